Background: an optimization exercise with open tools, aiming at small area, a short achievable clock period and few clock cycles. Do not read the settings as production practice.
The RTL was checked by simulation tests, not by an equivalence proof against the original design.
Runs are listed by start time; runs that overlapped did not see each other's results, and the first one shown may already differ from the original design.
Some runs may be left out. An edit can pass the tests and still lose a function that they never use.
No activity file was given, so power comes from the tool's default toggle rates.

==> flow/design.v <==
module mdu_seq #(
  parameter int XLEN = 64
) (
  input  logic            clk,
  input  logic            rst,
  input  logic            start,
  input  logic [2:0]      mdu_op,
  input  logic            word,
  input  logic [XLEN-1:0] op1,
  input  logic [XLEN-1:0] op2,
  input  logic            flush,
  output logic            busy,
  output logic            stall_req,
  output logic            done,
  output logic [XLEN-1:0] result
);
  typedef enum logic [2:0] {IDLE, PREP, CALC, FIXUP, DONE} state_t;
  state_t        state;
  logic [63:0]   a_reg, b_reg, mag_reg;
  logic [2:0]    op_reg;
  logic          word_reg, negq_reg, negr_reg;
  logic [6:0]    cnt_reg;
  logic [127:0]  acc_reg;
  function automatic logic [63:0] sext32(input logic [31:0] v);
    sext32 = {{32{v[31]}}, v};
  endfunction
  logic        is_div, sgn1, sgn2, neg1, neg2, div0, ovf;
  logic [63:0] ext1, ext2, mag1, mag2, dvd, short_res;
  always_comb begin
    is_div = op_reg[2];
    sgn1   = is_div ? ~op_reg[0] : (~word_reg & (op_reg[1] ^ op_reg[0]));
    sgn2   = is_div ? ~op_reg[0] : (~word_reg & (op_reg[1:0] == 2'b01));
    ext1   = word_reg ? (sgn1 ? sext32(a_reg[31:0]) : {32'd0, a_reg[31:0]}) : a_reg;
    ext2   = word_reg ? (sgn2 ? sext32(b_reg[31:0]) : {32'd0, b_reg[31:0]}) : b_reg;
    neg1   = sgn1 & ext1[63];
    neg2   = sgn2 & ext2[63];
    mag1   = neg1 ? (~ext1 + 64'd1) : ext1;
    mag2   = neg2 ? (~ext2 + 64'd1) : ext2;
    dvd    = word_reg ? sext32(a_reg[31:0]) : a_reg;
    div0   = is_div & (word_reg ? (b_reg[31:0] == 32'd0) : (b_reg == 64'd0));
    ovf    = is_div & sgn1 &
             (word_reg ? ((a_reg[31:0] == 32'h8000_0000) && (b_reg[31:0] == 32'hFFFF_FFFF))
                       : ((a_reg == 64'h8000_0000_0000_0000) && (b_reg == 64'hFFFF_FFFF_FFFF_FFFF)));
    if (div0)
      short_res = op_reg[1] ? dvd : 64'hFFFF_FFFF_FFFF_FFFF;
    else
      short_res = op_reg[1] ? 64'd0 : dvd;
  end
  logic [64:0]  mul_sum, div_sh, div_diff;
  logic [127:0] calc_next;
  always_comb begin
    mul_sum  = {1'b0, acc_reg[127:64]} + (acc_reg[0] ? {1'b0, mag_reg} : 65'd0);
    div_sh   = {acc_reg[127:64], acc_reg[63]};
    div_diff = div_sh - {1'b0, mag_reg};
    if (is_div)
      calc_next = div_diff[64] ? {div_sh[63:0], acc_reg[62:0], 1'b0}
                               : {div_diff[63:0], acc_reg[62:0], 1'b1};
    else
      calc_next = {mul_sum, acc_reg[63:1]};
  end
  logic [127:0] prod;
  logic [63:0]  quo, rem, fix_val, fix_res;
  always_comb begin
    prod = negq_reg ? (~acc_reg + 128'd1) : acc_reg;
    quo  = negq_reg ? (~acc_reg[63:0] + 64'd1) : acc_reg[63:0];
    rem  = negr_reg ? (~acc_reg[127:64] + 64'd1) : acc_reg[127:64];
    if (is_div)
      fix_val = op_reg[1] ? rem : quo;
    else if (word_reg)
      fix_val = {32'd0, acc_reg[63:32]};
    else
      fix_val = (op_reg[1:0] == 2'b00) ? prod[63:0] : prod[127:64];
    fix_res = word_reg ? sext32(fix_val[31:0]) : fix_val;
  end
  always_ff @(posedge clk or posedge rst) begin
    if (rst) begin
      state    <= IDLE;
      done     <= 1'b0;
      result   <= '0;
      a_reg    <= '0;
      b_reg    <= '0;
      mag_reg  <= '0;
      op_reg   <= '0;
      word_reg <= 1'b0;
      negq_reg <= 1'b0;
      negr_reg <= 1'b0;
      cnt_reg  <= '0;
      acc_reg  <= '0;
    end else begin
      done <= 1'b0;
      case (state)
        IDLE: if (start && !flush) begin
          a_reg    <= op1;
          b_reg    <= op2;
          op_reg   <= mdu_op;
          word_reg <= word;
          state    <= PREP;
        end
        PREP: if (flush) begin
          state <= IDLE;
        end else if (div0 || ovf) begin
          result <= short_res;
          done   <= 1'b1;
          state  <= DONE;
        end else begin
          mag_reg  <= is_div ? mag2 : mag1;
          acc_reg  <= is_div ? {64'd0, (word_reg ? {mag1[31:0], 32'd0} : mag1)} : {64'd0, mag2};
          negq_reg <= neg1 ^ neg2;
          negr_reg <= neg1;
          cnt_reg  <= word_reg ? 7'd32 : 7'd64;
          state    <= CALC;
        end
        CALC: if (flush) begin
          state <= IDLE;
        end else begin
          acc_reg <= calc_next;
          cnt_reg <= cnt_reg - 7'd1;
          if (cnt_reg == 7'd1)
            state <= FIXUP;
        end
        FIXUP: if (flush) begin
          state <= IDLE;
        end else begin
          result <= fix_res;
          done   <= 1'b1;
          state  <= DONE;
        end
        DONE:    state <= IDLE;
        default: state <= IDLE;
      endcase
    end
  end
  assign busy      = (state != IDLE);
  assign stall_req = (start && (state == IDLE)) || (state == PREP) || (state == CALC) || (state == FIXUP);
endmodule
==> flow/run.sh <==
#!/bin/bash
# synth_recipe.tcl (not shown) runs the flow's synth.tcl, then flattens the netlist and writes it again
# the make line also repeats each setting of config.mk as NAME=value (left out here)
make -C /OpenROAD-flow-scripts/flow DESIGN_CONFIG=/design/flow/config.mk WORK_HOME=/design/flow/orfs CLKGATE_MAP_FILE= SYNTH_SCRIPT=/design/flow/synth_recipe.tcl finish
==> flow/config.mk <==
export PLATFORM = sky130hd
export DESIGN_NAME = mdu_seq
export DESIGN_NICKNAME = mdu_seq
export VERILOG_FILES = /design/flow/design.v
export SDC_FILE = /design/flow/constraint.sdc
export NUM_CORES = 4
export LEC_CHECK = 0
export CAP_MARGIN = 20
export CORE_MARGIN = 2
export CORE_UTILIZATION = 40
export SLEW_MARGIN = 20
==> flow/constraint.sdc <==
create_clock -name core_clock -period 8.0 [get_ports {clk}]
set_input_delay 1.6000 -clock core_clock [delete_from_list [all_inputs] [get_ports {clk}]]
set_output_delay 1.6000 -clock core_clock [all_outputs]
set_load 0.01 [all_outputs]
==> results of run 1 <==
final cells by class:
type,count,area [um^2],area share [%]
inverter,130,494,1.17
sequential,401,10100,23.8
clock buffer,60,1370,3.25
tap,1254,1570,3.72
clock inverter,32,464,1.10
antenna,1,2.50,0.00593
multi-input combinational,4008,25700,61.0
timing repair buffer,256,2480,5.89
synth_stat cells, types with 47 or more instances:
cell type                  count  share of area [%]
sky130_fd_sc_hd__o22ai_1      57               0.94
sky130_fd_sc_hd__nand3_1      75               0.99
sky130_fd_sc_hd__clkbuf_1    295                2.9
sky130_fd_sc_hd__nor4_1       51               0.84
sky130_fd_sc_hd__a21oi_1     393                5.2
sky130_fd_sc_hd__nor3_1      128                1.7
sky130_fd_sc_hd__o21ai_0     517                6.9
sky130_fd_sc_hd__a22oi_1      64                1.3
sky130_fd_sc_hd__xor2_1      187                4.3
sky130_fd_sc_hd__buf_2        53               0.70
sky130_fd_sc_hd__nand4_1      53               0.88
sky130_fd_sc_hd__a21o_1       71                1.4
sky130_fd_sc_hd__nor2_1      439                4.4
sky130_fd_sc_hd__o31ai_1      87                1.7
sky130_fd_sc_hd__mux2i_1      98                2.6
sky130_fd_sc_hd__or3_1        47               0.78
sky130_fd_sc_hd__inv_1       127                1.3
sky130_fd_sc_hd__xnor2_1     204                4.7
sky130_fd_sc_hd__nand2_1     582                5.8
sky130_fd_sc_hd__dfrtp_1     401                 27
sky130_fd_sc_hd__mux2_2      145                4.3
sky130_fd_sc_hd__ha_1        137                4.5
final timing paths:
path,from,to,cells after the start
max in group asynchronous,rst,acc_reg[121]$_DFFE_PP0P_,4
hold reg to reg,mag_reg[57]$_DFFE_PP0P_,mag_reg[57]$_DFFE_PP0P_,2
setup / recovery,word_reg$_DFFE_PP0P_,mag_reg[43]$_DFFE_PP0P_,10
hold / removal,mag_reg[57]$_DFFE_PP0P_,mag_reg[57]$_DFFE_PP0P_,2
setup reg to reg,word_reg$_DFFE_PP0P_,mag_reg[43]$_DFFE_PP0P_,10
min in group asynchronous,rst,b_reg[19]$_DFFE_PP0P_,3
critical path, stage by stage, from the launching register on:
cell,delay (ns)
sky130_fd_sc_hd__dfrtp_4,0.79
sky130_fd_sc_hd__buf_12,0.50
sky130_fd_sc_hd__and2_1,0.83
sky130_fd_sc_hd__nand3_1,0.66
sky130_fd_sc_hd__nand2_1,0.35
sky130_fd_sc_hd__nor3_1,0.09
sky130_fd_sc_hd__nor2_1,0.19
sky130_fd_sc_hd__xor2_1,0.63
sky130_fd_sc_hd__nor2_1,0.08
sky130_fd_sc_hd__a21oi_1,0.77
sky130_fd_sc_hd__o21ai_0,0.16
stage by stage:
step	std cells	worst slack [ns]	hold slack (ns)
final	6142	2.65	0.479
after floorplan	4933	1.00	0.446
after global placement	6048	2.61	0.462
after detailed placement	6048	2.84	0.470
after CTS	6140	2.83	0.483
after global routing	6141	2.41	0.512
cells by family (layout without fill, tap and decap cells):
| group | count (synthesis) | in the layout | share of synthesized area [%] |
|---|---|---|---|
| buf+inv | 524 | 478 | 5.55 |
| mux | 244 | 244 | 6.96 |
| simple gates | 1610 | 1610 | 20.0 |
| compound gates | 1600 | 1600 | 26.6 |
| flops | 401 | 401 | 26.6 |
| other cells | 0 | 1 | 0 |
| xor+xnor | 391 | 391 | 9.07 |
| fa+ha+maj | 163 | 163 | 5.28 |
layer usage:
metal,vias to the layer above,global-route usage (%),wire length (um)
met2,2464,50.7,72400
met5,-,0,13
li1,17800,-,-
met3,460,7.61,19300
met1,19100,47.1,70600
met4,2,20.7,12400
==> summary.md, run 1 <==
| Metric | Value |
|---|---|
| Status | finished clean |
| Max Root-Sink Buffers | 3 |
| Post-route fraction of the period consumed by the critical path | about two thirds |
| Ratio of cells with drive above 1 in the final layout | just under 8% |
| Detail-routed net length per standard cell | ~28 um |
| FILL cells | ~9400 |
| Final cell area excluding filler cells | ~42000 um^2 |
| CTS buffer count | 50 |
| Flop2flop setup slack | 2.65 ns |
| Commonest register cell after synthesis | sky130_fd_sc_hd__dfrtp_1 |
| # DRC | 0 |
| Share of synthesized registers carrying an async set or reset | between 90% and 100% |
| Setup CP Type | reg -> reg |
| Element type at the critical path start | flip-flop |
| Critical path required time | approximately 8.5 ns |
| Effective utilization at floorplan | between 40% and 50% |
| Post-DRT Antenna Nets | 0 |
| Worst path arrival time | approximately 6 ns |
| Count of hold-fix buffers inserted at cts | 0 |
| Final core utilization | a little under half |
| Total number of vias | 39900 |
| Global-route wire length before repair | ~250000 um |
| Area Growth Syn to Fin | 11.7% |
| Library cell used as clock root buffer | sky130_fd_sc_hd__clkbuf_16 |
| Via-to-Cell Ratio | between 6 and 7 |
| Post-Synthesis Mean Instance Area | 7.66 um^2 |
| IO Port Bufs | between 200 and 250 |
| Class of the tightest hold or removal check | reg -> reg |
| Commonest cells after routing, fill and taps aside | sky130_fd_sc_hd__nand2_1, sky130_fd_sc_hd__o21ai_0, sky130_fd_sc_hd__nor2_1 |
| Crit Path Max Fanout | roughly 120 |
| Leading cell type in the layout, fill and taps excluded | sky130_fd_sc_hd__nand2_1 |
| Number of optimization iterations in the first detailed-route pass | 6 |
| Weighted congestion reported at the end of routability-driven placement | about 1.1 |
| Clk Latency, worst-skew pair | approximately 0.66 ns |
| Row cnt | 112 |
| Final Setup Violations | 0 |
| Total global routing overflow | 0 |
| Largest net degree at the start of global routing | 181 |
| Die H | just over 300 um |
| Number of maximum-capacitance constraint violations | 0 |
| Number of storage elements in the synthesis netlist | ~400 |
| EDFF count, synth | 0 |
| Unrepaired setup endpoints after global routing | no |
| H-tree lvl count | 2 |
| Vias in the first global route | approximately 37000 |
| Netlist area before placement | 37800 um^2 |
| Placed wire-length estimate | 133000 um |
| Horiz. Die Dim | 311 um |
| Initial antenna violation count | 2 |
| Number of DRC violations after detailed-routing iteration 0 | around 5500 |
| Minimum period implied by the final worst setup slack | approximately 5.4 ns |
| Clock slew seen by the registers of the worst setup and hold paths | ~0.06 ns |
| Total Negative Setup Slacks | 0 ns |
| Number of instances resized during post-cts repair | 0 |
| Number of pins exceeding their max-slew limit in the final report | 0 |
| Final net count | between 5000 and 6000 |
| Highest achievable clock rate | between 150 and 200 MHz |
| Boundary pin count | 203 |
| Detailed-route wire length | around 170000 um |
| Transition time at the pin with the least slew margin | 1.18 ns |
| Net count of the mapped netlist | roughly 5200 |
| Core Region | slightly above 90000 um^2 |
| Synthesized instance count | roughly 4900 |
| Max-Slew Margin vs Limit | between 20% and 30% |
| Number of distinct library cells after synthesis | 110 |
| Fin Clk Skew | between 0.03 and 0.04 ns |
| CTS tree | built |
| GRT Overall Usage | 34.8% |
| Post-placement cell area | a little over 40000 um^2 |
| Die area | slightly below 100000 um^2 |
| Nature of the critical path endpoint | flip-flop |
| Number of failing hold endpoints at the final stage | 0 |
| Sequential share of the synthesized area | 26.6% |
| Largest register FFs | 128 |
| Warning count from the yosys run | 1 |
| Post-CTS setup repair buffer count | 0 |
| Num Clock Sinks | between 400 and 500 |
Testbench counts, summed over its fixed seeds: cycles 227,288.
Power of run 1 is not shown: the default activity estimate is doubtful for this run.
==> run 2, diff against run 1 <==
==> flow/design.v (replaced) <==
module mdu_seq #(
  parameter int XLEN = 64
) (
  input  logic            clk,
  input  logic            rst,
  input  logic            start,
  input  logic [2:0]      mdu_op,
  input  logic            word,
  input  logic [XLEN-1:0] op1,
  input  logic [XLEN-1:0] op2,
  input  logic            flush,
  output logic            busy,
  output logic            stall_req,
  output logic            done,
  output logic [XLEN-1:0] result
);
  localparam logic [2:0] P_IDLE = 3'd0, P_STEP = 3'd1, P_NEG = 3'd2, P_MOVE = 3'd3,
                         P_DONE = 3'd4;
  logic [2:0]  ph;
  logic [64:0] H;           
  logic [63:0] L;           
  logic [63:0] B;           
  logic [6:0]  cnt;         
  logic        xprev;       
  logic        is_div, wrd, bsg;   
  logic        corr;        
  logic        hi_res;      
  logic        nega, negq;  
  function automatic logic [63:0] sx32(input logic [31:0] v);
    sx32 = {{32{v[31]}}, v};
  endfunction
  logic        ld_sa, ld_sb, ld_swap, ld_nega, ld_negb;
  logic [63:0] ld_a, ld_b, ld_x, ld_m, ld_l;
  logic [1:0]  cls_a, cls_b;
  logic        a16, a32, ld_bz;
  logic [6:0]  ld_cnt;
  function automatic logic [1:0] mcls(input logic [63:0] v);
    if (v[63:15] == '0 || v[63:15] == '1)      mcls = 2'd0;
    else if (v[63:31] == '0 || v[63:31] == '1) mcls = 2'd1;
    else                                       mcls = 2'd2;
  endfunction
  always_comb begin
    if (mdu_op[2]) begin
      ld_sa = ~mdu_op[0];
      ld_sb = ~mdu_op[0];
    end else begin
      ld_sa = word | (mdu_op[1:0] != 2'b11);
      ld_sb = word | ~mdu_op[1];
    end
    ld_a = word ? (ld_sa ? sx32(op1[31:0]) : {32'd0, op1[31:0]}) : op1;
    ld_b = word ? (ld_sb ? sx32(op2[31:0]) : {32'd0, op2[31:0]}) : op2;
    cls_a   = mcls(ld_a);
    cls_b   = mcls(ld_b);
    ld_swap = (cls_a < cls_b);
    ld_x    = ld_swap ? ld_a : ld_b;
    ld_m    = ld_swap ? ld_b : ld_a;
    ld_nega = ld_sa & ld_a[63];
    ld_negb = ld_sb & ld_b[63];
    ld_bz = (ld_b == '0);
    a16 = ~ld_bz & (ld_nega ? (ld_a[63:15] == '1) : (ld_a[63:16] == '0));
    a32 = (~ld_bz | word) & (ld_nega ? (ld_a[63:31] == '1) : (ld_a[63:32] == '0));
    if (a16)      begin ld_l = {ld_a[15:0], 48'd0}; ld_cnt = 7'd16; end
    else if (a32) begin ld_l = {ld_a[31:0], 32'd0}; ld_cnt = 7'd32; end
    else          begin ld_l = ld_a;                ld_cnt = 7'd64; end
    if (!mdu_op[2]) begin
      ld_l   = ld_x;
      ld_cnt = 7'd64;
    end
  end
  logic [2:0]  bd;           
  logic        m_skip, d_skip, bzero;
  logic [66:0] add_a, add_b, sum;
  logic        add_inv;
  logic [66:0] bext;
  logic [63:0] bb, dmask;
  logic [71:0] rafter;
  logic        ge, run;
  always_comb begin
    bd     = {L[1], L[0], xprev};
    m_skip = (cnt >= 7'd16) && (({L[15:0], xprev} == '0) || ({L[15:0], xprev} == '1));
    bzero  = (B == '0);
    bb     = bsg ? ~B : B;
    run = 1'b1;
    for (int j = 63; j >= 0; j--) begin
      dmask[j] = run;
      run      = run & ~bb[j];
    end
    rafter = {H[63:0], L[63:56]};
    d_skip = (cnt >= 7'd8) && !bzero && (rafter[71:64] == '0) && ((rafter[63:0] & dmask) == '0);
    bext   = {{3{bsg & B[63]}}, B};
    add_a   = '0;
    add_b   = '0;
    add_inv = 1'b0;
    if (ph == P_STEP && !is_div) begin
      add_a = {{2{H[64]}}, H};
      case (bd)
        3'b001, 3'b010: add_b = bext;
        3'b101, 3'b110: begin add_b = bext; add_inv = 1'b1; end
        3'b011:         add_b = {bext[65:0], 1'b0};
        3'b100:         begin add_b = {bext[65:0], 1'b0}; add_inv = 1'b1; end
        default:        add_b = '0;
      endcase
    end else if (ph == P_STEP) begin
      add_a   = {2'b00, H[63:0], L[63]};
      add_b   = bext;
      add_inv = ~bsg;
    end else if (ph == P_MOVE) begin
      add_a = {{2{H[64]}}, H};
      add_b = corr ? bext : '0;
    end else begin  
      add_b   = {3'b000, L};
      add_inv = 1'b1;
    end
    sum = add_a + (add_b ^ {67{add_inv}}) + {66'd0, add_inv};
    ge  = ~sum[66];
  end
  logic [6:0] cnt_n;
  logic       fin_step;
  always_comb begin
    if (!is_div) cnt_n = cnt - (m_skip ? 7'd16 : 7'd2);
    else         cnt_n = cnt - (d_skip ? 7'd8 : 7'd1);
    fin_step = (cnt_n == 7'd0);
  end
  always_ff @(posedge clk or posedge rst) begin
    if (rst) begin
      ph   <= P_IDLE;
      done <= 1'b0;
    end else begin
      done <= 1'b0;
      case (ph)
        P_IDLE: if (start && !flush) begin
          ph <= (mdu_op[2] && ld_nega) ? P_NEG : P_STEP;
        end
        P_STEP: if (flush) ph <= P_IDLE;
          else if (fin_step) begin
            if (hi_res) ph <= P_MOVE;
            else if (is_div && negq && !bzero) ph <= P_NEG;
            else begin ph <= P_DONE; done <= 1'b1; end
          end
        P_NEG: if (flush) ph <= P_IDLE;
          else if (cnt == 7'd0) begin ph <= P_DONE; done <= 1'b1; end
          else ph <= P_STEP;
        P_MOVE: if (flush) ph <= P_IDLE;
          else if (is_div && nega) ph <= P_NEG;
          else begin ph <= P_DONE; done <= 1'b1; end
        default: ph <= P_IDLE;
      endcase
    end
  end
  always_ff @(posedge clk) begin
    H <= '0;
    L <= ld_l;
    case (ph)
      P_IDLE: begin
        B      <= mdu_op[2] ? ld_b : ld_m;
        cnt    <= ld_cnt;
        xprev  <= 1'b0;
        is_div <= mdu_op[2];
        wrd    <= word;
        bsg    <= mdu_op[2] ? ld_negb : (ld_swap ? ld_sb : ld_sa);
        corr   <= ~mdu_op[2] & ~(ld_swap ? ld_sa : ld_sb) & ld_x[63];
        hi_res <= mdu_op[2] ? mdu_op[1] : (~word & (mdu_op[1:0] != 2'b00));
        nega   <= ld_nega;
        negq   <= ld_nega ^ ld_negb;
      end
      P_STEP: begin
        cnt <= cnt_n;
        if (!is_div) begin
          if (m_skip) begin
            H     <= {{16{H[64]}}, H[64:16]};
            L     <= {H[15:0], L[63:16]};
            xprev <= L[15];
          end else begin
            H     <= sum[66:2];
            L     <= {sum[1:0], L[63:2]};
            xprev <= L[1];
          end
        end else begin
          if (d_skip) begin
            H <= {1'b0, H[55:0], L[63:56]};
            L <= {L[55:0], 8'd0};
          end else begin
            H <= {1'b0, ge ? sum[63:0] : add_a[63:0]};
            L <= {L[62:0], ge};
          end
        end
      end
      P_NEG, P_MOVE: L <= sum[63:0];
      default: ;
    endcase
  end
  assign busy      = (ph != P_IDLE);
  assign stall_req = (start & ~busy) | (busy & ~done);
  assign result    = {wrd ? {32{L[31]}} : L[63:32], L[31:0]};
endmodule
==> summary.md, run 2 <==
| Metric | Value |
|---|---|
| Worst R2R Path Depth | 20 (+10) |
| Post-Synthesis Mean Instance Area | 7.44 um^2 (-2.9%) |
| Warning count from the yosys run | 1 (unchanged) |
| Most congested layer reported by global routing | met1 |
| # DRC | 0 (unchanged) |
| Boundary pin count | 203 (unchanged) |
| Synth top cells by count | sky130_fd_sc_hd__nand2_1, sky130_fd_sc_hd__a21oi_1, sky130_fd_sc_hd__o21ai_0, sky130_fd_sc_hd__clkbuf_1, sky130_fd_sc_hd__nand3_1 |
| Total Negative Setup Slacks | 0 ns (unchanged) |
| Largest register FFs | 65 (-49%) |
| Unrepaired setup endpoints after global routing | no |
| Number of optimization iterations in the first detailed-route pass | 9 (+3) |
| Clk Latency, worst-skew pair | 0.60 ns (-0.06 ns) |
| Number of instances resized during post-cts repair | 0 (unchanged) |
| Number of failing hold endpoints at the final stage | 0 (unchanged) |
| Met2 track demand over resource in global routing | 57.2% (+6.6 points) |
| Netlist area before placement | 23300 um^2 (-38%) |
| Total number of vias | 27500 (-31%) |
| CTS buffer count | 27 (-46%) |
| Commonest register cell after synthesis | sky130_fd_sc_hd__dfxtp_1 |
| Post-route fraction of the period consumed by the critical path | 88.1% (+21 points) |
| Min-Delay Path Depth | 2 (unchanged) |
| Leading cell type in the layout, fill and taps excluded | sky130_fd_sc_hd__nand2_1 |
| Ranking of synthesized cells by area | sky130_fd_sc_hd__dfxtp_1, sky130_fd_sc_hd__edfxtp_1, sky130_fd_sc_hd__nand2_1 |
| Vias in the first global route | 25000 (-32%) |
| Critical path required time | 8.44 ns (-0.05 ns) |
| Number of storage elements in the synthesis netlist | 212 (-47%) |
| Number of maximum-capacitance constraint violations | 0 (unchanged) |
| Row cnt | 88 (-21%) |
| Final net count | 3330 (-35%) |
| Total global routing overflow | 0 (unchanged) |
| Transition time at the pin with the least slew margin | 1.21 ns (+0.0304 ns) |
| Share of Yosys cell area claimed by the top area cell type | 11.1% (-15 points) |
| Hold Worst Slack | 0.576 ns (+0.0971 ns) |
| Weighted congestion reported at the end of routability-driven placement | 1.08 (-2.2%) |
| Flop2flop setup slack | 0.95 ns (-1.70 ns) |
| Fin Clk Skew | 0.0317 ns (-0.00508 ns) |
| Max-Slew Margin vs Limit | 18.3% (-2.7 points) |
| Met1 Resource Use GR | 57.8% (+11 points) |
| Effective utilization at floorplan | 40.4% (+0.041 points) |
| Terminus of the critical flop-to-flop path | H[53]$_SDFF_PN0_ |
| Net count of the mapped netlist | 3345 (-36%) |
| Clock slew seen by the registers of the worst setup and hold paths | 0.08 ns (+0.02 ns) |
| Placed wire-length estimate | 98500 um (-26%) |
| Horiz. Die Dim | 245 um (-21%) |
| Most common cell in the netlist | sky130_fd_sc_hd__nand2_1 |
| Highest achievable clock rate | 142 MHz (-24%) |
| Min-delay src | H[55]$_SDFF_PN0_ |
| H-tree lvl count | 1 (-1) |
| Library cell used as clock root buffer | sky130_fd_sc_hd__clkbuf_16 |
| Final Setup Violations | 0 (unchanged) |
| CTS tree | built |
| Critical register-to-register path startpoint | L[0]$_DFF_P_ |
| Max Root-Sink Buffers | 3 (unchanged) |
| Commonest cells after routing, fill and taps aside | sky130_fd_sc_hd__nand2_1, sky130_fd_sc_hd__a21oi_1, sky130_fd_sc_hd__o21ai_0 |
| Worst path arrival time | 7.49 ns (+1.65 ns) |
| Sequential share of the synthesized area | 21.7% (-4.9 points) |
| Core Region | 57600 um^2 (-38%) |
| Grt met3 use | 11.3% (+3.7 points) |
| Synthesized instance count | 3132 (-37%) |
| Number of DRC violations after detailed-routing iteration 0 | 4716 (-14%) |
| Largest registers in the final layout | H (65), B (64), L (64) |
| Ratio of cells with drive above 1 in the final layout | 6.69% (-1.2 points) |
| Area Growth Syn to Fin | 13.6% |
| Share of synthesized registers carrying an async set or reset | 1.89% (-98 points) |
| Die area | 60200 um^2 (-38%) |
| Num Clock Sinks | 212 (-47%) |
| Element type at the critical path start | flip-flop |
| Number of pins exceeding their max-slew limit in the final report | 0 (unchanged) |
| Via-to-Cell Ratio | 7.05 (+8.6%) |
| Crit Path Max Fanout | 21 (-82%) |
| Nature of the critical path endpoint | flip-flop |
| Count of hold-fix buffers inserted at cts | 0 (unchanged) |
| Worst hold path endpoint | H[39]$_SDFF_PN0_ |
| Largest net degree at the start of global routing | 72 (-60%) |
| Minimum period implied by the final worst setup slack | 7.05 ns (+1.70 ns) |
| EDFF count, synth | 79 (+79) |
| Die H | 245 um (-21%) |
| Number of distinct library cells after synthesis | 95 (-14%) |
| Setup CP Type | reg -> reg |
| Library cell with the largest summed area after synthesis | sky130_fd_sc_hd__dfxtp_1 |
| Post-DRT Antenna Nets | 0 (unchanged) |
| Detail-routed net length per standard cell | 33.2 um (+17%) |
| Initial antenna violation count | 2 (unchanged) |
| IO Port Bufs | 202 (unchanged) |
| Post-CTS setup repair buffer count | 0 (unchanged) |
| GRT Overall Usage | 41.3% (+6.5 points) |
| Detailed-route wire length | 130000 um (-26%) |
| Status | finished clean |
| Class of the tightest hold or removal check | reg -> reg |
| Global-route wire length before repair | 183000 um (-28%) |
-- run 2: per-stage QoR --
step                utilization, %  std cells  instance area, um^2  setup WS, ns
finish                        45.9       3907                26400         0.951
global route                  45.9       3903                26400         0.941
CTS                           45.9       3902                26400          1.12
detailed placement            44.1       3852                25400          1.19
global placement              44.1       3852                25400          1.09
floorplan                        -       3132                23300          2.84
-- run 2: area by class of cell --
cell class	count	area [um^2]
multi-input cells	2526	16600
fillers	5775	31100
repair buffers	257	2450
well taps	765	957
inverters	93	349
clock buffers	32	714
clock inverters	18	280
diodes	4	10.0
flip-flops and latches	212	5050
-- run 2: logic make-up (layout without fill, tap and decap cells) --
family / count (synthesis) / count (layout) / share of synthesized area [%]
AO/OA/AOI/OAI: 1128 / 1128 / 32.6
XOR/XNOR: 136 / 136 / 5.15
adder cells (fa/ha/maj): 77 / 77 / 4.20
buffers and inverters: 394 / 400 / 7.35
flip-flops: 212 / 212 / 21.7
multiplexers: 194 / 194 / 8.62
other: 0 / 4 / 0
AND/OR/NAND/NOR: 991 / 991 / 20.4
-- run 2: per-layer routing --
| metal | wire length [um] | vias up |
|---|---|---|
| met3 | 16600 | 358 |
| met1 | 53500 | 13100 |
| met2 | 51200 | 2233 |
| li1 | - | 11800 |
| met5 | 0 | - |
| met4 | 8260 | 0 |
-- run 2: worst max-delay path, cell delays in order, from the launching register on --
cell                       delay, ns
sky130_fd_sc_hd__dfxtp_1        0.74
sky130_fd_sc_hd__inv_1          0.19
sky130_fd_sc_hd__ha_1           0.24
sky130_fd_sc_hd__nor3_1         0.49
sky130_fd_sc_hd__o22ai_1        0.28
sky130_fd_sc_hd__nor2_4         0.51
sky130_fd_sc_hd__buf_4          0.36
sky130_fd_sc_hd__xnor2_1        0.11
sky130_fd_sc_hd__ha_1           0.33
sky130_fd_sc_hd__nor2b_1        0.16
sky130_fd_sc_hd__o31a_1         0.29
sky130_fd_sc_hd__o41ai_1        0.64
sky130_fd_sc_hd__o21ba_2        0.30
sky130_fd_sc_hd__o311a_1        0.37
sky130_fd_sc_hd__a21oi_1        0.21
sky130_fd_sc_hd__o21ai_1        0.48
sky130_fd_sc_hd__nor2b_2        0.25
sky130_fd_sc_hd__buf_4          0.29
sky130_fd_sc_hd__nor2_2         0.16
sky130_fd_sc_hd__a221oi_1       0.33
sky130_fd_sc_hd__a21oi_1        0.10
-- run 2: worst max path at each step --
stage	startpoint	to	slack [ns]	depth (start not counted)
finish	L[0]$_DFF_P_	H[53]$_SDFF_PN0_	0.95	20
global route	L[0]$_DFF_P_	H[53]$_SDFF_PN0_	0.94	20
detailed placement	L[0]$_DFF_P_	H[53]$_SDFF_PN0_	1.19	20
floorplan	L[0]$_DFF_P_	H[23]$_SDFF_PN0_	2.84	20
global placement	L[0]$_DFF_P_	H[53]$_SDFF_PN0_	1.09	20
CTS	L[0]$_DFF_P_	H[58]$_SDFF_PN0_	1.12	20
Testbench counts for the RTL of run 2, summed over its fixed seeds: cycles 70,242.
Power of run 2 is not shown: default switching activity piles up to over one toggle a cycle in this logic, so the estimate is an artifact.
==> run 3, diff against run 2 <==
==> flow/design.v (replaced) <==
module mdu_seq #(
  parameter int XLEN = 64
) (
  input  logic            clk,
  input  logic            rst,
  input  logic            start,
  input  logic [2:0]      mdu_op,
  input  logic            word,
  input  logic [XLEN-1:0] op1,
  input  logic [XLEN-1:0] op2,
  input  logic            flush,
  output logic            busy,
  output logic            stall_req,
  output logic            done,
  output logic [XLEN-1:0] result
);
  localparam logic [2:0] P_IDLE = 3'd0, P_STEP = 3'd1, P_NEG = 3'd2, P_MOVE = 3'd3,
                         P_DONE = 3'd4;
  logic [2:0]  ph;
  logic [64:0] H;           
  logic [63:0] L;           
  logic [63:0] B;           
  logic [6:0]  cnt;         
  logic        xprev;       
  logic        is_div, wrd, bsg;   
  logic        corr;        
  logic        hi_res;      
  logic        nega, negq;  
  logic        c_b1, c_b2, c_neg, c_l, c_ah, c_ash;
  function automatic logic [63:0] sx32(input logic [31:0] v);
    sx32 = {{32{v[31]}}, v};
  endfunction
  function automatic logic [1:0] mcls(input logic [63:0] v);
    if (v[63:15] == '0 || v[63:15] == '1)      mcls = 2'd0;
    else if (v[63:31] == '0 || v[63:31] == '1) mcls = 2'd1;
    else                                       mcls = 2'd2;
  endfunction
  logic        ld_sa, ld_sb, ld_swap, ld_nega, ld_negb, ld_bz, a16, a32;
  logic [63:0] ld_a, ld_b, ld_x, ld_m, ld_l;
  logic [1:0]  cls_a, cls_b;
  logic [6:0]  ld_cnt;
  always_comb begin
    if (mdu_op[2]) begin
      ld_sa = ~mdu_op[0];
      ld_sb = ~mdu_op[0];
    end else begin
      ld_sa = word | (mdu_op[1:0] != 2'b11);
      ld_sb = word | ~mdu_op[1];
    end
    ld_a = word ? (ld_sa ? sx32(op1[31:0]) : {32'd0, op1[31:0]}) : op1;
    ld_b = word ? (ld_sb ? sx32(op2[31:0]) : {32'd0, op2[31:0]}) : op2;
    cls_a   = mcls(ld_a);
    cls_b   = mcls(ld_b);
    ld_swap = (cls_a < cls_b);
    ld_x    = ld_swap ? ld_a : ld_b;
    ld_m    = ld_swap ? ld_b : ld_a;
    ld_nega = ld_sa & ld_a[63];
    ld_negb = ld_sb & ld_b[63];
    ld_bz   = (ld_b == '0);
    a16 = ~ld_bz & (ld_nega ? (ld_a[63:15] == '1) : (ld_a[63:16] == '0));
    a32 = (~ld_bz | word) & (ld_nega ? (ld_a[63:31] == '1) : (ld_a[63:32] == '0));
    if (!mdu_op[2])  begin ld_l = ld_x;                 ld_cnt = 7'd64; end
    else if (a16)    begin ld_l = {ld_a[15:0], 48'd0};  ld_cnt = 7'd16; end
    else if (a32)    begin ld_l = {ld_a[31:0], 32'd0};  ld_cnt = 7'd32; end
    else             begin ld_l = ld_a;                 ld_cnt = 7'd64; end
  end
  logic        m_skip, d_skip, bzero, ge, run;
  logic [66:0] add_a, add_b, sum, bext;
  logic [63:0] dmask;
  logic [71:0] rafter;
  always_comb begin
    m_skip = (cnt >= 7'd16) && (({L[15:0], xprev} == '0) || ({L[15:0], xprev} == '1));
    bzero  = (B == '0);
    run = 1'b1;
    for (int j = 63; j >= 0; j--) begin
      dmask[j] = run;
      run      = run & ~(B[j] ^ bsg);
    end
    rafter = {H[63:0], L[63:56]};
    d_skip = (cnt >= 7'd8) && !bzero && (rafter[71:64] == '0) && ((rafter[63:0] & dmask) == '0);
    bext  = {{3{bsg & B[63]}}, B};
    add_a = ({67{c_ah}} & {{2{H[64]}}, H}) | ({67{c_ash}} & {2'b00, H[63:0], L[63]});
    add_b = ({67{c_b1}} & bext) | ({67{c_b2}} & {bext[65:0], 1'b0}) | ({67{c_l}} & {3'b000, L});
    sum   = add_a + (add_b ^ {67{c_neg}}) + {66'd0, c_neg};
    ge    = ~sum[66];
  end
  logic [6:0] cnt_n, cm16, cm2, cm8, cm1;
  logic       fin_step, div_n, corr_n, bsg_n;
  logic [2:0] ph_n, win;
  always_comb begin
    cm16 = cnt - 7'd16;
    cm2  = cnt - 7'd2;
    cm8  = cnt - 7'd8;
    cm1  = cnt - 7'd1;
    if (!is_div) cnt_n = m_skip ? cm16 : cm2;
    else         cnt_n = d_skip ? cm8 : cm1;
    if (!is_div) fin_step = m_skip ? (cnt == 7'd16) : (cnt == 7'd2);
    else         fin_step = d_skip ? (cnt == 7'd8)  : (cnt == 7'd1);
    ph_n = ph;
    case (ph)
      P_IDLE: if (start && !flush) ph_n = (mdu_op[2] && ld_nega) ? P_NEG : P_STEP;
      P_STEP: if (flush) ph_n = P_IDLE;
        else if (fin_step) begin
          if (hi_res) ph_n = P_MOVE;
          else if (is_div && negq && !bzero) ph_n = P_NEG;
          else ph_n = P_DONE;
        end
      P_NEG:  if (flush || cnt == 7'd0) ph_n = flush ? P_IDLE : P_DONE;
        else ph_n = P_STEP;
      P_MOVE: if (flush) ph_n = P_IDLE;
        else if (is_div && nega) ph_n = P_NEG;
        else ph_n = P_DONE;
      default: ph_n = P_IDLE;
    endcase
    if (ph == P_IDLE) begin
      win    = {ld_x[1:0], 1'b0};
      div_n  = mdu_op[2];
      corr_n = ~mdu_op[2] & ~(ld_swap ? ld_sa : ld_sb) & ld_x[63];
      bsg_n  = mdu_op[2] ? ld_negb : (ld_swap ? ld_sb : ld_sa);
    end else begin
      win    = m_skip ? L[17:15] : L[3:1];
      div_n  = is_div;
      corr_n = corr;
      bsg_n  = bsg;
    end
  end
  always_ff @(posedge clk or posedge rst) begin
    if (rst) begin
      ph   <= P_IDLE;
      done <= 1'b0;
    end else begin
      ph   <= ph_n;
      done <= (ph_n == P_DONE) && (ph != P_DONE);
    end
  end
  always_ff @(posedge clk) begin
    c_b1  <= 1'b0;
    c_b2  <= 1'b0;
    c_neg <= 1'b0;
    c_l   <= 1'b0;
    c_ah  <= 1'b0;
    c_ash <= 1'b0;
    case (ph_n)
      P_STEP: if (div_n) begin
          c_b1  <= 1'b1;
          c_neg <= ~bsg_n;
          c_ash <= 1'b1;
        end else begin
          c_ah  <= 1'b1;
          c_b1  <= (win[1] ^ win[0]);
          c_b2  <= (win == 3'b011) || (win == 3'b100);
          c_neg <= win[2] & ~(win[1] & win[0]);
        end
      P_MOVE: begin
        c_ah <= 1'b1;
        c_b1 <= corr_n;
      end
      P_NEG: begin
        c_l   <= 1'b1;
        c_neg <= 1'b1;
      end
      default: ;
    endcase
  end
  always_ff @(posedge clk) begin
    H <= '0;
    L <= ld_l;
    case (ph)
      P_IDLE: begin
        B      <= mdu_op[2] ? ld_b : ld_m;
        cnt    <= ld_cnt;
        xprev  <= 1'b0;
        is_div <= mdu_op[2];
        wrd    <= word;
        bsg    <= bsg_n;
        corr   <= corr_n;
        hi_res <= mdu_op[2] ? mdu_op[1] : (~word & (mdu_op[1:0] != 2'b00));
        nega   <= ld_nega;
        negq   <= ld_nega ^ ld_negb;
      end
      P_STEP: begin
        cnt <= cnt_n;
        if (!is_div) begin
          if (m_skip) begin
            H     <= {{16{H[64]}}, H[64:16]};
            L     <= {H[15:0], L[63:16]};
            xprev <= L[15];
          end else begin
            H     <= sum[66:2];
            L     <= {sum[1:0], L[63:2]};
            xprev <= L[1];
          end
        end else begin
          if (d_skip) begin
            H <= {1'b0, H[55:0], L[63:56]};
            L <= {L[55:0], 8'd0};
          end else begin
            H <= {1'b0, ge ? sum[63:0] : {H[62:0], L[63]}};
            L <= {L[62:0], ge};
          end
        end
      end
      P_NEG, P_MOVE: L <= sum[63:0];
      default: ;
    endcase
  end
  assign busy      = (ph != P_IDLE);
  assign stall_req = (start & ~busy) | (busy & ~done);
  assign result    = {wrd ? {32{L[31]}} : L[63:32], L[31:0]};
endmodule
--- a/flow/config.mk
+++ b/flow/config.mk
@@ -9,3 +9,4 @@
 export CORE_MARGIN = 2
 export CORE_UTILIZATION = 40
+export SETUP_SLACK_MARGIN = 3.2
 export SLEW_MARGIN = 20
==> summary.md, run 3 <==
| Metric | Value |
|---|---|
| Max-Slew Margin vs Limit | 22.9% (+4.6 points) |
| EDFF count, synth | 78 (-1.3%) |
| Critical path required time | 8.41 ns (-0.03 ns) |
| Relative contribution of sequential cells to total power | between 20% and 30% |
| Worst R2R Path Depth | 12 (-40%) |
| Internal cell power | ~5500 uW |
| Global-route wire length before repair | 171000 um (-6.5%) |
| Boundary pin count | 203 (unchanged) |
| Net count of the mapped netlist | 3122 (-6.7%) |
| Highest achievable clock rate | 207 MHz (+46%) |
| Initial antenna violation count | 1 (-1) |
| Delay of the slowest cell on the worst path | 0.60 ns (-0.14 ns) |
| Flop2flop setup slack | 3.20 ns (+2.25 ns) |
| Detailed-route wire length | 122000 um (-5.9%) |
| Number of failing hold endpoints at the final stage | 0 (unchanged) |
| Detail-routed net length per standard cell | 32.5 um (-2.0%) |
| Total power | 12400 uW |
| Cell with the most instances on the worst path | sky130_fd_sc_hd__nand4_1 |
| Commonest register cell after synthesis | sky130_fd_sc_hd__dfxtp_1 |
| Ranking of synthesized cells by area | sky130_fd_sc_hd__dfxtp_1, sky130_fd_sc_hd__edfxtp_1, sky130_fd_sc_hd__a21oi_1 |
| Commonest cells after routing, fill and taps aside | sky130_fd_sc_hd__nand2_1, sky130_fd_sc_hd__a21oi_1, sky130_fd_sc_hd__o21ai_0 |
| Max Root-Sink Buffers | 3 (unchanged) |
| Area Growth Syn to Fin | 19.6% |
| Effective utilization at floorplan | 40.4% (about the same) |
| Total number of vias | 26300 (-4.6%) |
| Total Negative Setup Slacks | 0 ns (unchanged) |
| Placed wire-length estimate | 91700 um (-6.8%) |
| Num Clock Sinks | 218 (+2.8%) |
| Number of distinct library cells after synthesis | 95 (unchanged) |
| Die area | 57600 um^2 (-4.3%) |
| Horiz. Die Dim | 240 um (-2.2%) |
| Number of optimization iterations in the first detailed-route pass | 8 (-1) |
| Net switching power | ~6900 uW |
| Number of pins exceeding their max-slew limit in the final report | 0 (unchanged) |
| Final std cells w/o fill | 3750 (-4.0%) |
| Core Region | 55100 um^2 (-4.3%) |
| Netlist area before placement | 22300 um^2 (-4.4%) |
| Share of synthesized registers carrying an async set or reset | 1.83% (-0.052 points) |
| Element type at the critical path start | input pin |
| Via-to-Cell Ratio | 7.00 (-0.59%) |
| Clk Latency, worst-skew pair | 0.58 ns (-0.02 ns) |
| # DRC | 0 (unchanged) |
| Switch share | 55.6% |
| Share of Yosys cell area claimed by the top area cell type | 12.2% (+1.1 points) |
| Number of DRC violations after detailed-routing iteration 0 | 4958 (+5.1%) |
| Vias in the first global route | 23500 (-5.9%) |
| Number of storage elements in the synthesis netlist | 218 (+2.8%) |
| Largest net degree at the start of global routing | 74 (+2.8%) |
| Post-Synthesis Mean Instance Area | 7.67 um^2 (+3.1%) |
| Min-Delay Path Depth | 2 (unchanged) |
| Cell count after placement | 3647 (-5.3%) |
| Total global routing overflow | 0 (unchanged) |
| Library cell with the largest summed area after synthesis | sky130_fd_sc_hd__dfxtp_1 |
| Die H | 240 um (-2.2%) |
| Leading cell type in the layout, fill and taps excluded | sky130_fd_sc_hd__nand2_1 |
| Worst path arrival time | 5.24 ns (-2.25 ns) |
| Transition time at the pin with the least slew margin | 1.15 ns (-0.0656 ns) |
| Number of maximum-capacitance constraint violations | 0 (unchanged) |
| Warning count from the yosys run | 1 (unchanged) |
| Largest registers in the final layout | H (65), B (64), L (64) |
| Final Setup Violations | 0 (unchanged) |
| CTS buffer count | 26 (-3.7%) |
| Weighted congestion reported at the end of routability-driven placement | 1.06 (-1.7%) |
| Worst vdd rail ir drop | 356 uV |
| Library cell used as clock root buffer | sky130_fd_sc_hd__clkbuf_16 |
| Fin Clk Skew | 0.0266 ns (-0.00503 ns) |
| Largest register FFs | 65 (unchanged) |
| Row cnt | 86 (-2.3%) |
| CP max stage cell | sky130_fd_sc_hd__clkdlybuf4s50_1 |
| CTS tree | built |
| Logic pwr share | 66.1% |
| CP Cell Sequence | clkdlybuf4s50_1 -> nand4_1 -> nor4_2 -> nand4_1 -> a211oi_4 -> o32ai_4 -> buf_8 -> inv_2 -> o21ai_1 -> a221oi_1 -> nor2_1 -> o21ai_0 -> o211ai_1 |
| Synthesized instance count | 2905 (-7.2%) |
| Minimum period implied by the final worst setup slack | 4.83 ns (-2.22 ns) |
| Crit Path Max Fanout | 17 (-19%) |
| Final core utilization | 48.4% (+2.4 points) |
| Post-DRT Antenna Nets | 0 (unchanged) |
| Unrepaired setup endpoints after global routing | yes |
| Synth top cells by count | sky130_fd_sc_hd__nand2_1, sky130_fd_sc_hd__a21oi_1, sky130_fd_sc_hd__o21ai_0, sky130_fd_sc_hd__clkbuf_1, sky130_fd_sc_hd__nor2_1 |
| Most common cell in the netlist | sky130_fd_sc_hd__nand2_1 |
| Setup CP Type | in -> reg |
| Power Dens Cells | ~460 nW/um^2 |
| IO Port Bufs | 202 (unchanged) |
| Class of the tightest hold or removal check | reg -> reg |
| GRT Overall Usage | 40.5% (-0.80 points) |
| Status | finished clean |
| FILL cells | 5500 (-4.8%) |
| Ratio of cells with drive above 1 in the final layout | 11.1% (+4.4 points) |
| Sequential share of the synthesized area | 23.2% (+1.5 points) |
| Clock slew seen by the registers of the worst setup and hold paths | 0.07 ns (about the same) |
| Post-route fraction of the period consumed by the critical path | 60.3% (-28 points) |
| Static power due to leakage | between 0.01 and 0.015 uW |
| Clock power frac | between 10 and 15% |
| Nature of the critical path endpoint | flip-flop |
| H-tree lvl count | 1 (unchanged) |
| Final net count | 3198 (-4.0%) |
[run 3: changes by cell type after synthesis, moves of 56 or more]
cell	previous run	this run
sky130_fd_sc_hd__a21oi_1	262	318
sky130_fd_sc_hd__a221oi_1	88	26
sky130_fd_sc_hd__a222oi_1	0	69
sky130_fd_sc_hd__a22oi_1	73	17
sky130_fd_sc_hd__nand2_1	403	329
sky130_fd_sc_hd__nand3_1	158	41
sky130_fd_sc_hd__o211ai_1	118	39
[run 3: routing by layer]
| layer | GRT usage, % | vias to the layer above | wire length [um] |
|---|---|---|---|
| li1 | - | 11200 | - |
| met1 | 56.1 | 12500 | 48400 |
| met2 | 57.6 | 2140 | 48900 |
| met3 | 8.70 | 399 | 15400 |
| met4 | 23.6 | 0 | 9080 |
| met5 | 0 | - | 0 |
[run 3: layout make-up]
| type | count | area (um^2) | share of cell area (%) |
|---|---|---|---|
| multi-input cells | 2342 | 16200 | 60.8 |
| flip-flops and latches | 218 | 5190 | 19.5 |
| repair buffers | 305 | 3110 | 11.7 |
| well taps | 748 | 936 | 3.51 |
| clock buffers | 37 | 786 | 2.95 |
| inverters | 88 | 334 | 1.25 |
| clock inverters | 11 | 98.8 | 0.371 |
| diodes | 1 | 2.50 | 0.00939 |
[run 3: cell families after synthesis]
group	synth area share [%]
AOI/OAI and AO/OA	33.7
and+or+nand+nor	16.9
buffers and inverters	6.94
DFF	23.2
muxes	8.96
xor gates and xnor gates	5.74
adders and majority gates	4.58
[run 3: worst max-delay path: cells and delay by family]
kind                   cells  cell delay, ns
AO/OA/AOI/OAI              6            1.80
buffers and inverters      3            1.07
AND/OR/NAND/NOR            4            0.76
[run 3: worst paths after layout]
path | from | endpoint
worst max-delay path | op1[37] | L[48]$_DFF_P_
worst min-delay path | H[64]$_SDFFE_PN0P_ | H[64]$_SDFFE_PN0P_
worst max register to register | B[55]$_DFFE_PP_ | H[63]$_SDFF_PN0_
worst min register to register | H[64]$_SDFFE_PN0P_ | H[64]$_SDFFE_PN0P_
max in group asynchronous | rst | ph[0]$_DFF_PP0_
min in group asynchronous | rst | done$_DFF_PP0_
[run 3: timing repair]
action	in CTS	in global routing
endpoints found under the setup margin	205	172
gates resized for setup	73	100
setup buffers	17	27
gates cloned	7	3
hold buffers	0	0
pin swaps	14	44
[run 3: power by group through the flow]
stage / clock network [uW] / registers, uW / logic, uW
after CTS: 1250 / 2830 / 7500
after global routing: 1290 / 2910 / 8480
after floorplan: 0 / 2120 / 5120
final: 1260 / 2930 / 8160
after detailed placement: 0 / 2860 / 7130
after global placement: 0 / 2860 / 7110
[run 3: through the flow]
step / area (um^2) / setup slack [ns] / hold WS (ns)
final: 26600 / 3.17 / 0.565
after global routing: 26600 / 3.17 / 0.588
after CTS: 26000 / 3.18 / 0.558
after detailed placement: 24500 / 1.58 / 0.551
after global placement: 24500 / 1.47 / 0.541
after floorplan: 22300 / 3.51 / 0.497
Testbench counts for the RTL of run 3, summed over its fixed seeds: cycles 70,242.
==> run 4, diff against run 3 <==
--- a/flow/design.v
+++ b/flow/design.v
@@ -27,16 +27,11 @@
   logic        hi_res;      
   logic        nega, negq;  
-  logic        c_b1, c_b2, c_neg, c_l, c_ah, c_ash;
+  logic        c_b1, c_b2, c_neg, c_cin, c_l, c_ah, c_ash;
   function automatic logic [63:0] sx32(input logic [31:0] v);
     sx32 = {{32{v[31]}}, v};
   endfunction
-  function automatic logic [1:0] mcls(input logic [63:0] v);
-    if (v[63:15] == '0 || v[63:15] == '1)      mcls = 2'd0;
-    else if (v[63:31] == '0 || v[63:31] == '1) mcls = 2'd1;
-    else                                       mcls = 2'd2;
-  endfunction
-  logic        ld_sa, ld_sb, ld_swap, ld_nega, ld_negb, ld_bz, a16, a32;
+  logic        ld_sa, ld_sb, ld_swap, ld_nega, ld_negb, a16, a32;
   logic [63:0] ld_a, ld_b, ld_x, ld_m, ld_l;
-  logic [1:0]  cls_a, cls_b;
+  logic        f16_a, f16_b, f32_a, f32_b;
   logic [6:0]  ld_cnt;
   always_comb begin
@@ -50,14 +45,15 @@
     ld_a = word ? (ld_sa ? sx32(op1[31:0]) : {32'd0, op1[31:0]}) : op1;
     ld_b = word ? (ld_sb ? sx32(op2[31:0]) : {32'd0, op2[31:0]}) : op2;
-    cls_a   = mcls(ld_a);
-    cls_b   = mcls(ld_b);
-    ld_swap = (cls_a < cls_b);
+    f16_a = word ? (op1[31:15] == '0 || op1[31:15] == '1) : (op1[63:15] == '0 || op1[63:15] == '1);
+    f16_b = word ? (op2[31:15] == '0 || op2[31:15] == '1) : (op2[63:15] == '0 || op2[63:15] == '1);
+    f32_a = word | (op1[63:31] == '0) | (op1[63:31] == '1);
+    f32_b = word | (op2[63:31] == '0) | (op2[63:31] == '1);
+    ld_swap = (f16_a & ~f16_b) | (f32_a & ~f32_b);
     ld_x    = ld_swap ? ld_a : ld_b;
     ld_m    = ld_swap ? ld_b : ld_a;
     ld_nega = ld_sa & ld_a[63];
     ld_negb = ld_sb & ld_b[63];
-    ld_bz   = (ld_b == '0);
-    a16 = ~ld_bz & (ld_nega ? (ld_a[63:15] == '1) : (ld_a[63:16] == '0));
-    a32 = (~ld_bz | word) & (ld_nega ? (ld_a[63:31] == '1) : (ld_a[63:32] == '0));
+    a16 = ld_nega ? (ld_a[63:15] == '1) : (ld_a[63:16] == '0);
+    a32 = ld_nega ? (ld_a[63:31] == '1) : (ld_a[63:32] == '0);
     if (!mdu_op[2])  begin ld_l = ld_x;                 ld_cnt = 7'd64; end
     else if (a16)    begin ld_l = {ld_a[15:0], 48'd0};  ld_cnt = 7'd16; end
@@ -82,5 +78,5 @@
     add_a = ({67{c_ah}} & {{2{H[64]}}, H}) | ({67{c_ash}} & {2'b00, H[63:0], L[63]});
     add_b = ({67{c_b1}} & bext) | ({67{c_b2}} & {bext[65:0], 1'b0}) | ({67{c_l}} & {3'b000, L});
-    sum   = add_a + (add_b ^ {67{c_neg}}) + {66'd0, c_neg};
+    sum   = add_a + (add_b ^ {67{c_neg}}) + {66'd0, c_cin};
     ge    = ~sum[66];
   end
@@ -103,5 +99,5 @@
         else if (fin_step) begin
           if (hi_res) ph_n = P_MOVE;
-          else if (is_div && negq && !bzero) ph_n = P_NEG;
+          else if (is_div && (negq || bzero)) ph_n = P_NEG;   
           else ph_n = P_DONE;
         end
@@ -114,5 +110,5 @@
     endcase
     if (ph == P_IDLE) begin
-      win    = {ld_x[1:0], 1'b0};
+      win    = ld_swap ? {op1[1:0], 1'b0} : {op2[1:0], 1'b0};
       div_n  = mdu_op[2];
       corr_n = ~mdu_op[2] & ~(ld_swap ? ld_sa : ld_sb) & ld_x[63];
@@ -138,4 +134,5 @@
     c_b2  <= 1'b0;
     c_neg <= 1'b0;
+    c_cin <= 1'b0;
     c_l   <= 1'b0;
     c_ah  <= 1'b0;
@@ -145,4 +142,5 @@
           c_b1  <= 1'b1;
           c_neg <= ~bsg_n;
+          c_cin <= ~bsg_n;
           c_ash <= 1'b1;
         end else begin
@@ -151,4 +149,5 @@
           c_b2  <= (win == 3'b011) || (win == 3'b100);
           c_neg <= win[2] & ~(win[1] & win[0]);
+          c_cin <= win[2] & ~(win[1] & win[0]);
         end
       P_MOVE: begin
@@ -156,7 +155,8 @@
         c_b1 <= corr_n;
       end
-      P_NEG: begin
-        c_l   <= 1'b1;
+      P_NEG: begin   
+        c_l   <= ~(ph == P_STEP && bzero);
         c_neg <= 1'b1;
+        c_cin <= ~(ph == P_STEP && bzero);
       end
       default: ;
--- a/flow/config.mk
+++ b/flow/config.mk
@@ -8,5 +8,5 @@
 export CAP_MARGIN = 20
 export CORE_MARGIN = 2
-export CORE_UTILIZATION = 40
-export SETUP_SLACK_MARGIN = 3.2
+export CORE_UTILIZATION = 38
+export SETUP_SLACK_MARGIN = 3.3
 export SLEW_MARGIN = 20
==> summary.md, run 4 <==
| Metric | Value |
|---|---|
| Status | finished clean |
| Library cell with the largest summed area after synthesis | sky130_fd_sc_hd__dfxtp_1 |
| Worst path arrival time | 5.18 ns (-0.06 ns) |
| Num Clock Sinks | 219 (+0.46%) |
| Total number of vias | 26300 (+0.14%) |
| Ratio of cells with drive above 1 in the final layout | 10.1% (-1.0 points) |
| Unrepaired setup endpoints after global routing | yes |
| Area of all sequential standard cells | 5210 um^2 (+0.43%) |
| Die area | 59100 um^2 (+2.7%) |
| Most common cell in the netlist | sky130_fd_sc_hd__nand2_1 |
| Critical path required time | 8.46 ns (+0.05 ns) |
| Max Root-Sink Buffers | 3 (unchanged) |
| Crit Path Max Fanout | 16 (-1) |
| Library cell used as clock root buffer | sky130_fd_sc_hd__clkbuf_16 |
| Number of failing hold endpoints at the final stage | 0 (unchanged) |
| Horiz. Die Dim | 243 um (+1.3%) |
| Element type at the critical path start | input pin |
| Weighted congestion reported at the end of routability-driven placement | 0.997 (-6.0%) |
| Fin Clk Skew | 0.0234 ns (-0.00318 ns) |
| Row cnt | 87 (+1.2%) |
| Top metal layer carrying routed signals | met5 |
| Die H | 243 um (+1.3%) |
| Min-delay src | L[40]$_DFF_P_ |
| Class of the tightest hold or removal check | reg -> reg |
| Net count of the mapped netlist | 3196 (+2.4%) |
| Initial antenna violation count | 2 (+1) |
| Vias in the first global route | 23500 (-0.24%) |
| Placed wire-length estimate | 89500 um (-2.4%) |
| Share of synthesized registers carrying an async set or reset | 1.83% (-0.0084 points) |
| Number of optimization iterations in the first detailed-route pass | 12 (+4) |
| Core Region | 56500 um^2 (+2.5%) |
| Boundary pin count | 203 (unchanged) |
| CTS tree | built |
| EDFF count, synth | 78 (unchanged) |
| Area Growth Syn to Fin | 21.3% |
| Min-Delay Path Depth | 2 (unchanged) |
| Commonest register cell after synthesis | sky130_fd_sc_hd__dfxtp_1 |
| Sequential share of the synthesized area | 23.9% (+0.67 points) |
| Worst R2R Path Depth | 16 (+4) |
| CTS buffer count | 27 (+3.8%) |
| Met2 routed wirelength | 49000 um (+0.23%) |
| Metal1 wirelength | 48100 um (-0.71%) |
| Critical register-to-register path startpoint | c_b2$_SDFF_PP0_ |
| Number of distinct library cells after synthesis | 82 (-14%) |
| Global-route wire length before repair | 168000 um (-1.9%) |
| Setup CP Type | in -> reg |
| Nature of the critical path endpoint | flip-flop |
| Number of storage elements in the synthesis netlist | 219 (+0.46%) |
| Warning count from the yosys run | 1 (unchanged) |
| Post-route fraction of the period consumed by the critical path | 59.0% (-1.3 points) |
| Netlist area before placement | 21700 um^2 (-2.4%) |
| Max-Slew Margin vs Limit | 29.7% (+6.8 points) |
| # DRC | 0 (unchanged) |
| Minimum period implied by the final worst setup slack | 4.72 ns (-0.106 ns) |
| FILL cells | 5620 (+2.2%) |
| Post-Synthesis Mean Instance Area | 7.30 um^2 (-4.9%) |
| Number of DRC violations after detailed-routing iteration 0 | 5029 (+1.4%) |
| IO Port Bufs | 202 (unchanged) |
| Detailed-route wire length | 120000 um (-1.3%) |
| Post-DRT Antenna Nets | 0 (unchanged) |
| Area occupied by multi-input gates | 15800 um^2 (-2.5%) |
| Commonest cells after routing, fill and taps aside | sky130_fd_sc_hd__nand2_1, sky130_fd_sc_hd__a21oi_1, sky130_fd_sc_hd__o21ai_0 |
| Synthesized instance count | 2979 (+2.5%) |
| Number of maximum-capacitance constraint violations | 0 (unchanged) |
| Share of Yosys cell area claimed by the top area cell type | 12.6% (+0.40 points) |
| Largest net degree at the start of global routing | 73 (-1.4%) |
| Transition time at the pin with the least slew margin | 1.05 ns (-0.0968 ns) |
| Synth top cells by count | sky130_fd_sc_hd__nand2_1, sky130_fd_sc_hd__a21oi_1, sky130_fd_sc_hd__o21ai_0, sky130_fd_sc_hd__clkbuf_1, sky130_fd_sc_hd__nor2_1 |
| Largest register FFs | 65 (unchanged) |
| Number of antenna cells inserted | 0 (-1) |
| Detail-routed net length per standard cell | 31.3 um (-3.7%) |
| Flop2flop setup slack | 3.29 ns (+0.09 ns) |
| Highest achievable clock rate | 212 MHz (+2.2%) |
| Number of pins exceeding their max-slew limit in the final report | 0 (unchanged) |
| Final net count | 3283 (+2.7%) |
| Final Setup Violations | 0 (unchanged) |
| H-tree lvl count | 1 (unchanged) |
| Source of the critical timing path | op1[58] |
| Leading cell type in the layout, fill and taps excluded | sky130_fd_sc_hd__nand2_1 |
| Effective utilization at floorplan | 38.5% (-2.0 points) |
| Total Negative Setup Slacks | 0 ns (unchanged) |
| Routed length on met3 | 15600 um (+1.3%) |
| Total global routing overflow | 0 (unchanged) |
| Ranking of synthesized cells by area | sky130_fd_sc_hd__dfxtp_1, sky130_fd_sc_hd__edfxtp_1, sky130_fd_sc_hd__a21oi_1 |
| Clk Latency, worst-skew pair | 0.58 ns (about the same) |
| Clock slew seen by the registers of the worst setup and hold paths | 0.07 ns (about the same) |
| Via-to-Cell Ratio | 6.85 (-2.3%) |
| Largest registers in the final layout | H (65), B (64), L (64) |
| GRT Overall Usage | 38.1% (-2.5 points) |
run 4: final cells by class:
cell class | count | area share (%)
multi-input combinational | 2395 | 59.9
sequential | 219 | 19.8
timing repair buffer | 321 | 11.8
tap | 756 | 3.59
clock buffer | 36 | 2.93
inverter | 102 | 1.45
clock inverter | 13 | 0.569
run 4: stage by stage:
| step | hold WS, ns | util (%) | worst slack, ns | area, um^2 | cells |
|---|---|---|---|---|---|
| floorplan | 0.487 | - | 3.31 | 21800 | 2979 |
| global placement | 0.553 | 42.6 | 2.07 | 24100 | 3719 |
| detailed placement | 0.541 | 42.6 | 2.04 | 24100 | 3719 |
| CTS | 0.556 | 45.2 | 3.26 | 25500 | 3794 |
| global route | 0.612 | 46.7 | 3.25 | 26400 | 3842 |
| finish | 0.567 | 46.7 | 3.28 | 26400 | 3842 |
run 4: final timing paths:
kind,endpoint
setup / recovery,L[34]$_DFF_P_
hold / removal,L[41]$_DFF_P_
setup reg to reg,H[56]$_SDFF_PN0_
hold reg to reg,L[41]$_DFF_P_
max in group asynchronous,ph[1]$_DFF_PP0_
min in group asynchronous,done$_DFF_PP0_
run 4: timing repair:
item                                   in CTS  in global routing
endpoints found under the hold margin       0                  0
setup endpoints to repair                 209                133
pin swaps                                  31                 67
setup buffers                              23                 46
hold buffers                                0                  0
resized for setup                          98                111
gates cloned                                3                  2
run 4: cells by family after synthesis:
| logic type | Yosys count | synth area share (%) |
|---|---|---|
| AOI/OAI and AO/OA | 1114 | 33.6 |
| buffers and inverters | 369 | 7.04 |
| xor gates and xnor gates | 145 | 5.84 |
| adders and majority gates | 81 | 4.73 |
| DFF | 219 | 23.9 |
| muxes | 115 | 5.32 |
| and+or+nand+nor | 936 | 19.7 |
run 4: worst max-delay path, cell delays in order:
cell and delay [ns]:
sky130_fd_sc_hd__clkdlybuf4s50_1 0.48, sky130_fd_sc_hd__nor4_1 0.29, sky130_fd_sc_hd__nand4_1 0.25, sky130_fd_sc_hd__o31a_1 0.34
sky130_fd_sc_hd__or3_1 0.35, sky130_fd_sc_hd__o31ai_2 0.09, sky130_fd_sc_hd__buf_6 0.14, sky130_fd_sc_hd__nor2_1 0.05
sky130_fd_sc_hd__buf_4 0.22, sky130_fd_sc_hd__a222oi_1 0.89, sky130_fd_sc_hd__o22ai_1 0.21, sky130_fd_sc_hd__a211o_1 0.27
run 4: per-layer routing:
| layer | track usage (%) | vias up |
|---|---|---|
| li1 | - | 11300 |
| met1 | 53.4 | 12500 |
| met2 | 55.2 | 2141 |
| met3 | 8.18 | 360 |
| met4 | 18.1 | 2 |
| met5 | 0 | - |
Testbench counts for the RTL of run 4, summed over its fixed seeds: cycles 70,242.
Power of run 4 is not shown: the default activity estimate is doubtful for this run.
==> run 5, diff against run 4 <==
==> flow/flow/run.sh (new file) <==
#!/bin/bash
# The standard layout, except that the port buffers are plain buffers (buf_*) rather
# than the slow clock-delay cells buffer_ports would pick: the delay cells are barred
# only while global placement (where buffer_ports runs) is set up.
set -e
export PRE_GLOBAL_PLACE_TCL="$PWD/flow/pre_global_place.tcl"
bash standard.sh > standard.log 2>&1
==> flow/flow/pre_global_place.tcl (new file) <==
# Run by ORFS before global placement: keep buffer_ports off the delay cells.
set_dont_use [get_lib_cells {sky130_fd_sc_hd__clkdlybuf4s* sky130_fd_sc_hd__dlymetal6s* sky130_fd_sc_hd__dlygate4sd* sky130_fd_sc_hd__dlybuf4s*}]
==> flow/standard.sh (new file) <==
#!/bin/bash
# synth_recipe.tcl (not shown) runs the flow's synth.tcl, then flattens the netlist and writes it again
# the make line also repeats each setting of config.mk as NAME=value (left out here)
make -C /OpenROAD-flow-scripts/flow DESIGN_CONFIG=/design/flow/config.mk WORK_HOME=/design/flow/orfs CLKGATE_MAP_FILE= SYNTH_SCRIPT=/design/flow/synth_recipe.tcl "${@:-finish}"
removed: flow/run.sh
==> summary.md, run 5 <==
| Metric | Value |
|---|---|
| Status | finished clean |
| Warning count from the yosys run | 1 (unchanged) |
| Num Clock Sinks | 219 (unchanged) |
| Leading cell type in the layout, fill and taps excluded | sky130_fd_sc_hd__nand2_1 |
| Global-route wire length before repair | 165000 um (-1.5%) |
| Most common cell in the netlist | sky130_fd_sc_hd__nand2_1 |
| FILL cells | 5790 (+3.0%) |
| Delay of the slowest cell on the worst path | 0.91 ns (+0.02 ns) |
| Transition time at the pin with the least slew margin | 1.20 ns (+0.150 ns) |
| Highest achievable clock rate | 209 MHz (-1.2%) |
| IO Port Bufs | 202 (unchanged) |
| Largest net degree at the start of global routing | 77 (+5.5%) |
| Effective utilization at floorplan | 38.5% (unchanged) |
| Detail-routed net length per standard cell | 31.1 um (-0.62%) |
| Commonest cells after routing, fill and taps aside | sky130_fd_sc_hd__nand2_1, sky130_fd_sc_hd__a21oi_1, sky130_fd_sc_hd__o21ai_0 |
| CP max stage cell | sky130_fd_sc_hd__o41ai_2 |
| Clk Latency, worst-skew pair | 0.57 ns (about the same) |
| Final std cells w/o fill | 3841 (-0.026%) |
| Total number of vias | 26600 (+1.0%) |
| Number of antenna cells inserted | 0 (unchanged) |
| Post-placement cell area | 22700 um^2 (-5.7%) |
| Commonest register cell after synthesis | sky130_fd_sc_hd__dfxtp_1 |
| Setup CP Type | reg -> reg |
| Ratio of cells with drive above 1 in the final layout | 9.24% (-0.87 points) |
| Number of maximum-capacitance constraint violations | 0 (unchanged) |
| Largest registers in the final layout | H (65), B (64), L (64) |
| Critical path required time | 8.43 ns (-0.03 ns) |
| Number of failing hold endpoints at the final stage | 0 (unchanged) |
| Library cell with the largest summed area after synthesis | sky130_fd_sc_hd__dfxtp_1 |
| Horiz. Die Dim | 243 um (unchanged) |
| Detailed-route wire length | 119000 um (-0.65%) |
| CTS tree | built |
| Netlist area before placement | 21700 um^2 (unchanged) |
| Fin Clk Skew | 0.0223 ns (-0.00114 ns) |
| Die area | 59100 um^2 (unchanged) |
| Vias in the first global route | 23600 (+0.31%) |
| Unrepaired setup endpoints after global routing | yes |
| Row cnt | 87 (unchanged) |
| EDFF count, synth | 78 (unchanged) |
| Minimum period implied by the final worst setup slack | 4.78 ns (+0.0593 ns) |
| Number of DRC violations after detailed-routing iteration 0 | 4841 (-3.7%) |
| Number of optimization iterations in the first detailed-route pass | 11 (-1) |
| Sequential share of the synthesized area | 23.9% (unchanged) |
| Net count of the mapped netlist | 3196 (unchanged) |
| Via-to-Cell Ratio | 6.92 (+1.0%) |
| Crit Path Max Fanout | 63 (+47) |
| Post-DRT Antenna Nets | 0 (unchanged) |
| Number of storage elements in the synthesis netlist | 219 (unchanged) |
| Area Growth Syn to Fin | 15.3% |
| Number of pins exceeding their max-slew limit in the final report | 0 (unchanged) |
| Total global routing overflow | 0 (unchanged) |
| Boundary pin count | 203 (unchanged) |
| Placed wire-length estimate | 87200 um (-2.7%) |
| Class of the tightest hold or removal check | reg -> reg |
| Final Setup Violations | 0 (unchanged) |
| Die H | 243 um (unchanged) |
| Share of synthesized registers carrying an async set or reset | 1.83% (unchanged) |
| Nature of the critical path endpoint | flip-flop |
| Cell count after placement | 3721 (+0.054%) |
| Area of all sequential standard cells | 5210 um^2 (about the same) |
| Largest register FFs | 65 (unchanged) |
| Library cell used as clock root buffer | sky130_fd_sc_hd__clkbuf_16 |
| Total Negative Setup Slacks | 0 ns (unchanged) |
| GRT Overall Usage | 37.5% (-0.59 points) |
| Share of Yosys cell area claimed by the top area cell type | 12.6% (unchanged) |
| Number of distinct library cells after synthesis | 82 (unchanged) |
| Weighted congestion reported at the end of routability-driven placement | 1.07 (+7.3%) |
| Clock slew seen by the registers of the worst setup and hold paths | 0.07 ns (about the same) |
| Core Region | 56500 um^2 (unchanged) |
| Post-route fraction of the period consumed by the critical path | 59.7% (+0.74 points) |
| Worst path arrival time | 5.21 ns (+0.03 ns) |
| Final cell area excluding filler cells | 25100 um^2 (-5.0%) |
| CTS buffer count | 27 (unchanged) |
| Ranking of synthesized cells by area | sky130_fd_sc_hd__dfxtp_1, sky130_fd_sc_hd__edfxtp_1, sky130_fd_sc_hd__a21oi_1 |
| Synth top cells by count | sky130_fd_sc_hd__nand2_1, sky130_fd_sc_hd__a21oi_1, sky130_fd_sc_hd__o21ai_0, sky130_fd_sc_hd__clkbuf_1, sky130_fd_sc_hd__nor2_1 |
| Area occupied by multi-input gates | 15800 um^2 (+0.14%) |
| Synthesized instance count | 2979 (unchanged) |
| Cell with the most instances on the worst path | sky130_fd_sc_hd__buf_4 |
| Element type at the critical path start | flip-flop |
| H-tree lvl count | 1 (unchanged) |
| Post-Synthesis Mean Instance Area | 7.30 um^2 (unchanged) |
| # DRC | 0 (unchanged) |
| Initial antenna violation count | 1 (-1) |
| Max Root-Sink Buffers | 3 (unchanged) |
| Max-Slew Margin vs Limit | 19.8% (-9.9 points) |
| CP Cell Sequence | nand4_1 -> o41ai_2 -> o41ai_1 -> buf_1 -> a21oi_4 -> buf_4 -> buf_4 -> nor2_1 -> a221oi_1 -> o21ai_0 |
| Final net count | 3282 (-0.030%) |
==> run 5: critical path: cells and delay by family, from the launching register on <==
family	cells	cell delay, ns
AND/OR/NAND/NOR	2	0.50
flip-flops	1	0.59
AO/OA/AOI/OAI	5	1.94
buffers and inverters	3	1.57
==> run 5: what timing repair did <==
action / 4_1_cts / 5_1_grt
hold buffers: 0 / 0
resized for setup: 71 / 104
setup endpoints to repair: 170 / 140
cloned: 4 / 8
pin swaps: 23 / 72
setup buffers: 21 / 37
==> run 5: layer usage <==
metal / global-route usage, % / wire, um
met1: 50.9 / 46000
met2: 54.5 / 47700
met3: 8.52 / 16000
met4: 21.0 / 9660
met5: 0.163 / 13
==> run 5: layout make-up <==
| class | instances | area share [%] |
|---|---|---|
| Inverter | 102 | 1.54 |
| Multi-Input combinational cell | 2398 | 63.1 |
| Sequential cell | 219 | 20.8 |
| Clock inverter | 14 | 0.759 |
| Timing Repair inverter | 1 | 0.0200 |
| Tap cell | 756 | 3.77 |
| Clock buffer | 35 | 2.90 |
| Timing Repair Buffer | 316 | 7.08 |
==> run 5: kinds of logic after synthesis <==
group,after synthesis,share of synthesized area (%)
AO/OA/AOI/OAI,1114,33.6
XOR/XNOR,145,5.84
adder cells (fa/ha/maj),81,4.73
buffers and inverters,369,7.04
flip-flops,219,23.9
multiplexers,115,5.32
AND/OR/NAND/NOR,936,19.7
==> run 5: final timing paths <==
path                            cells past startpoint            start  slack (ns)                to
max in group asynchronous                           2              rst        6.96   ph[1]$_DFF_PP0_
worst min-delay path                                2   corr$_DFFE_PP_        0.58    corr$_DFFE_PP_
worst max register to register                     10  xprev$_DFFE_PP_        3.22  H[54]$_SDFF_PN0_
min in group asynchronous                           2              rst        0.88   ph[0]$_DFF_PP0_
worst max-delay path                               10  xprev$_DFFE_PP_        3.22  H[54]$_SDFF_PN0_
worst min register to register                      2   corr$_DFFE_PP_        0.58    corr$_DFFE_PP_
==> run 5: metrics by stage <==
step / worst slack, ns / hold WS (ns) / utilization [%]
6_report: 3.22 / 0.585 / 44.4
5_1_grt: 3.21 / 0.626 / 44.4
4_1_cts: 3.29 / 0.571 / 42.8
3_5_place_dp: 2.04 / 0.547 / 40.1
3_3_place_gp: 2.03 / 0.551 / 40.1
2_1_floorplan: 3.31 / 0.487 / -
Power of run 5 is not shown: the default activity estimate is doubtful for this run.
==> run 6, diff against run 5 <==
--- a/flow/config.mk
+++ b/flow/config.mk
@@ -9,4 +9,5 @@
 export CORE_MARGIN = 2
 export CORE_UTILIZATION = 38
+export PLACE_DENSITY = 0.5
 export SETUP_SLACK_MARGIN = 3.3
 export SLEW_MARGIN = 20
==> summary.md, run 6 <==
| Metric | Value |
|---|---|
| Ratio of cells with drive above 1 in the final layout | 10.2% (+0.94 points) |
| Horiz. Die Dim | 243 um (unchanged) |
| Critical path required time | 8.49 ns (+0.06 ns) |
| GRT Overall Usage | 39.5% (+2.0 points) |
| EDFF count, synth | 78 (unchanged) |
| Total number of vias | 26000 (-2.1%) |
| Transition time at the pin with the least slew margin | 1.15 ns (-0.0502 ns) |
| Minimum period implied by the final worst setup slack | 4.78 ns (+0.00446 ns) |
| Commonest cells after routing, fill and taps aside | sky130_fd_sc_hd__nand2_1, sky130_fd_sc_hd__a21oi_1, sky130_fd_sc_hd__o21ai_0 |
| Element type at the critical path start | flip-flop |
| Num Clock Sinks | 219 (unchanged) |
| Placed wire-length estimate | 93800 um (+7.6%) |
| CTS tree | built |
| Max-Slew Margin vs Limit | 23.2% (+3.3 points) |
| Core Region | 56500 um^2 (unchanged) |
| Setup CP Type | reg -> reg |
| Number of storage elements in the synthesis netlist | 219 (unchanged) |
| Die H | 243 um (unchanged) |
| CTS buffer count | 28 (+3.7%) |
| FILL cells | 5869 (+1.4%) |
| Final Setup Violations | 0 (unchanged) |
| Timing endpoint of the critical path | c_l$_SDFF_PN0_ |
| Leading cell type in the layout, fill and taps excluded | sky130_fd_sc_hd__nand2_1 |
| Unrepaired setup endpoints after global routing | yes |
| Largest register FFs | 65 (unchanged) |
| Area of all sequential standard cells | 5210 um^2 (about the same) |
| Weighted congestion reported at the end of routability-driven placement | 0.983 (-8.1%) |
| Synth top cells by count | sky130_fd_sc_hd__nand2_1, sky130_fd_sc_hd__a21oi_1, sky130_fd_sc_hd__o21ai_0, sky130_fd_sc_hd__clkbuf_1, sky130_fd_sc_hd__nor2_1 |
| Worst R2R Path Depth | 12 (+2) |
| Commonest register cell after synthesis | sky130_fd_sc_hd__dfxtp_1 |
| Fin Clk Skew | 0.0167 ns (-0.00562 ns) |
| Initial antenna violation count | 3 (+2) |
| Status | finished clean |
| Clock slew seen by the registers of the worst setup and hold paths | 0.06 ns (about the same) |
| Total global routing overflow | 0 (unchanged) |
| Final core utilization | 44.5% (+0.14 points) |
| # DRC | 0 (unchanged) |
| Nature of the critical path endpoint | flip-flop |
| Terminus of the critical flop-to-flop path | c_l$_SDFF_PN0_ |
| Boundary pin count | 203 (unchanged) |
| Post-route fraction of the period consumed by the critical path | 59.8% (about the same) |
| Max Root-Sink Buffers | 3 (unchanged) |
| Synthesized instance count | 2979 (unchanged) |
| Number of failing hold endpoints at the final stage | 0 (unchanged) |
| Row cnt | 87 (unchanged) |
| Largest registers in the final layout | H (65), B (64), L (64) |
| Detail-routed net length per standard cell | 32.2 um (+3.7%) |
| Vias in the first global route | 23300 (-0.97%) |
| Number of pins exceeding their max-slew limit in the final report | 0 (unchanged) |
| Ranking of synthesized cells by area | sky130_fd_sc_hd__dfxtp_1, sky130_fd_sc_hd__edfxtp_1, sky130_fd_sc_hd__a21oi_1 |
| Sequential share of the synthesized area | 23.9% (unchanged) |
| Global-route wire length before repair | 171000 um (+3.7%) |
| IO Port Bufs | 202 (unchanged) |
| Detailed-route wire length | 124000 um (+3.7%) |
| Worst path arrival time | 5.28 ns (+0.07 ns) |
| Number of maximum-capacitance constraint violations | 0 (unchanged) |
| Area Growth Syn to Fin | 15.7% |
| Crit Path Max Fanout | 7 (-89%) |
| Library cell used as clock root buffer | sky130_fd_sc_hd__clkbuf_16 |
| Number of DRC violations after detailed-routing iteration 0 | 4994 (+3.2%) |
| Library cell with the largest summed area after synthesis | sky130_fd_sc_hd__dfxtp_1 |
| Post-placement cell area | 22700 um^2 (about the same) |
| Via-to-Cell Ratio | 6.77 (-2.1%) |
| Source of the critical timing path | B[55]$_DFFE_PP_ |
| Net count of the mapped netlist | 3196 (unchanged) |
| Number of distinct library cells after synthesis | 82 (unchanged) |
| Effective utilization at floorplan | 38.5% (unchanged) |
| Largest net degree at the start of global routing | 73 (-5.2%) |
| H-tree lvl count | 1 (unchanged) |
| Critical register-to-register path startpoint | B[55]$_DFFE_PP_ |
| Flop2flop setup slack | 3.22 ns (about the same) |
| Number of optimization iterations in the first detailed-route pass | 11 (unchanged) |
| Count of hold-fix buffers inserted at cts | 0 (unchanged) |
| Most common cell in the netlist | sky130_fd_sc_hd__nand2_1 |
| Class of the tightest hold or removal check | reg -> reg |
| Total Negative Setup Slacks | 0 ns (unchanged) |
| Area occupied by multi-input gates | 15900 um^2 (+0.60%) |
| Highest achievable clock rate | 209 MHz (about the same) |
| Netlist area before placement | 21700 um^2 (unchanged) |
| Warning count from the yosys run | 1 (unchanged) |
| Die area | 59100 um^2 (unchanged) |
| Post-Synthesis Mean Instance Area | 7.30 um^2 (unchanged) |
| Clk Latency, worst-skew pair | 0.59 ns (+0.02 ns) |
| Share of Yosys cell area claimed by the top area cell type | 12.6% (unchanged) |
| Post-DRT Antenna Nets | 0 (unchanged) |
| Share of synthesized registers carrying an async set or reset | 1.83% (unchanged) |
| Final cell area excluding filler cells | 25100 um^2 (+0.31%) |
| Final net count | 3279 (-0.091%) |
==> run 6: cell counts after synthesis <==
Identical to the previous run, type by type.
==> run 6: area by class of cell <==
| cell class | count | area share, % |
|---|---|---|
| Multi-Input combinational cell | 2396 | 63.3 |
| Sequential cell | 219 | 20.7 |
| Timing Repair Buffer | 314 | 6.80 |
| Tap cell | 756 | 3.76 |
| Clock buffer | 35 | 3.14 |
| Inverter | 102 | 1.54 |
| Clock inverter | 17 | 0.702 |
| Timing Repair inverter | 1 | 0.0199 |
| Antenna cell | 1 | 0.00995 |
==> run 6: critical path, stage by stage (launching register included) <==
cell and delay, ns:
sky130_fd_sc_hd__edfxtp_1 0.59, sky130_fd_sc_hd__or4_1 0.69, sky130_fd_sc_hd__nor4_4 0.37, sky130_fd_sc_hd__nor4bb_1 0.42
sky130_fd_sc_hd__nand3_2 0.35, sky130_fd_sc_hd__o2111a_1 0.31, sky130_fd_sc_hd__nand2_1 0.09, sky130_fd_sc_hd__nand4bb_4 0.22
sky130_fd_sc_hd__mux2i_1 0.36, sky130_fd_sc_hd__nand2_1 0.18, sky130_fd_sc_hd__a221oi_4 0.46, sky130_fd_sc_hd__or3b_1 0.45
sky130_fd_sc_hd__nor2_1 0.21
==> run 6: layer usage <==
layer | track usage (%) | up-vias | wire length, um
li1 | - | 11300 | -
met1 | 56.6 | 12500 | 51300
met2 | 56.4 | 1948 | 49700
met3 | 7.67 | 317 | 15100
met4 | 18.9 | 4 | 7650
met5 | 0 | - | 67
==> run 6: kinds of logic (layout without fill, tap and decap cells) <==
logic type / count (synthesis) / after routing / share of synthesized area, %
AOI/OAI and AO/OA: 1114 / 1117 / 33.6
and+or+nand+nor: 936 / 938 / 19.7
buffers and inverters: 369 / 469 / 7.04
DFF: 219 / 219 / 23.9
xor gates and xnor gates: 145 / 145 / 5.84
muxes: 115 / 115 / 5.32
adders and majority gates: 81 / 81 / 4.73
other: 0 / 1 / 0
==> run 6: worst min path at each step <==
stage / start / end / slack [ns] / cells after the start
6_report: corr$_DFFE_PP_ / corr$_DFFE_PP_ / 0.59 / 2
5_1_grt: L[40]$_DFF_P_ / L[41]$_DFF_P_ / 0.62 / 2
4_1_cts: corr$_DFFE_PP_ / corr$_DFFE_PP_ / 0.59 / 2
3_5_place_dp: corr$_DFFE_PP_ / corr$_DFFE_PP_ / 0.57 / 2
3_3_place_gp: corr$_DFFE_PP_ / corr$_DFFE_PP_ / 0.58 / 2
2_1_floorplan: L[40]$_DFF_P_ / L[41]$_DFF_P_ / 0.49 / 2
==> run 6: what timing repair did <==
item,4_1_cts,5_1_grt
pin swaps,25,61
setup buffers,29,29
endpoints found under the setup margin,170,122
cloned,4,4
resized for setup,83,119
==> run 6: stage by stage <==
stage | setup slack (ns) | hold slack [ns] | std cells
2_1_floorplan | 3.31 | 0.487 | 2979
3_3_place_gp | 1.37 | 0.576 | 3721
3_5_place_dp | 1.59 | 0.571 | 3722
4_1_cts | 3.30 | 0.589 | 3807
5_1_grt | 3.24 | 0.622 | 3840
6_report | 3.22 | 0.595 | 3841
Power of run 6 is not shown: the default activity estimate is doubtful for this run.
==> run 7, diff against run 6 <==
--- a/flow/config.mk
+++ b/flow/config.mk
@@ -9,4 +9,6 @@
 export CORE_MARGIN = 2
 export CORE_UTILIZATION = 38
+export CTS_CLUSTER_DIAMETER = 70
+export CTS_CLUSTER_SIZE = 20
 export PLACE_DENSITY = 0.5
 export SETUP_SLACK_MARGIN = 3.3
==> summary.md, run 7 <==
| Metric | Value |
|---|---|
| Status | finished clean |
| Most common cell in the netlist | sky130_fd_sc_hd__nand2_1 |
| Total global routing overflow | 0 (unchanged) |
| Sequential share of the synthesized area | 23.9% (unchanged) |
| Total Negative Setup Slacks | 0 ns (unchanged) |
| Boundary pin count | 203 (unchanged) |
| H-tree lvl count | 1 (unchanged) |
| Worst R2R Path Depth | 14 (+2) |
| Global-route wire length before repair | 172000 um (+0.54%) |
| Grt met3 use | 8.25% (+0.57 points) |
| Class of the tightest hold or removal check | reg -> reg |
| Effective utilization at floorplan | 38.5% (unchanged) |
| Synth top cells by count | sky130_fd_sc_hd__nand2_1, sky130_fd_sc_hd__a21oi_1, sky130_fd_sc_hd__o21ai_0, sky130_fd_sc_hd__clkbuf_1, sky130_fd_sc_hd__nor2_1 |
| Initial antenna violation count | 2 (-1) |
| Ratio of cells with drive above 1 in the final layout | 9.53% (-0.65 points) |
| Max Root-Sink Buffers | 3 (unchanged) |
| Die H | 243 um (unchanged) |
| Post-Synthesis Mean Instance Area | 7.30 um^2 (unchanged) |
| Area of all sequential standard cells | 5210 um^2 (unchanged) |
| Transition time at the pin with the least slew margin | 1.15 ns (-0.000679 ns) |
| Final net count | 3266 (-0.40%) |
| Number of storage elements in the synthesis netlist | 219 (unchanged) |
| Max-Slew Margin vs Limit | 23.2% (+0.045 points) |
| Library cell with the largest summed area after synthesis | sky130_fd_sc_hd__dfxtp_1 |
| Placed wire-length estimate | 93800 um (unchanged) |
| Fin Clk Skew | 0.0344 ns (+0.0177 ns) |
| Commonest cells after routing, fill and taps aside | sky130_fd_sc_hd__nand2_1, sky130_fd_sc_hd__a21oi_1, sky130_fd_sc_hd__o21ai_0 |
| Number of optimization iterations in the first detailed-route pass | 11 (unchanged) |
| Synthesized instance count | 2979 (unchanged) |
| # DRC | 0 (unchanged) |
| Total number of vias | 26000 (-0.13%) |
| Number of maximum-capacitance constraint violations | 0 (unchanged) |
| Core Region | 56500 um^2 (unchanged) |
| Area Growth Syn to Fin | 14.0% |
| Largest family of logic cells by synthesized area | compound AO/OA/AOI/OAI gates |
| Detailed-route wire length | 124000 um (about the same) |
| Timing endpoint of the critical path | H[60]$_SDFF_PN0_ |
| Clock slew seen by the registers of the worst setup and hold paths | 0.09 ns (+0.03 ns) |
| Warning count from the yosys run | 1 (unchanged) |
| Critical path required time | 8.40 ns (-0.09 ns) |
| Arithmetic-cell share of the synthesized area counting full adders, half adders and majority gates | 4.73% (unchanged) |
| Share of synthesized registers carrying an async set or reset | 1.83% (unchanged) |
| Detail-routed net length per standard cell | 32.4 um (+0.42%) |
| Leading cell type in the layout, fill and taps excluded | sky130_fd_sc_hd__nand2_1 |
| Post-placement cell area | 22700 um^2 (unchanged) |
| CTS buffer count | 23 (-18%) |
| Met2 track demand over resource in global routing | 57.0% (+0.61 points) |
| Setup CP Type | reg -> reg |
| Die area | 59100 um^2 (unchanged) |
| CTS tree | built |
| Vias in the first global route | 23400 (+0.064%) |
| Weighted congestion reported at the end of routability-driven placement | 0.983 (unchanged) |
| Number of pins exceeding their max-slew limit in the final report | 0 (unchanged) |
| Largest net degree at the start of global routing | 73 (unchanged) |
| Compound-gate portion of the synthesized area | 33.6% (unchanged) |
| Number of distinct library cells after synthesis | 82 (unchanged) |
| Most congested layer reported by global routing | met2 |
| Minimum period implied by the final worst setup slack | 4.93 ns (+0.144 ns) |
| Flop2flop setup slack | 3.07 ns (-0.14 ns) |
| Net count of the mapped netlist | 3196 (unchanged) |
| Unrepaired setup endpoints after global routing | yes |
| IO Port Bufs | 202 (unchanged) |
| Worst path arrival time | 5.33 ns (+0.05 ns) |
| Area occupied by multi-input gates | 15900 um^2 (about the same) |
| Post-DRT Antenna Nets | 0 (unchanged) |
| Count of hold-fix buffers inserted at cts | 0 (unchanged) |
| Number of failing hold endpoints at the final stage | 0 (unchanged) |
| Final cell area excluding filler cells | 24800 um^2 (-1.5%) |
| GRT Overall Usage | 39.8% (+0.24 points) |
| Highest achievable clock rate | 203 MHz (-2.9%) |
| Largest registers in the final layout | H (65), B (64), L (64) |
| Library cell used as clock root buffer | sky130_fd_sc_hd__clkbuf_16 |
| Post-route fraction of the period consumed by the critical path | 61.6% (+1.8 points) |
| Multiplexer fraction of the synthesized cell area | 5.32% (unchanged) |
| Source of the critical timing path | c_b1$_DFF_P_ |
| Met1 Resource Use GR | 56.8% (+0.22 points) |
| Nature of the critical path endpoint | flip-flop |
| Min-delay src | corr$_DFFE_PP_ |
| Final core utilization | 43.8% (-0.66 points) |
| Num Clock Sinks | 219 (unchanged) |
| Simple logic cell fraction of the synthesized area | 19.7% (unchanged) |
| Critical register-to-register path startpoint | c_b1$_DFF_P_ |
| FILL cells | 5921 (+0.89%) |
| Ranking of synthesized cells by area | sky130_fd_sc_hd__dfxtp_1, sky130_fd_sc_hd__edfxtp_1, sky130_fd_sc_hd__a21oi_1 |
| Final Setup Violations | 0 (unchanged) |
| Crit Path Max Fanout | 16 (+9) |
| Netlist area before placement | 21700 um^2 (unchanged) |
| Clk Latency, worst-skew pair | 0.58 ns (about the same) |
| Row cnt | 87 (unchanged) |
| Xor/xnor cell area share of the yosys netlist | 5.84% (unchanged) |
| Terminus of the critical flop-to-flop path | H[60]$_SDFF_PN0_ |
| Largest register FFs | 65 (unchanged) |
| Element type at the critical path start | flip-flop |
| EDFF count, synth | 78 (unchanged) |
| Commonest register cell after synthesis | sky130_fd_sc_hd__dfxtp_1 |
| Horiz. Die Dim | 243 um (unchanged) |
| Share of Yosys cell area claimed by the top area cell type | 12.6% (unchanged) |
| Via-to-Cell Ratio | 6.80 (+0.37%) |
| Number of DRC violations after detailed-routing iteration 0 | 4332 (-13%) |
[run 7: worst max-delay path: stages (launching register included)]
cell and delay [ns]:
sky130_fd_sc_hd__dfxtp_4 0.42, sky130_fd_sc_hd__buf_4 0.22, sky130_fd_sc_hd__a222oi_1 0.83, sky130_fd_sc_hd__xnor2_1 0.18
sky130_fd_sc_hd__ha_1 0.43, sky130_fd_sc_hd__a21oi_1 0.19, sky130_fd_sc_hd__nor3_1 0.08, sky130_fd_sc_hd__o31ai_1 0.28
sky130_fd_sc_hd__a211oi_1 0.13, sky130_fd_sc_hd__a31o_4 0.27, sky130_fd_sc_hd__o21ai_4 0.24, sky130_fd_sc_hd__o211ai_1 0.20
sky130_fd_sc_hd__buf_4 0.21, sky130_fd_sc_hd__o21ai_1 0.78, sky130_fd_sc_hd__o2111ai_1 0.27
[run 7: cells by family after synthesis]
logic type | Yosys count
AO/OA/AOI/OAI | 1114
AND/OR/NAND/NOR | 936
flip-flops | 219
XOR/XNOR | 145
buffers and inverters | 369
adder cells (fa/ha/maj) | 81
multiplexers | 115
[run 7: area by class of cell]
| type | instances | area share [%] |
|---|---|---|
| clock inverters | 15 | 0.551 |
| flip-flops and latches | 219 | 21.0 |
| diodes | 1 | 0.0101 |
| multi-input cells | 2395 | 64.2 |
| clock buffers | 26 | 2.41 |
| repair inverters | 1 | 0.0202 |
| well taps | 756 | 3.82 |
| repair buffers | 307 | 6.39 |
| inverters | 102 | 1.56 |
[run 7: timing repair]
item,in CTS,in global routing
gates cloned,4,1
pin swaps,27,62
setup buffers,32,21
resized for setup,76,116
endpoints found under the setup margin,183,123
[run 7: routing by layer]
layer / wire length [um] / vias to the layer above
li1: - / 11200
met1: 51400 / 12500
met2: 50300 / 1959
met3: 15400 / 294
met4: 6700 / 2
met5: 11 / -
[run 7: worst min path at each step]
stage                                 to  slack, ns  cells after the start
after CTS                 corr$_DFFE_PP_       0.59                      2
final                     corr$_DFFE_PP_       0.60                      2
after global routing       L[41]$_DFF_P_       0.62                      2
after detailed placement  corr$_DFFE_PP_       0.57                      2
after floorplan            L[41]$_DFF_P_       0.49                      2
after global placement    corr$_DFFE_PP_       0.58                      2
[run 7: per-stage QoR]
stage	hold slack, ns	std cells	setup WS (ns)
floorplan	0.487	2979	3.31
global placement	0.576	3721	1.37
detailed placement	0.571	3722	1.59
CTS	0.593	3799	3.18
global route	0.622	3821	3.17
finish	0.597	3822	3.07
Power of run 7 is not shown: the default activity estimate is doubtful for this run.

[separate check: timing with driven ports]
In the flow no input, the clock included, has a driving cell. The finished layouts below were timed again as built, in two steps. Step 1: set_driving_cell puts a clkbuf_16 on clk and a buf_2 on each other input, an assumption about the parent block. Step 2 moves the port delays by t, midway between the first and last clock arrival at a register: inputs arrive t later, outputs are due t later. That takes back most of the time a late clock gives input paths. a / b / c = ideal / step 1 / step 2; a / b = the first two.
run	t (ns)	setup WS [ns]	hold slack, ns	worst slew at a driven data input, ns
run 1	0.721	2.647 / 2.647 / 2.647	0.479 / 0.479 / 0.479	0.06
run 2	0.646	0.951 / 0.951 / 0.951	0.576 / 0.576 / 0.576	0.08
run 3	0.619	3.174 / 3.203 / 2.587	0.565 / 0.565 / 0.565	0.05
run 4	0.619	3.279 / 3.287 / 2.677	0.567 / 0.567 / 0.567	0.06
run 5	0.621	3.220 / 3.220 / 2.825	0.585 / 0.585 / 0.585	0.05
run 6	0.643	3.216 / 3.216 / 2.763	0.595 / 0.595 / 0.595	0.05
run 7	0.622	3.072 / 3.072 / 2.794	0.597 / 0.597 / 0.597	0.05
After both steps every run listed still meets setup and hold. The setup slack of run 4, which loses most, moves by +0.008 ns with the drivers and by -0.602 ns with both steps.
